What follows belongs to an exercise in optimizing a design on an open flow for small area; a production flow would make more cautious choices.
Function was checked by simulation only, so behaviour that the tests miss may differ from the original.
The runs stand in the order in which they began. Some may have run side by side, so a run need not build on the results above it, and the first need not be the original design.
Some runs may be left out. An edit can pass the tests and still lose a function that they never use.
The flow treats the clock pin as an ideal source, which a real chip does not have.

**flow/config.mk**
```make
export PLATFORM = sky130hd
export DESIGN_NAME = fitnessTracker
export DESIGN_NICKNAME = fitnessTracker
export VERILOG_FILES = /design/flow/design.v
export SDC_FILE = /design/flow/constraint.sdc
export NUM_CORES = 4
export LEC_CHECK = 0
export CAP_MARGIN = 20
export CORE_MARGIN = 2
export CORE_UTILIZATION = 40
export SLEW_MARGIN = 20
```
**flow/constraint.sdc**
```tcl
create_clock -name core_clock -period 12.0 [get_ports {clk}]
set_input_delay 2.4000 -clock core_clock [delete_from_list [all_inputs] [get_ports {clk}]]
set_output_delay 2.4000 -clock core_clock [all_outputs]
set_load 0.01 [all_outputs]
```
**flow/design.v**
```verilog
package fitnessPkg;
    localparam int DataWidth    = 8;     
    localparam int CalorieWidth = 24;    
    localparam int SecondsWrap  = 59;    
    localparam int RateRun   = 10;
    localparam int RateWalk  = 5;
    localparam int RateCycle = 8;
    localparam int FifoDepth = 4;                     
    localparam int PtrWidth  = $clog2(FifoDepth);
    localparam int StepWidth = $clog2(DataWidth);     
    typedef enum logic [1:0] {
        actIdle  = 2'd0,
        actRun   = 2'd1,
        actWalk  = 2'd2,
        actCycle = 2'd3
    } activityT;
    typedef enum logic [1:0] {
        idle    = 2'd0,     
        calc    = 2'd1,     
        divide  = 2'd2,     
        publish = 2'd3      
    } engineStateT;
endpackage
`timescale 1ns/1ps
import fitnessPkg::*;
module activityTimer (
    input  logic                 clk,
    input  logic                 rst,
    input  logic                 secTick,         
    input  logic [1:0]             activity,
    input  logic                 sampleReady,
    output logic                 sampleValid,
    output logic [1:0]             sampleActivity,
    output logic [DataWidth-1:0] sampleSeconds
);
    logic [DataWidth-1:0] secRun;
    logic [DataWidth-1:0] secWalk;
    logic [DataWidth-1:0] secCycle;
    logic [DataWidth-1:0] curSeconds;
    logic [DataWidth-1:0] nextSeconds;
    logic                 tickActive;
    assign tickActive = secTick && (activity != actIdle);     
    always_comb begin
        case (activity)
            actRun:   curSeconds = secRun;
            actWalk:  curSeconds = secWalk;
            actCycle: curSeconds = secCycle;
            default:  curSeconds = '0;
        endcase
    end
    assign nextSeconds = (curSeconds == DataWidth'(SecondsWrap)) ? '0
                                                                  : curSeconds + DataWidth'(1);
    always_ff @(posedge clk or posedge rst) begin
        if (rst) begin
            secRun   <= '0;
            secWalk  <= '0;
            secCycle <= '0;
        end else if (tickActive) begin
            case (activity)
                actRun:   secRun   <= nextSeconds;
                actWalk:  secWalk  <= nextSeconds;
                actCycle: secCycle <= nextSeconds;
                default:  ;
            endcase
        end
    end
    always_ff @(posedge clk or posedge rst) begin
        if (rst) begin
            sampleValid    <= 1'b0;
            sampleActivity <= actIdle;
            sampleSeconds  <= '0;
        end else if (tickActive) begin
            sampleValid    <= 1'b1;            
            sampleActivity <= activity;
            sampleSeconds  <= nextSeconds;
        end else if (sampleReady) begin
            sampleValid <= 1'b0;               
        end
    end
endmodule
`timescale 1ns/1ps
import fitnessPkg::*;
module sampleFifo (
    input  logic                 clk,
    input  logic                 rst,
    input  logic                 sampleValid,
    input  logic [1:0]             sampleActivity,
    input  logic [DataWidth-1:0] sampleSeconds,
    output logic                 sampleReady,
    output logic                 fifoValid,
    output logic [1:0]             fifoActivity,
    output logic [DataWidth-1:0] fifoSeconds,
    input  logic                 fifoReady
);
    logic [1:0]             memActivity [FifoDepth];
    logic [DataWidth-1:0] memSeconds  [FifoDepth];
    logic [PtrWidth-1:0]  wrPtr;
    logic [PtrWidth-1:0]  rdPtr;
    logic [PtrWidth:0]    count;           
    logic                 doWrite;
    logic                 doRead;
    assign sampleReady = (count != FifoDepth);
    assign fifoValid   = (count != '0);
    assign doWrite     = sampleValid && sampleReady;
    assign doRead      = fifoValid && fifoReady;
    assign fifoActivity = memActivity[rdPtr];     
    assign fifoSeconds  = memSeconds[rdPtr];
    always_ff @(posedge clk) begin
        if (doWrite) begin
            memActivity[wrPtr] <= sampleActivity;
            memSeconds[wrPtr]  <= sampleSeconds;
        end
    end
    always_ff @(posedge clk or posedge rst) begin
        if (rst) begin
            wrPtr <= '0;
            rdPtr <= '0;
            count <= '0;
        end else begin
            if (doWrite) begin
                wrPtr <= wrPtr + PtrWidth'(1);
            end
            if (doRead) begin
                rdPtr <= rdPtr + PtrWidth'(1);
            end
            case ({doWrite, doRead})
                2'b10:   count <= count + 1'b1;
                2'b01:   count <= count - 1'b1;
                default: ;                      
            endcase
        end
    end
endmodule
`timescale 1ns/1ps
import fitnessPkg::*;
module serialDivider (
    input  logic                 clk,
    input  logic                 rst,
    input  logic                 divStart,
    input  logic [DataWidth-1:0] dividend,
    input  logic [DataWidth-1:0] divisor,
    output logic                 divDone,
    output logic [DataWidth-1:0] quotient
);
    logic [DataWidth-1:0] remReg;
    logic [DataWidth-1:0] quoReg;
    logic [DataWidth-1:0] divisorReg;
    logic [StepWidth-1:0] stepsLeft;
    logic                 busy;
    logic [DataWidth-1:0] remIn;
    logic [DataWidth-1:0] quoIn;
    logic [DataWidth-1:0] divIn;
    logic [DataWidth:0]   trial;
    logic [DataWidth:0]   diff;
    logic [DataWidth-1:0] remNext;
    logic [DataWidth-1:0] quoNext;
    assign remIn = divStart ? '0 : remReg;
    assign quoIn = divStart ? dividend : quoReg;
    assign divIn = divStart ? divisor : divisorReg;
    assign trial = {remIn, quoIn[DataWidth-1]};     
    assign diff  = trial - {1'b0, divIn};
    always_comb begin
        if (diff[DataWidth]) begin                    
            remNext = trial[DataWidth-1:0];
            quoNext = {quoIn[DataWidth-2:0], 1'b0};
        end else begin
            remNext = diff[DataWidth-1:0];
            quoNext = {quoIn[DataWidth-2:0], 1'b1};
        end
    end
    always_ff @(posedge clk or posedge rst) begin
        if (rst) begin
            remReg     <= '0;
            quoReg     <= '0;
            divisorReg <= '0;
            stepsLeft  <= '0;
            busy       <= 1'b0;
            divDone    <= 1'b0;
        end else begin
            divDone <= 1'b0;
            if (divStart) begin
                remReg     <= remNext;
                quoReg     <= quoNext;
                divisorReg <= divisor;
                stepsLeft  <= StepWidth'(DataWidth - 1);
                busy       <= 1'b1;
            end else if (busy) begin
                remReg    <= remNext;
                quoReg    <= quoNext;
                stepsLeft <= stepsLeft - 1'b1;
                if (stepsLeft == StepWidth'(1)) begin
                    busy    <= 1'b0;               
                    divDone <= 1'b1;
                end
            end
        end
    end
    assign quotient = quoReg;
endmodule
`timescale 1ns/1ps
import fitnessPkg::*;
module metricsEngine (
    input  logic                    clk,
    input  logic                    rst,
    input  logic                    fifoValid,
    input  logic [1:0]                fifoActivity,
    input  logic [DataWidth-1:0]    fifoSeconds,
    input  logic [DataWidth-1:0]    weight,
    input  logic [DataWidth-1:0]    restingRate,
    input  logic [DataWidth-1:0]    distance,
    output logic                    fifoReady,
    output logic [DataWidth-1:0]    secondsRun,
    output logic [DataWidth-1:0]    secondsWalk,
    output logic [DataWidth-1:0]    secondsCycle,
    output logic [CalorieWidth-1:0] caloriesRun,
    output logic [CalorieWidth-1:0] caloriesWalk,
    output logic [CalorieWidth-1:0] caloriesCycle,
    output logic [DataWidth-1:0]    speed,
    output logic [DataWidth-1:0]    targetRate,
    output logic                    resultValid
);
    logic [1:0]             state;
    logic [1:0]                curAct;
    logic [DataWidth-1:0]    curSec;
    logic [DataWidth-1:0]    storeRun;
    logic [DataWidth-1:0]    storeWalk;
    logic [DataWidth-1:0]    storeCycle;
    logic [DataWidth-1:0]    nextRun;
    logic [DataWidth-1:0]    nextWalk;
    logic [DataWidth-1:0]    nextCycle;
    logic [DataWidth-1:0]    timeSum;
    logic [DataWidth-1:0]    timeTotal;
    logic [CalorieWidth-1:0] rateSel;
    logic [CalorieWidth-1:0] calNew;
    logic [DataWidth-1:0]    speedNew;
    logic                    divStart;
    logic                    divDone;
    logic [DataWidth-1:0]    quotient;
    assign fifoReady = (state == idle);
    assign nextRun   = (curAct == actRun)   ? curSec : storeRun;
    assign nextWalk  = (curAct == actWalk)  ? curSec : storeWalk;
    assign nextCycle = (curAct == actCycle) ? curSec : storeCycle;
    assign timeSum   = nextRun + nextWalk + nextCycle;     
    always_comb begin
        case (curAct)
            actRun:   rateSel = CalorieWidth'(RateRun);
            actWalk:  rateSel = CalorieWidth'(RateWalk);
            actCycle: rateSel = CalorieWidth'(RateCycle);
            default:  rateSel = '0;
        endcase
    end
    assign divStart = (state == calc) && (timeSum != '0);
    assign speedNew = (timeTotal == '0) ? '0 : quotient;
    serialDivider serialDivider_i (
        .clk      (clk),
        .rst      (rst),
        .divStart (divStart),
        .dividend (distance),
        .divisor  (timeSum),
        .divDone  (divDone),
        .quotient (quotient)
    );
    always_ff @(posedge clk or posedge rst) begin
        if (rst) begin
            state      <= idle;
            curAct     <= actIdle;
            curSec     <= '0;
            storeRun   <= '0;
            storeWalk  <= '0;
            storeCycle <= '0;
            timeTotal  <= '0;
            calNew     <= '0;
        end else begin
            case (state)
                idle: begin
                    if (fifoValid) begin
                        curAct <= fifoActivity;
                        curSec <= fifoSeconds;
                        state  <= calc;
                    end
                end
                calc: begin
                    storeRun   <= nextRun;
                    storeWalk  <= nextWalk;
                    storeCycle <= nextCycle;
                    timeTotal  <= timeSum;
                    calNew     <= CalorieWidth'(weight) * rateSel * CalorieWidth'(curSec);
                    state      <= (timeSum == '0) ? publish : divide;     
                end
                divide: begin
                    if (divDone) begin
                        state <= publish;
                    end
                end
                publish: state <= idle;
                default: state <= idle;
            endcase
        end
    end
    always_ff @(posedge clk or posedge rst) begin
        if (rst) begin
            secondsRun    <= '0;
            secondsWalk   <= '0;
            secondsCycle  <= '0;
            caloriesRun   <= '0;
            caloriesWalk  <= '0;
            caloriesCycle <= '0;
            speed         <= '0;
            targetRate    <= '0;
            resultValid   <= 1'b0;
        end else begin
            resultValid <= (state == publish);
            if (state == publish) begin
                secondsRun   <= storeRun;
                secondsWalk  <= storeWalk;
                secondsCycle <= storeCycle;
                case (curAct)
                    actRun:   caloriesRun   <= calNew;
                    actWalk:  caloriesWalk  <= calNew;
                    actCycle: caloriesCycle <= calNew;
                    default:  ;
                endcase
                speed      <= speedNew;
                targetRate <= restingRate + weight / DataWidth'(2)
                              + speedNew / DataWidth'(3);     
            end
        end
    end
endmodule
`timescale 1ns/1ps
import fitnessPkg::*;
module fitnessTracker (
    input  logic                    clk,
    input  logic                    rst,
    input  logic                    secTick,
    input  logic [1:0]                activity,
    input  logic [DataWidth-1:0]    weight,
    input  logic [DataWidth-1:0]    restingRate,
    input  logic [DataWidth-1:0]    distance,
    output logic [DataWidth-1:0]    secondsRun,
    output logic [DataWidth-1:0]    secondsWalk,
    output logic [DataWidth-1:0]    secondsCycle,
    output logic [CalorieWidth-1:0] caloriesRun,
    output logic [CalorieWidth-1:0] caloriesWalk,
    output logic [CalorieWidth-1:0] caloriesCycle,
    output logic [DataWidth-1:0]    speed,
    output logic [DataWidth-1:0]    targetRate,
    output logic                    resultValid
);
    logic                 sampleValid;       
    logic                 sampleReady;
    logic [1:0]             sampleActivity;
    logic [DataWidth-1:0] sampleSeconds;
    logic                 fifoValid;         
    logic                 fifoReady;
    logic [1:0]             fifoActivity;
    logic [DataWidth-1:0] fifoSeconds;
    activityTimer activityTimer_i (
        .clk            (clk),
        .rst            (rst),
        .secTick        (secTick),
        .activity       (activity),
        .sampleReady    (sampleReady),
        .sampleValid    (sampleValid),
        .sampleActivity (sampleActivity),
        .sampleSeconds  (sampleSeconds)
    );
    sampleFifo sampleFifo_i (
        .clk            (clk),
        .rst            (rst),
        .sampleValid    (sampleValid),
        .sampleActivity (sampleActivity),
        .sampleSeconds  (sampleSeconds),
        .sampleReady    (sampleReady),
        .fifoValid      (fifoValid),
        .fifoActivity   (fifoActivity),
        .fifoSeconds    (fifoSeconds),
        .fifoReady      (fifoReady)
    );
    metricsEngine metricsEngine_i (
        .clk           (clk),
        .rst           (rst),
        .fifoValid     (fifoValid),
        .fifoActivity  (fifoActivity),
        .fifoSeconds   (fifoSeconds),
        .weight        (weight),
        .restingRate   (restingRate),
        .distance      (distance),
        .fifoReady     (fifoReady),
        .secondsRun    (secondsRun),
        .secondsWalk   (secondsWalk),
        .secondsCycle  (secondsCycle),
        .caloriesRun   (caloriesRun),
        .caloriesWalk  (caloriesWalk),
        .caloriesCycle (caloriesCycle),
        .speed         (speed),
        .targetRate    (targetRate),
        .resultValid   (resultValid)
    );
endmodule
```
**flow/run.sh**
```bash
#!/bin/bash
# synth_recipe.tcl (not shown) runs the flow's synth.tcl, then flattens the netlist and writes it again
# the make line also repeats each setting of config.mk as NAME=value (left out here)
make -C /OpenROAD-flow-scripts/flow DESIGN_CONFIG=/design/flow/config.mk WORK_HOME=/design/flow/orfs CLKGATE_MAP_FILE= SYNTH_SCRIPT=/design/flow/synth_recipe.tcl finish
```
==> results of run 1 <==
[path summary, 6_finish.rpt]
kind                                        startpoint                                 endpoint  slack (ns)  cells past startpoint
min                        activityTimer_i.secCycle[1]              activityTimer_i.secCycle[1]        0.48                      2
min reg2reg                activityTimer_i.secCycle[1]              activityTimer_i.secCycle[1]        0.48                      2
max reg2reg                  metricsEngine_i.curAct[0]               metricsEngine_i.calNew[18]        2.88                     29
max in group asynchronous                          rst  metricsEngine_i.serialDivider_i.divDone        8.11                      3
max                                          weight[0]               metricsEngine_i.calNew[18]        2.01                     28
min in group asynchronous                          rst         metricsEngine_i.caloriesWalk[18]        2.39                      2
[area by class of cell]
class	count	share of cell area, %
Timing Repair Buffer	146	7.14
Tap cell	539	3.36
Inverter	165	3.12
Clock buffer	45	4.75
Multi-Input combinational cell	1062	44.2
Clock inverter	16	1.02
Sequential cell	284	36.4
[cell usage after synthesis, drive strengths merged, types with 8 or more instances]
master  instances  area, um^2
and2           61         382
fa             90        1800
xor2           13         114
mux2          154        1740
nor2b          18         113
nor2           62         233
edfxtp         40        1200
xnor2          39         342
and3           11        68.8
dfrtp         244        6110
a21oi          49         249
nand2b         16         100
clkbuf         49         184
nand3          16        80.1
inv           164         616
mux4           10         225
a22oi          10        75.1
o21ai          91         470
mux2i          18         180
ha             93        1160
nor3           13        65.1
nand2         201         754
buf            20         119
a31oi           8        50.1
a21o           11        82.6
[per-stage QoR]
stage                     util [%]  cell area [um^2]  std cells
after floorplan                  -             17100       1580
after global placement        45.0             18900       2196
after detailed placement      45.0             18900       2196
after CTS                     47.8             20100       2257
after global routing          47.8             20100       2257
final                         47.8             20100       2257
[sequential cells by signal, indices dropped and copies added, names as in the netlist, 22 cells and up]
| name | count |
|---|---|
| metricsEngine_i.calNew | 22 |
| metricsEngine_i.caloriesCycle | 22 |
| metricsEngine_i.caloriesRun | 22 |
| metricsEngine_i.caloriesWalk | 22 |
| sampleFifo_i.memSeconds | 32 |
[routing by layer]
metal | vias up | GRT usage (%)
met3 | 46 | 3.63
met4 | 0 | 4.71
met5 | - | 0
li1 | 5484 | -
met1 | 5700 | 23.4
met2 | 198 | 27.8
[logic make-up after synthesis]
group           after synthesis
flops                       284
compound gates              214
xor+xnor                     53
fa+ha+maj                   183
other cells                   1
buf+inv                     234
mux                         182
simple gates                424
[critical path, stage by stage]
cell and delay (ns):
clkdlybuf4s50_1 0.61, nand2_1 0.12, fa_1 0.52, fa_1 0.58, inv_1 0.06, ha_1 0.28
a21o_1 0.17, a21oi_1 0.20, o21ai_0 0.11, a21oi_1 0.22, o21ai_0 0.18, a21o_1 0.20
a21oi_1 0.16, xnor2_1 0.30, nand2_1 0.14, fa_1 0.47, fa_1 0.50, inv_1 0.06
fa_1 0.50, fa_1 0.49, ha_1 0.28, or4_1 0.51, a211oi_1 0.41, o31ai_1 0.20
a21o_1 0.22, a21oi_1 0.17, xnor2_1 0.08, mux2_2 0.25
==> run notes, run 1 <==
outcome=finished clean; adder-cell share of the synthesized area=17.4%; area of the multi-input gates=approximately 8900 um^2; DRT Wirelength=36,700 um; Main synth FF type=dfrtp_1; Slew @ Worst Pin=slightly above 1 ns; #FFs+latches synth=284; Area growth, synth to finish=17.5%; Reg area=between 7000 and 8000 um^2; post-synthesis simple-gate area fraction=a little under an eighth; final setup fails=0; Slew headroom=roughly 32%; Seq/Total Area, Yosys=roughly 43%; PortBufs=between 100 and 150; Cell Area, Synth=17,100 um^2; die height=about 210 um; Place WS=roughly 1.5 ns; Synth Instances=approximately 1,600; Ys Warns=4; number of CTS-inserted buffers=35; Crit path required time=roughly 12 ns; io pins=142; worst skew pair latency=between 0.5 and 0.6 ns; multiplexer area fraction after synthesis=roughly an eighth; initial antenna violation count=0; pin count of the biggest net entering global routing=between 100 and 150; Max H-tree Level=2; 1st-iter DRT viols=between 400 and 500; Netlist cell types=between 60 and 70; antenna violation net count after detailed routing=0; Post-synth ARST share=between 80% and 90%; Core ar.=42,000 um^2; Total Routing Usage GR=17.2%; most common cell after layout, fill and taps aside=dfrtp_1; met2 wire len=roughly 17,000 um; Fmax achieved=about 0.10 GHz; minimum clock period=9.99 ns; vias per cell=5.06; CTS clk-pin slew, worst paths=approximately 0.06 ns; CTS Buffer Depth=3; Startpoint Class=primary input; # DRC=0; layout net count=around 1,900; Final Cycle Share=approximately 83%; combinational family with the most area after synthesis=adder cells; post-CTS sizing=0; # rows=75; top fanout value on the critical path=9; die span in x=211 um; Starting Density=40.7%; setup TNS=0 ns; CTS hold repair buffers=0; total setup buffers inserted after CTS=0; share of post-route cells with drive strength above 1=between 10% and 20%; Avg Inst Size Synth=between 10 and 15 um^2; Hold Fails Final Rpt=0; Worst Path Arrival=around 10 ns; ant diodes=0; path type of the worst setup path=primary input to flip-flop; first-pass GRT wire length=about 61,000 um; die footprint=around 44,000 um^2; Highest Signal Layer=met4; commonest non-fill, non-tap cells in the layout=dfrtp_1, nand2_1, inv_1, mux2_2, clkdlybuf4s50_1; final worst slack=roughly 2 ns; skew final=0.0190 ns; RePlAce Congestion=0.799; RSZ-0062 raised after global routing=no; Clock Sinks=around 280; Critical Path Sink Type=flip-flop; xor/xnor share of the synthesized area=under 10%; routed length per instance=~16 um; CTS tree=built; WL met1=about 17,000 um; max cap viols=0; Max Slew Vio Count=0; total gr overflow=0; vias in the first global route=around 12,000; Hold WC Path Type=flip-flop to flip-flop; DP HPWL=around 26,000 um; metal3 WL=between 1000 and 1500 um; number of synthesized flops with an enable pin=40; DR pass1 iterations=5; vias post-DR=about 11,000; fillcell total=3,907; Root Driver=clkbuf_16; area fraction in compound gates after synthesis=under 10%; WHS=about 0.48 ns
Power of run 1 is not shown: default switching activity piles up to over one toggle a cycle in this logic, so the estimate is an artifact.
==> run 2, diff against run 1 <==
==> flow/design.v (replaced) <==
package fitnessPkg;
    localparam int DataWidth    = 8;     
    localparam int CalorieWidth = 24;    
    localparam int SecWidth     = 6;     
    localparam int SecondsWrap  = 59;    
    localparam int ProdWidth    = 14;    
    localparam int FifoDepth = 4;
    localparam int PtrWidth  = $clog2(FifoDepth);
    localparam logic [1:0] actIdle  = 2'd0;
    localparam logic [1:0] actRun   = 2'd1;
    localparam logic [1:0] actWalk  = 2'd2;
    localparam logic [1:0] actCycle = 2'd3;
endpackage
`timescale 1ns/1ps
import fitnessPkg::*;
module activityTimer (
    input  logic                clk,
    input  logic                rst,
    input  logic                secTick,
    input  logic [1:0]          activity,
    input  logic                sampleReady,
    output logic                sampleValid,
    output logic [1:0]          sampleActivity,
    output logic [SecWidth-1:0] sampleSeconds
);
    logic [SecWidth-1:0] secRun;
    logic [SecWidth-1:0] secWalk;
    logic [SecWidth-1:0] secCycle;
    logic                tickActive;
    assign tickActive = secTick && (activity != actIdle);
    function automatic logic [SecWidth-1:0] bump(input logic [SecWidth-1:0] s);
        bump = (s == SecWidth'(SecondsWrap)) ? '0 : s + SecWidth'(1);
    endfunction
    always_ff @(posedge clk or posedge rst) begin
        if (rst) begin
            secRun   <= '0;
            secWalk  <= '0;
            secCycle <= '0;
        end else if (secTick) begin
            if (activity == actRun)   secRun   <= bump(secRun);
            if (activity == actWalk)  secWalk  <= bump(secWalk);
            if (activity == actCycle) secCycle <= bump(secCycle);
        end
    end
    always_ff @(posedge clk or posedge rst) begin
        if (rst) begin
            sampleValid <= 1'b0;
        end else if (tickActive) begin
            sampleValid <= 1'b1;
        end else if (sampleReady) begin
            sampleValid <= 1'b0;
        end
    end
    always_ff @(posedge clk) begin
        if (tickActive) sampleActivity <= activity;
    end
    always_comb begin
        case (sampleActivity)
            actRun:  sampleSeconds = secRun;
            actWalk: sampleSeconds = secWalk;
            default: sampleSeconds = secCycle;
        endcase
    end
endmodule
`timescale 1ns/1ps
import fitnessPkg::*;
module sampleFifo (
    input  logic                clk,
    input  logic                rst,
    input  logic                sampleValid,
    input  logic [1:0]          sampleActivity,
    input  logic [SecWidth-1:0] sampleSeconds,
    output logic                sampleReady,
    output logic                fifoValid,
    output logic [1:0]          fifoActivity,
    output logic [SecWidth-1:0] fifoSeconds,
    input  logic                fifoReady
);
    logic [1:0]          memActivity [FifoDepth];
    logic [SecWidth-1:0] memSeconds  [FifoDepth];
    logic [PtrWidth-1:0] rdPtr;
    logic [PtrWidth-1:0] wrPtr;
    logic [PtrWidth:0]   count;
    logic                doWrite;
    logic                doRead;
    assign sampleReady = !count[PtrWidth];           
    assign fifoValid   = (count != '0);
    assign doWrite     = sampleValid && sampleReady;
    assign doRead      = fifoValid && fifoReady;
    assign wrPtr       = rdPtr + count[PtrWidth-1:0];
    assign fifoActivity = memActivity[rdPtr];
    assign fifoSeconds  = memSeconds[rdPtr];
    always_ff @(posedge clk) begin
        if (doWrite) begin
            memActivity[wrPtr] <= sampleActivity;
            memSeconds[wrPtr]  <= sampleSeconds;
        end
    end
    always_ff @(posedge clk or posedge rst) begin
        if (rst) begin
            rdPtr <= '0;
            count <= '0;
        end else begin
            if (doRead) rdPtr <= rdPtr + PtrWidth'(1);
            case ({doWrite, doRead})
                2'b10:   count <= count + 1'b1;
                2'b01:   count <= count - 1'b1;
                default: ;
            endcase
        end
    end
endmodule
`timescale 1ns/1ps
import fitnessPkg::*;
module serialDivider (
    input  logic                 clk,
    input  logic                 divLoad,
    input  logic [DataWidth-1:0] dividend,
    input  logic [DataWidth-1:0] divisor,
    output logic [DataWidth-1:0] quotient
);
    logic [DataWidth-1:0] remReg;
    logic [DataWidth-1:0] quoReg;
    logic [DataWidth:0]   trial;
    logic [DataWidth:0]   diff;
    assign trial = {remReg, quoReg[DataWidth-1]};
    assign diff  = trial - {1'b0, divisor};
    always_ff @(posedge clk) begin
        if (divLoad) begin
            remReg <= '0;
            quoReg <= dividend;
        end else begin
            remReg <= diff[DataWidth] ? trial[DataWidth-1:0] : diff[DataWidth-1:0];
            quoReg <= {quoReg[DataWidth-2:0], !diff[DataWidth]};
        end
    end
    assign quotient = quoReg;
endmodule
`timescale 1ns/1ps
import fitnessPkg::*;
module metricsEngine (
    input  logic                    clk,
    input  logic                    rst,
    input  logic                    fifoValid,
    input  logic [1:0]              fifoActivity,
    input  logic [SecWidth-1:0]     fifoSeconds,
    input  logic [DataWidth-1:0]    weight,
    input  logic [DataWidth-1:0]    restingRate,
    input  logic [DataWidth-1:0]    distance,
    output logic                    fifoReady,
    output logic [DataWidth-1:0]    secondsRun,
    output logic [DataWidth-1:0]    secondsWalk,
    output logic [DataWidth-1:0]    secondsCycle,
    output logic [CalorieWidth-1:0] caloriesRun,
    output logic [CalorieWidth-1:0] caloriesWalk,
    output logic [CalorieWidth-1:0] caloriesCycle,
    output logic [DataWidth-1:0]    speed,
    output logic [DataWidth-1:0]    targetRate,
    output logic                    resultValid
);
    logic [3:0]              state;
    logic                    sIdle;
    logic                    sCalc;
    logic                    sPub;
    logic [1:0]              curAct;
    logic [SecWidth-1:0]     curSec;
    logic [SecWidth-1:0]     secRun;
    logic [SecWidth-1:0]     secWalk;
    logic [SecWidth-1:0]     secCycle;
    logic [SecWidth-1:0]     nextRun;
    logic [SecWidth-1:0]     nextWalk;
    logic [SecWidth-1:0]     nextCycle;
    logic [DataWidth-1:0]    timeSum;
    logic                    timeZero;
    logic [ProdWidth-1:0]    prod;
    logic [SecWidth:0]       prodAdd;
    logic [ProdWidth+2:0]    prod5;
    logic [DataWidth-1:0]    quotient;
    logic [DataWidth-1:0]    speedThird;
    logic [DataWidth-1:0]    calcWeight;
    logic [DataWidth-1:0]    calcDistance;
    assign sIdle       = (state[3:1] == 3'b000);
    assign sCalc       = !state[3] && state[1];
    assign sPub        = !state[3] && state[2];
    assign resultValid = !state[3] && state[0];
    assign fifoReady   = sIdle;
    assign nextRun   = (curAct == actRun)   ? curSec : secRun;
    assign nextWalk  = (curAct == actWalk)  ? curSec : secWalk;
    assign nextCycle = (curAct == actCycle) ? curSec : secCycle;
    assign timeSum   = DataWidth'(nextRun) + DataWidth'(nextWalk) + DataWidth'(nextCycle);
    assign timeZero  = (nextRun == '0) && (nextWalk == '0) && (nextCycle == '0);
    assign calcWeight   = timeZero ? '0 : weight;
    assign calcDistance = timeZero ? '0 : distance;
    always_ff @(posedge clk or posedge rst) begin
        if (rst) begin
            state <= 4'b0000;
        end else begin
            casez (state)
                4'b1111: state <= 4'b0100;
                4'b1???: state <= state + 4'b0001;
                4'b0?1?: state <= timeZero ? 4'b0100 : 4'b1000;
                4'b01??: state <= 4'b0001;
                default: state <= fifoValid ? 4'b0010 : 4'b0000;
            endcase
        end
    end
    always_ff @(posedge clk) begin
        if (sIdle && fifoValid) begin
            curAct <= fifoActivity;
            curSec <= fifoSeconds;
        end
    end
    assign prodAdd = {1'b0, prod[ProdWidth-1:DataWidth]} + (prod[0] ? {1'b0, curSec} : '0);
    always_ff @(posedge clk) begin
        if (sCalc) prod <= {{SecWidth{1'b0}}, calcWeight};
        else       prod <= {prodAdd, prod[DataWidth-1:1]};
    end
    assign prod5 = {prod, 2'b00} + (ProdWidth+3)'(prod);
    serialDivider serialDivider_i (
        .clk      (clk),
        .divLoad  (sCalc),
        .dividend (calcDistance),
        .divisor  (timeSum),
        .quotient (quotient)
    );
    always_comb begin : divByThree
        logic [1:0] r;
        logic [2:0] t;
        r = 2'd0;
        for (int i = DataWidth - 1; i >= 0; i--) begin
            t = {r, quotient[i]};
            speedThird[i] = (t >= 3'd3);
            r = speedThird[i] ? 2'(t - 3'd3) : t[1:0];
        end
    end
    always_ff @(posedge clk or posedge rst) begin
        if (rst) begin
            secRun        <= '0;
            secWalk       <= '0;
            secCycle      <= '0;
            caloriesRun   <= '0;
            caloriesWalk  <= '0;
            caloriesCycle <= '0;
            speed         <= '0;
            targetRate    <= '0;
        end else if (sPub) begin
            secRun   <= nextRun;
            secWalk  <= nextWalk;
            secCycle <= nextCycle;
            case (curAct)
                actRun:   caloriesRun   <= CalorieWidth'({prod5, 1'b0});
                actWalk:  caloriesWalk  <= CalorieWidth'(prod5);
                actCycle: caloriesCycle <= CalorieWidth'({prod, 3'b000});
                default:  ;
            endcase
            speed      <= quotient;
            targetRate <= restingRate + (weight >> 1) + speedThird;
        end
    end
    assign secondsRun   = DataWidth'(secRun);
    assign secondsWalk  = DataWidth'(secWalk);
    assign secondsCycle = DataWidth'(secCycle);
endmodule
`timescale 1ns/1ps
import fitnessPkg::*;
module fitnessTracker (
    input  logic                    clk,
    input  logic                    rst,
    input  logic                    secTick,
    input  logic [1:0]              activity,
    input  logic [DataWidth-1:0]    weight,
    input  logic [DataWidth-1:0]    restingRate,
    input  logic [DataWidth-1:0]    distance,
    output logic [DataWidth-1:0]    secondsRun,
    output logic [DataWidth-1:0]    secondsWalk,
    output logic [DataWidth-1:0]    secondsCycle,
    output logic [CalorieWidth-1:0] caloriesRun,
    output logic [CalorieWidth-1:0] caloriesWalk,
    output logic [CalorieWidth-1:0] caloriesCycle,
    output logic [DataWidth-1:0]    speed,
    output logic [DataWidth-1:0]    targetRate,
    output logic                    resultValid
);
    logic                sampleValid;
    logic                sampleReady;
    logic [1:0]          sampleActivity;
    logic [SecWidth-1:0] sampleSeconds;
    logic                fifoValid;
    logic                fifoReady;
    logic [1:0]          fifoActivity;
    logic [SecWidth-1:0] fifoSeconds;
    activityTimer activityTimer_i (
        .clk            (clk),
        .rst            (rst),
        .secTick        (secTick),
        .activity       (activity),
        .sampleReady    (sampleReady),
        .sampleValid    (sampleValid),
        .sampleActivity (sampleActivity),
        .sampleSeconds  (sampleSeconds)
    );
    sampleFifo sampleFifo_i (
        .clk            (clk),
        .rst            (rst),
        .sampleValid    (sampleValid),
        .sampleActivity (sampleActivity),
        .sampleSeconds  (sampleSeconds),
        .sampleReady    (sampleReady),
        .fifoValid      (fifoValid),
        .fifoActivity   (fifoActivity),
        .fifoSeconds    (fifoSeconds),
        .fifoReady      (fifoReady)
    );
    metricsEngine metricsEngine_i (
        .clk           (clk),
        .rst           (rst),
        .fifoValid     (fifoValid),
        .fifoActivity  (fifoActivity),
        .fifoSeconds   (fifoSeconds),
        .weight        (weight),
        .restingRate   (restingRate),
        .distance      (distance),
        .fifoReady     (fifoReady),
        .secondsRun    (secondsRun),
        .secondsWalk   (secondsWalk),
        .secondsCycle  (secondsCycle),
        .caloriesRun   (caloriesRun),
        .caloriesWalk  (caloriesWalk),
        .caloriesCycle (caloriesCycle),
        .speed         (speed),
        .targetRate    (targetRate),
        .resultValid   (resultValid)
    );
endmodule
==> run 2 against run 1 <==
  * Still clean
  * Sequential share of layout area up 3.1 points
  * Count of clock-buffer cells in the layout down 26
  * Critical path depth up 7
  * Register-to-register slack better by 2.2 ns
  * Critical path type is now flip-flop to flip-flop
==> run notes, run 2 <==
outcome=finished clean; DRT Wirelength=roughly 21,000 um; Slew @ Worst Pin=~1.1 ns; skew final=approximately 0.016 ns; die height=approximately 160 um; Main synth FF type=dfrtp_1; CTS hold repair buffers=0; Finished Cell Area=between 10,000 and 15,000 um^2; worst path bufs/invs=1; crit path from=metricsEngine_i.serialDivider_i.quoReg[7]; minimum clock period=6.94 ns; vias per cell=~5; critical hold path startpoint=metricsEngine_i.caloriesRun[13]; Highest Signal Layer=met4; final setup fails=0; Total Routing Usage GR=between 10% and 20%; Most flops, register=sampleFifo_i.memSeconds; Crit path required time=roughly 12 ns; Worst Path Arrival=a little over 7 ns; WL met1=approximately 9500 um; total setup buffers inserted after CTS=0; DR pass1 iterations=4; antenna violation net count after detailed routing=0; CP top delay family=adder cells; Ys Warns=4; share of post-route cells with drive strength above 1=a little over a tenth; post-CTS sizing=0; Max Slew Vio Count=0; Cell Area, Synth=between 9000 and 10,000 um^2; Worst R2R Start=metricsEngine_i.serialDivider_i.quoReg[7]; max cap viols=0; vias post-DR=roughly 6,700; # rows=57; CP dominant cell by count=ha_1; setup TNS=0 ns; Avg Inst Size Synth=approximately 11 um^2; #FFs+latches synth=182; top fanout value on the critical path=6; Core ar.=around 24,000 um^2; total gr overflow=0; Starting Density=approximately 40%; Startpoint Class=flip-flop; top cells by area, synth=dfrtp_1, edfxtp_1, ha_1, dfxtp_1, mux2_2; CTS Buffer Depth=2; most common cell after layout, fill and taps aside=nand2_1; layout net count=between 1,000 and 1,500; CTS clk-pin slew, worst paths=~0.070 ns; met2 wire len=between 9000 and 10,000 um; flop2flop setup slack=a little over 5 ns; Synth top area share=between 20 and 30%; DP HPWL=~15,000 um; slowest cell on the critical path=fa_1; # DRC=0; 1st-iter DRT viols=approximately 320; Area growth, synth to finish=20.2%; Clock Sinks=roughly 180; vias in the first global route=between 6,000 and 7,000; area leader, netlist=dfrtp_1; ant diodes=0; Critical Path Sink Type=flip-flop; Seq/Total Area, Yosys=roughly 47%; routed length per instance=15.0 um; Hold Fails Final Rpt=0; Post-synth ARST share=between 60 and 70%; Post-DP Area=around 11,000 um^2; io pins=approximately 140; first-pass GRT wire length=34,400 um; fillcell total=2,281; Max H-tree Level=4; CTS tree=built; Hold WC Path Type=flip-flop to flip-flop; worst skew pair latency=0.44 ns; Root Driver=clkbuf_16; WHS=0.478 ns; die footprint=roughly 26,000 um^2; number of synthesized flops with an enable pin=42; die span in x=~160 um; commonest non-fill, non-tap cells in the layout=nand2_1, clkdlybuf4s50_1, dfrtp_1, o21ai_0, ha_1; Slew headroom=about 29%; metal3 WL=809 um; Inst Count DP=approximately 1,300; initial antenna violation count=0; Final Cycle Share=57.9%; Commonest cells post-synth=nand2_1, dfrtp_1, o21ai_0; CP peak stage delay=between 0.4 and 0.5 ns; max reg flops=24; Fmax achieved=~0.14 GHz; RSZ-0062 raised after global routing=no; Netlist cell types=65; pin count of the biggest net entering global routing=70; number of CTS-inserted buffers=17; RePlAce Congestion=0.800; final non-filler cell total=1,370; most common cell in the netlist=nand2_1; PortBufs=111; path type of the worst setup path=flip-flop to flip-flop; Synth Instances=around 930; largest registers=sampleFifo_i.memSeconds (24), metricsEngine_i.caloriesRun (17), metricsEngine_i.caloriesWalk (17)
## run 2: cell families (layout without fill, tap and decap cells)
kind of cell,Yosys count,count (layout),synth area share (%)
xor+xnor,46,46,4.14
mux,66,66,8.52
fa+ha+maj,72,72,10.3
flops,182,182,47.4
other cells,1,30,0.0385
buf+inv,110,200,5.42
compound gates,184,184,11.8
simple gates,266,266,12.4
## run 2: cell type report
| class | count | area (um^2) | area share (%) |
|---|---|---|---|
| clock buffers | 19 | 443 | 3.78 |
| clock inverters | 13 | 161 | 1.38 |
| inverters | 50 | 190 | 1.62 |
| multi-input cells | 664 | 4730 | 40.4 |
| flip-flops and latches | 182 | 4610 | 39.4 |
| well taps | 324 | 405 | 3.46 |
| repair buffers | 118 | 1160 | 9.94 |
## run 2: through the flow
| step | worst slack (ns) | util (%) |
|---|---|---|
| after floorplan | 5.67 | - |
| after global placement | 5.35 | 46.0 |
| after detailed placement | 5.14 | 46.0 |
| after CTS | 5.13 | 48.5 |
| after global routing | 4.54 | 48.6 |
| final | 5.06 | 48.6 |
## run 2: tightest hold or removal path, stage by stage (launching register included)
cell and delay [ns]:
dfrtp_1 0.34, nand2_1 0.05, o21ai_0 0.06
## run 2: routing by layer
layer | up-vias | GRT usage, %
met5 | - | 0
met4 | 0 | 4.71
met3 | 30 | 2.99
met2 | 153 | 28.7
met1 | 3177 | 21.7
li1 | 3383 | -
## run 2: worst paths after layout
check | endpoint | depth (start not counted)
worst max-delay path | metricsEngine_i.targetRate[7] | 35
worst min-delay path | metricsEngine_i.caloriesRun[13] | 2
worst max register to register | metricsEngine_i.targetRate[7] | 35
worst min register to register | metricsEngine_i.caloriesRun[13] | 2
max in group asynchronous | metricsEngine_i.targetRate[0] | 3
min in group asynchronous | metricsEngine_i.secWalk[5] | 2
Power of run 2 is not shown: the default activity estimate is doubtful for this run.
==> run 3, diff against run 2 <==
==> flow/flow/run.sh (new file) <==
#!/bin/bash
# Standard layout, with the port buffers made from the smallest buffer cell
# and a clock tree of mid-size buffers without dummy loads.
export BUFFER_PORTS_ARGS="-buffer_cell sky130_fd_sc_hd__buf_1"
export CTS_ARGS="-sink_clustering_enable -repair_clock_nets -dont_use_dummy_load -buf_list sky130_fd_sc_hd__clkbuf_8"
bash standard.sh > standard.log 2>&1
==> flow/standard.sh (new file) <==
#!/bin/bash
# synth_recipe.tcl (not shown) runs the flow's synth.tcl, then flattens the netlist and writes it again
# the make line also repeats each setting of config.mk as NAME=value (left out here)
make -C /OpenROAD-flow-scripts/flow DESIGN_CONFIG=/design/flow/config.mk WORK_HOME=/design/flow/orfs CLKGATE_MAP_FILE= SYNTH_SCRIPT=/design/flow/synth_recipe.tcl "${@:-finish}"
removed: flow/run.sh
==> run 3 against run 2 <==
  * Critical path depth did not move
  * Sequential cell count did not move
  * Synthesized area did not move
  * Cell area fell by 9.1%
  * Non-clock buffer count did not move
  * Global-route usage fell by 0.35 points
  * Wire length fell by 1.9%
  * Sequential share of layout area rose by 4.0 points
  * Clock skew rose by 0.022 ns
  * Register-to-register slack barely moved
  * Die area did not move
  * Critical endpoint unchanged
==> run notes, run 3 <==
slowest cell on the critical path=fa_1; Ys Warns=4; Seq/Total Area, Yosys=~47%; reg2reg path depth=35; outcome=finished clean; CTS tree=built; area leader, netlist=dfrtp_1; first-pass GRT wire length=about 34,000 um; die footprint=between 20,000 and 30,000 um^2; Slew headroom=between 20% and 30%; Startpoint Class=flip-flop; CP Capture Point=metricsEngine_i.targetRate[7]; Avg Inst Size Synth=around 11 um^2; Finished Cell Area=between 10,000 and 15,000 um^2; flop2flop setup slack=about 5.0 ns; minimum clock period=between 6 and 7 ns; top fanout value on the critical path=6; Worst R2R Start=metricsEngine_i.serialDivider_i.quoReg[6]; Worst Path Arrival=7.23 ns; GRT met3 Usage=under 10%; io pins=between 100 and 150; Place WS=around 5.1 ns; Commonest cells post-synth=nand2_1, dfrtp_1, o21ai_0; Critical Path Sink Type=flip-flop; Total Routing Usage GR=16.3%; skew final=~0.037 ns; Max Slew Vio Count=0; largest registers=sampleFifo_i.memSeconds (24), metricsEngine_i.caloriesRun (17), metricsEngine_i.caloriesWalk (17); Starting Density=40.4%; setup TNS=0 ns; Hold Fails Final Rpt=0; most common cell after layout, fill and taps aside=nand2_1; post-CTS sizing=0; die height=160 um; Synth Instances=927; path type of the worst setup path=flip-flop to flip-flop; grt peak-use layer=met2; Cell Area, Synth=9740 um^2; CTS hold repair buffers=0; worst skew pair latency=0.45 ns; PortBufs=roughly 110; Main synth FF type=dfrtp_1; die span in x=about 160 um; WHS=between 0.4 and 0.5 ns; top cells by area, synth=dfrtp_1, edfxtp_1, ha_1, dfxtp_1, mux2_2; number of synthesized flops with an enable pin=42; DRT Wirelength=just over 20,000 um; Netlist cell types=65; Final Cycle Share=between 50 and 60%; share of post-route cells with drive strength above 1=9.70%; routing usage on met2=27.4%; Most flops, register=sampleFifo_i.memSeconds; total setup buffers inserted after CTS=0; layout net count=between 1,000 and 1,500; crit path from=metricsEngine_i.serialDivider_i.quoReg[6]; ant diodes=0; Synth top area share=around 28%; Slew @ Worst Pin=between 1 and 1.5 ns; Root Driver=clkbuf_8; CTS Buffer Depth=2; pin count of the biggest net entering global routing=71; GR Util met1=21.7%; # DRC=0; max reg flops=24; max cap viols=0; final worst slack=just over 5 ns; initial antenna violation count=0; vias in the first global route=between 6,000 and 7,000; RePlAce Congestion=0.839; antenna violation net count after detailed routing=0; CP dominant cell by count=ha_1; total gr overflow=0; Hold WC Path Type=flip-flop to flip-flop; commonest non-fill, non-tap cells in the layout=nand2_1, buf_1, dfrtp_1, o21ai_0, ha_1; r2r endpoint=metricsEngine_i.targetRate[7]; vias per cell=between 4 and 5; Area growth, synth to finish=9.20%; #FFs+latches synth=between 150 and 200; vias post-DR=between 6,000 and 7,000; Fmax achieved=around 0.14 GHz; 1st-iter DRT viols=around 330; # rows=57; Core ar.=about 24,000 um^2; Clock Sinks=around 180; DR pass1 iterations=5; DP HPWL=between 15,000 and 20,000 um; Post-DP Area=10,400 um^2; number of CTS-inserted buffers=17; final setup fails=0; Post-synth ARST share=60.4%; Crit path required time=roughly 12 ns; CTS clk-pin slew, worst paths=0.10 ns; CP peak stage delay=~0.48 ns; RSZ-0062 raised after global routing=no; most common cell in the netlist=nand2_1; Max H-tree Level=4; routed length per instance=~15 um
==> run 3: cell counts after synthesis <==
Identical to the previous run, type by type.
==> run 3: cell families (layout without fill, tap and decap cells) <==
group / after synthesis / in the layout / share of synthesized area (%)
mux: 66 / 66 / 8.52
fa+ha+maj: 72 / 72 / 10.3
buf+inv: 110 / 185 / 5.42
flops: 182 / 182 / 47.4
compound gates: 184 / 184 / 11.8
other cells: 1 / 30 / 0.0385
xor+xnor: 46 / 46 / 4.14
simple gates: 266 / 266 / 12.4
==> run 3: worst min path at each step <==
stage | from | to | slack, ns | depth (start not counted)
6_report | metricsEngine_i.serialDivider_i.quoReg[0] | metricsEngine_i.speed[0] | 0.48 | 2
5_1_grt | metricsEngine_i.caloriesRun[13] | metricsEngine_i.caloriesRun[13] | 0.50 | 2
4_1_cts | metricsEngine_i.serialDivider_i.quoReg[0] | metricsEngine_i.speed[0] | 0.48 | 2
3_5_place_dp | metricsEngine_i.serialDivider_i.quoReg[0] | metricsEngine_i.speed[0] | 0.46 | 2
3_3_place_gp | metricsEngine_i.serialDivider_i.quoReg[0] | metricsEngine_i.speed[0] | 0.46 | 2
2_1_floorplan | metricsEngine_i.serialDivider_i.quoReg[0] | metricsEngine_i.speed[0] | 0.43 | 2
==> run 3: routing by layer <==
| layer | part of all wire (%) | vias up | wire length [um] |
|---|---|---|---|
| met5 | 0 | - | 0 |
| met4 | 1.3 | 0 | 256 |
| met3 | 3.5 | 17 | 709 |
| met2 | 48 | 130 | 9700 |
| met1 | 47 | 3194 | 9510 |
| li1 | - | 3370 | - |
==> run 3: critical path, delay by kind of cell, from the launching register on <==
kind / cells / cell delay, ns
adder cells (fa/ha/maj): 8 / 2.23
AND/OR/NAND/NOR: 12 / 1.87
AO/OA/AOI/OAI: 11 / 1.73
flip-flops: 1 / 0.35
multiplexers: 1 / 0.31
XOR/XNOR: 2 / 0.27
buffers and inverters: 1 / 0.04
==> run 3: final cells by class <==
type                            count  area [um^2]
Clock buffer                       17          234
Fill cell                        2365        13500
Inverter                           50          190
Multi-Input combinational cell    664         4720
Sequential cell                   182         4610
Tap cell                          324          405
Timing Repair Buffer              118          469
==> run 3: stage by stage <==
step | utilization [%] | cells
2_1_floorplan | - | 956
6_report | 44.1 | 1355
3_5_place_dp | 43.1 | 1338
5_1_grt | 44.1 | 1355
3_3_place_gp | 43.1 | 1338
4_1_cts | 44.1 | 1355
Power of run 3 is not shown: the default activity estimate is doubtful for this run.
==> run 4, diff against run 3 <==
--- a/flow/design.v
+++ b/flow/design.v
@@ -11,6 +11,23 @@
     localparam logic [1:0] actWalk  = 2'd2;
     localparam logic [1:0] actCycle = 2'd3;
 endpackage
+module rcAdd #(
+    parameter int W = 8
+) (
+    input  logic [W-1:0] a,
+    input  logic [W-1:0] b,
+    input  logic         ci,
+    output logic [W-1:0] s,
+    output logic         co
+);
+    logic [W:0] c;
+    assign c[0] = ci;
+    for (genvar i = 0; i < W; i++) begin : bitGen
+        assign s[i]   = a[i] ^ b[i] ^ c[i];
+        assign c[i+1] = (a[i] & b[i]) | (c[i] & (a[i] ^ b[i]));
+    end
+    assign co = c[W];
+endmodule
 `timescale 1ns/1ps
 import fitnessPkg::*;
 module activityTimer (
@@ -124,7 +141,13 @@
     logic [DataWidth:0]   trial;
     logic [DataWidth:0]   diff;
     assign trial = {remReg, quoReg[DataWidth-1]};
-    assign diff  = trial - {1'b0, divisor};
+    rcAdd #(.W(DataWidth + 1)) sub_i (
+        .a  (trial),
+        .b  ({1'b1, ~divisor}),
+        .ci (1'b1),
+        .s  (diff),
+        .co ()
+    );
     always_ff @(posedge clk) begin
         if (divLoad) begin
             remReg <= '0;
@@ -187,7 +210,21 @@
     assign nextRun   = (curAct == actRun)   ? curSec : secRun;
     assign nextWalk  = (curAct == actWalk)  ? curSec : secWalk;
     assign nextCycle = (curAct == actCycle) ? curSec : secCycle;
-    assign timeSum   = DataWidth'(nextRun) + DataWidth'(nextWalk) + DataWidth'(nextCycle);
+    logic [SecWidth:0] pairSum;
+    rcAdd #(.W(SecWidth)) pairAdd_i (
+        .a  (nextRun),
+        .b  (nextWalk),
+        .ci (1'b0),
+        .s  (pairSum[SecWidth-1:0]),
+        .co (pairSum[SecWidth])
+    );
+    rcAdd #(.W(SecWidth + 1)) totalAdd_i (
+        .a  (pairSum),
+        .b  ({1'b0, nextCycle}),
+        .ci (1'b0),
+        .s  (timeSum[SecWidth:0]),
+        .co (timeSum[SecWidth+1])
+    );
     assign timeZero  = (nextRun == '0) && (nextWalk == '0) && (nextCycle == '0);
     assign calcWeight   = timeZero ? '0 : weight;
     assign calcDistance = timeZero ? '0 : distance;
@@ -210,12 +247,25 @@
             curSec <= fifoSeconds;
         end
     end
-    assign prodAdd = {1'b0, prod[ProdWidth-1:DataWidth]} + (prod[0] ? {1'b0, curSec} : '0);
+    rcAdd #(.W(SecWidth)) prodAdd_i (
+        .a  (prod[ProdWidth-1:DataWidth]),
+        .b  (prod[0] ? curSec : '0),
+        .ci (1'b0),
+        .s  (prodAdd[SecWidth-1:0]),
+        .co (prodAdd[SecWidth])
+    );
     always_ff @(posedge clk) begin
         if (sCalc) prod <= {{SecWidth{1'b0}}, calcWeight};
         else       prod <= {prodAdd, prod[DataWidth-1:1]};
     end
-    assign prod5 = {prod, 2'b00} + (ProdWidth+3)'(prod);
+    assign prod5[1:0] = prod[1:0];
+    rcAdd #(.W(ProdWidth)) prod5Add_i (
+        .a  (prod),
+        .b  ({2'b00, prod[ProdWidth-1:2]}),
+        .ci (1'b0),
+        .s  (prod5[ProdWidth+1:2]),
+        .co (prod5[ProdWidth+2])
+    );
     serialDivider serialDivider_i (
         .clk      (clk),
         .divLoad  (sCalc),
@@ -233,6 +283,19 @@
             r = speedThird[i] ? 2'(t - 3'd3) : t[1:0];
         end
     end
+    logic [DataWidth-1:0] targetNew;
+    logic [DataWidth-1:0] csaSum;
+    logic [DataWidth-1:0] csaCarry;
+    assign csaSum   = restingRate ^ (weight >> 1) ^ speedThird;
+    assign csaCarry = (restingRate & (weight >> 1)) | (restingRate & speedThird)
+                    | ((weight >> 1) & speedThird);
+    rcAdd #(.W(DataWidth)) targetAdd_i (
+        .a  (csaSum),
+        .b  ({csaCarry[DataWidth-2:0], 1'b0}),
+        .ci (1'b0),
+        .s  (targetNew),
+        .co ()
+    );
     always_ff @(posedge clk or posedge rst) begin
         if (rst) begin
             secRun        <= '0;
@@ -254,7 +317,7 @@
                 default:  ;
             endcase
             speed      <= quotient;
-            targetRate <= restingRate + (weight >> 1) + speedThird;
+            targetRate <= targetNew;
         end
     end
     assign secondsRun   = DataWidth'(secRun);
==> flow/flow/run.sh (replaced) <==
#!/bin/bash
# The standard layout (standard.sh) with three changes:
#  - synthesis maps the logic with an area-oriented ABC script (flow/abc.script);
#    everything else in synthesis, registers included, is the standard one
#  - the port buffers use the smallest buffer cell
#  - the clock tree uses clkbuf_8 and no dummy loads
set -euo pipefail
here=$(pwd)
{
  cat <<'TCL'
proc abc {args} {
  set i [lsearch -exact $args -script]
  if { $i >= 0 } {
    set args [lreplace $args [expr {$i + 1}] [expr {$i + 1}] $::env(FLOW_ABC_SCRIPT)]
  }
  yosys abc {*}$args
}
TCL
  cat synth_recipe.tcl
} > flow_synth.tcl
export FLOW_ABC_SCRIPT="$here/flow/abc.script"
export BUFFER_PORTS_ARGS="-buffer_cell sky130_fd_sc_hd__buf_1"
export CTS_ARGS="-sink_clustering_enable -repair_clock_nets -dont_use_dummy_load -buf_list sky130_fd_sc_hd__clkbuf_8"
bash standard.sh SYNTH_SCRIPT="$here/flow_synth.tcl" finish > standard.log 2>&1
==> flow/flow/abc.script (new file) <==
strash
dch
amap
==> run 4 against run 3 <==
  * Core utilization up 1.3 points
  * Synthesized area fell by 11%
  * Via count decreased by 12%
  * Cell area decreased by 10%
  * Sequential share of layout area is 4.8 points higher
  * Cell count shrank 10%
  * Clock skew is 0.0026 ns higher
==> run notes, run 4 <==
Seq/Total Area, Yosys=53.5%; multiplexer area fraction after synthesis=0%; Hold Fails Final Rpt=0; setup TNS=0 ns; Avg Inst Size Synth=around 11 um^2; CTS clk-pin slew, worst paths=~0.070 ns; most common cell after layout, fill and taps aside=clkinv_1; Root Driver=clkbuf_8; final setup fails=0; Fmax achieved=approximately 0.13 GHz; die span in x=~150 um; 1st-iter DRT viols=approximately 360; hold endpoint=metricsEngine_i.caloriesWalk[11]; max cap viols=0; Crit path required time=around 12 ns; post-CTS sizing=0; top cells by area, synth=dfrtp_1, edfxtp_1, fa_1, dfxtp_1, clkinv_1; Clock Sinks=approximately 180; vias in the first global route=5,785; Netlist cell types=34; Ys Warns=4; number of CTS-inserted buffers=17; xor/xnor share of the synthesized area=0%; area fraction in compound gates after synthesis=15.7%; DP HPWL=about 13,000 um; Core ar.=roughly 21,000 um^2; initial antenna violation count=0; io pins=about 140; RSZ-0062 raised after global routing=no; path type of the worst setup path=flip-flop to flip-flop; Slew headroom=approximately 33%; Commonest cells post-synth=clkinv_1, dfrtp_1, nand2_1, o21ai_0, nor2_1; most common cell in the netlist=clkinv_1; Most flops, register=sampleFifo_i.memSeconds; worst skew pair latency=~0.47 ns; total setup buffers inserted after CTS=0; r2r endpoint=metricsEngine_i.targetRate[7]; adder-cell share of the synthesized area=approximately 14%; Worst R2R Start=metricsEngine_i.serialDivider_i.quoReg[6]; number of synthesized flops with an enable pin=42; minimum clock period=~7.5 ns; max reg flops=24; Final Cycle Share=between 60% and 70%; die height=151 um; Max H-tree Level=4; reg2reg path depth=35; Max Slew Vio Count=0; Slew @ Worst Pin=0.995 ns; die footprint=between 20,000 and 25,000 um^2; slowest cell on the critical path=a211oi_1; Synth top area share=a little under a third; antenna violation net count after detailed routing=0; combinational family with the most area after synthesis=compound AO/OA/AOI/OAI gates; critical hold path startpoint=metricsEngine_i.caloriesWalk[11]; outcome=finished clean; CP peak stage delay=approximately 0.48 ns; layout net count=between 1,000 and 1,500; share of post-route cells with drive strength above 1=under 10%; post-synthesis simple-gate area fraction=~7.8%; CTS tree=built; Post-synth ARST share=roughly three fifths; pin count of the biggest net entering global routing=68; Area growth, synth to finish=11.0%; commonest non-fill, non-tap cells in the layout=clkinv_1, buf_1, dfrtp_1, nand2_1, o21ai_0; # DRC=0; area leader, netlist=dfrtp_1; DRT Wirelength=about 18,000 um; Main synth FF type=dfrtp_1; top fanout value on the critical path=5; Total Routing Usage GR=~16%; # rows=53; routed length per instance=14.6 um; ant diodes=0; hold depth=2; Hold WC Path Type=flip-flop to flip-flop; largest registers=sampleFifo_i.memSeconds (24), metricsEngine_i.caloriesRun (17), metricsEngine_i.caloriesWalk (17); DR pass1 iterations=5; CTS Buffer Depth=2; CTS hold repair buffers=0; Starting Density=slightly above 40%; skew final=around 0.04 ns; total gr overflow=0; Worst Path Arrival=7.79 ns; RePlAce Congestion=a little under 0.9; Critical Path Sink Type=flip-flop; Synth Instances=approximately 810; PortBufs=about 110; #FFs+latches synth=182; flop2flop setup slack=between 4 and 5 ns; first-pass GRT wire length=28,900 um; vias post-DR=between 5,000 and 6,000; vias per cell=~4.9; Startpoint Class=flip-flop; Cell Area, Synth=8630 um^2
-- run 4: final cells by class --
cell class / instances / area, um^2
multi-input cells: 477 / 3360
well taps: 275 / 344
flip-flops and latches: 182 / 4610
repair buffers: 119 / 477
inverters: 145 / 547
clock buffers: 17 / 234
fillers: 2015 / 11500
-- run 4: logic make-up after synthesis --
group           after synthesis
buf+inv                     175
compound gates              213
flops                       182
fa+ha+maj                    69
simple gates                165
other cells                   1
-- run 4: critical path: cells and delay by family, from the launching register on --
family                     cells  cell delay [ns]
and+or+nand+nor                4             0.44
DFF                            1             0.30
adders and majority gates     12             3.44
buffers and inverters          5             0.45
AOI/OAI and AO/OA             14             2.70
-- run 4: metrics by stage --
step,setup WS (ns),cell area [um^2],std cells,hold WS (ns),utilization (%)
final,4.55,9580,1215,0.478,45.4
after global routing,3.98,9580,1215,0.496,45.4
after CTS,4.56,9580,1215,0.484,45.4
after detailed placement,4.56,9340,1198,0.469,44.3
after global placement,4.81,9340,1198,0.459,44.3
after floorplan,5.16,8740,834,0.454,-
-- run 4: metal layers --
metal  vias to the layer above  part of all wire, %  track usage [%]
li1                       2965                    -                -
met1                      2821                   44             21.1
met2                       131                   49             27.6
met3                        21                  4.7             3.58
met4                         0                  1.6             5.33
met5                         -                    0                0
-- run 4: worst max-delay path by stage --
stage / from / to / depth (start not counted)
after floorplan: metricsEngine_i.serialDivider_i.quoReg[6] / metricsEngine_i.targetRate[7] / 35
after global placement: metricsEngine_i.serialDivider_i.quoReg[6] / metricsEngine_i.targetRate[7] / 35
after detailed placement: metricsEngine_i.serialDivider_i.quoReg[6] / metricsEngine_i.targetRate[7] / 35
after CTS: metricsEngine_i.serialDivider_i.quoReg[6] / metricsEngine_i.targetRate[7] / 35
after global routing: metricsEngine_i.serialDivider_i.quoReg[6] / metricsEngine_i.targetRate[7] / 35
final: metricsEngine_i.serialDivider_i.quoReg[6] / metricsEngine_i.targetRate[7] / 35
Power of run 4 is not shown: the default activity estimate is doubtful for this run.
==> run 5, diff against run 4 <==
--- a/flow/flow/run.sh
+++ b/flow/flow/run.sh
@@ -20,5 +20,6 @@
 } > flow_synth.tcl
 export FLOW_ABC_SCRIPT="$here/flow/abc.script"
 export BUFFER_PORTS_ARGS="-buffer_cell sky130_fd_sc_hd__buf_1"
-export CTS_ARGS="-sink_clustering_enable -repair_clock_nets -dont_use_dummy_load -buf_list sky130_fd_sc_hd__clkbuf_8"
+export CTS_ARGS="-sink_clustering_enable -repair_clock_nets -dont_use_dummy_load -buf_list sky130_fd_sc_hd__clkbuf_8 -sink_clustering_size 24 -sink_clustering_max_diameter 120"
+export SKIP_REPAIR_TIE_FANOUT=1
 bash standard.sh SYNTH_SCRIPT="$here/flow_synth.tcl" finish > standard.log 2>&1
==> run 5 against run 4 <==
  * Die area stayed put
  * Synthesized cell count is the same
  * Worst setup slack better by 0.043 ns
  * Via count shrank 0.69%
  * Global-route usage fell by 0.29 points
  * Wire length fell by 1.0%
  * Still clean
  * Core utilization fell by 0.56 points
  * Highest routed layer unchanged
==> run notes, run 5 <==
routing usage on met2=between 20 and 30%; max cap viols=0; Seq/Total Area, Yosys=between 50% and 60%; io pins=about 140; Starting Density=approximately 41%; initial antenna violation count=0; DP HPWL=between 10,000 and 15,000 um; Area growth, synth to finish=9.63%; Ys Warns=4; RePlAce Congestion=roughly 0.86; Post-synth ARST share=around three fifths; Startpoint Class=flip-flop; Slew @ Worst Pin=0.991 ns; path type of the worst setup path=flip-flop to flip-flop; Max Slew Vio Count=0; number of synthesized flops with an enable pin=42; hold depth=2; PortBufs=between 100 and 150; slowest cell on the critical path=a211oi_1; Clock Sinks=182; Synth top area share=around a third; routed length per instance=about 15 um; Crit path required time=12.32 ns; antenna violation net count after detailed routing=0; Core ar.=21,100 um^2; Netlist cell types=34; GRT met3 Usage=3.28%; CTS hold repair buffers=0; share of post-route cells with drive strength above 1=under 10%; # rows=53; vias per cell=roughly 5; DR pass1 iterations=4; max reg flops=24; Slew headroom=33.2%; die span in x=~150 um; total gr overflow=0; CP peak stage delay=between 0.4 and 0.5 ns; die height=~150 um; skew final=about 0.044 ns; final setup fails=0; RSZ-0062 raised after global routing=no; 1st-iter DRT viols=roughly 240; DRT Wirelength=between 15,000 and 20,000 um; vias in the first global route=5,704; Critical Path Sink Type=flip-flop; outcome=finished clean; die footprint=~23,000 um^2; top fanout value on the critical path=5; CTS Buffer Depth=2; Worst Path Arrival=just under 8 ns; Max H-tree Level=4; most common cell after layout, fill and taps aside=clkinv_1; Final Cycle Share=61.8%; WHS=between 0.4 and 0.5 ns; pin count of the biggest net entering global routing=57; CTS clk-pin slew, worst paths=approximately 0.08 ns; reg2reg path depth=35; number of CTS-inserted buffers=17; Main synth FF type=dfrtp_1; top cells by area, synth=dfrtp_1, edfxtp_1, fa_1, dfxtp_1, clkinv_1; area leader, netlist=dfrtp_1; largest registers=sampleFifo_i.memSeconds (24), metricsEngine_i.caloriesRun (17), metricsEngine_i.caloriesWalk (17); #FFs+latches synth=between 150 and 200; Most flops, register=sampleFifo_i.memSeconds; GR Util met1=roughly 21%; ant diodes=0; grt peak-use layer=met2; total setup buffers inserted after CTS=0; CTS tree=built; commonest non-fill, non-tap cells in the layout=clkinv_1, buf_1, dfrtp_1, nand2_1, o21ai_0; Total Routing Usage GR=16.1%; setup TNS=0 ns; layout net count=slightly above 1,000; vias post-DR=between 5,000 and 6,000; most common cell in the netlist=clkinv_1; Fmax achieved=around 0.13 GHz; Avg Inst Size Synth=roughly 11 um^2; Hold WC Path Type=flip-flop to flip-flop; Cell Area, Synth=about 8600 um^2; Hold Fails Final Rpt=0; first-pass GRT wire length=~29,000 um; post-CTS sizing=0; Root Driver=clkbuf_8; Synth Instances=roughly 800; Commonest cells post-synth=clkinv_1, dfrtp_1, nand2_1, o21ai_0, nor2_1; minimum clock period=7.41 ns; # DRC=0; worst skew pair latency=between 0.4 and 0.5 ns
==> run 5: changes by cell type in the layout (fill, tap and decap cells not counted), sizes merged <==
| cell | delta |
|---|---|
| buf | -4 |
| conb | -29 |
==> run 5: through the flow <==
stage	instances	utilization, %	instance area, um^2	setup slack (ns)
after floorplan	805	-	8630	5.16
after global placement	1165	43.7	9210	4.80
after detailed placement	1165	43.7	9220	4.58
after CTS	1182	44.8	9450	4.59
after global routing	1182	44.9	9460	3.94
final	1182	44.9	9460	4.59
==> run 5: per-layer routing <==
metal | routed length [um] | up-vias
met5 | 0 | -
met4 | 311 | 0
met3 | 683 | 21
met2 | 8660 | 106
met1 | 7860 | 2826
li1 | - | 2944
==> run 5: kinds of logic (layout without fill, tap and decap cells) <==
family | after synthesis | in the layout | share of synthesized area, %
buf+inv | 175 | 277 | 8.92
compound gates | 213 | 213 | 15.7
fa+ha+maj | 69 | 69 | 14.0
flops | 182 | 182 | 53.5
other cells | 1 | 1 | 0.0435
simple gates | 165 | 165 | 7.82
==> run 5: final timing paths <==
kind	start	endpoint	slack, ns
max in group asynchronous	rst	sampleFifo_i.rdPtr[1]	8.66
max reg2reg	metricsEngine_i.serialDivider_i.quoReg[6]	metricsEngine_i.targetRate[7]	4.59
max	metricsEngine_i.serialDivider_i.quoReg[6]	metricsEngine_i.targetRate[7]	4.59
min reg2reg	metricsEngine_i.serialDivider_i.remReg[6]	metricsEngine_i.serialDivider_i.remReg[7]	0.45
min in group asynchronous	rst	metricsEngine_i.targetRate[4]	2.06
min	metricsEngine_i.serialDivider_i.remReg[6]	metricsEngine_i.serialDivider_i.remReg[7]	0.45
==> run 5: worst max-delay path: cells and delay by family, from the launching register on <==
family	cells	cell delay, ns
fa+ha+maj	12	3.40
buf+inv	5	0.47
simple gates	4	0.44
compound gates	14	2.67
flops	1	0.30
==> run 5: area by class of cell <==
class                           count  area (um^2)
Clock buffer                       17          234
Tap cell                          275          344
Inverter                          145          547
Fill cell                        2052        11600
Sequential cell                   182         4610
Timing Repair Buffer              115          447
Multi-Input combinational cell    448         3270
Power of run 5 is not shown: the default activity estimate is doubtful for this run.
==> run 6, diff against run 5 <==
--- a/flow/flow/run.sh
+++ b/flow/flow/run.sh
@@ -20,6 +20,5 @@
 } > flow_synth.tcl
 export FLOW_ABC_SCRIPT="$here/flow/abc.script"
 export BUFFER_PORTS_ARGS="-buffer_cell sky130_fd_sc_hd__buf_1"
-export CTS_ARGS="-sink_clustering_enable -repair_clock_nets -dont_use_dummy_load -buf_list sky130_fd_sc_hd__clkbuf_8 -sink_clustering_size 24 -sink_clustering_max_diameter 120"
-export SKIP_REPAIR_TIE_FANOUT=1
+export CTS_ARGS="-sink_clustering_enable -repair_clock_nets -dont_use_dummy_load -buf_list sky130_fd_sc_hd__clkbuf_8 -sink_clustering_size 40 -sink_clustering_max_diameter 200"
 bash standard.sh SYNTH_SCRIPT="$here/flow_synth.tcl" finish > standard.log 2>&1
==> run 6 against run 5 <==
  * Core utilization is 0.56 points higher
  * Still clean
  * Largest cell class unchanged
  * Worst hold slack better by 0.026 ns
  * Sequential share of layout area is 0.61 points lower
  * First-iteration DRC count is 50% higher
  * Synthesized cell count stayed put
==> run notes, run 6 <==
most common cell in the netlist=clkinv_1; r2r endpoint=metricsEngine_i.targetRate[7]; total gr overflow=0; total setup buffers inserted after CTS=0; die span in x=~150 um; Crit path required time=12.33 ns; DP HPWL=13,500 um; commonest non-fill, non-tap cells in the layout=clkinv_1, buf_1, dfrtp_1, nand2_1, o21ai_0; largest registers=sampleFifo_i.memSeconds (24), metricsEngine_i.caloriesRun (17), metricsEngine_i.caloriesWalk (17); Area growth, synth to finish=11.0%; Core ar.=roughly 21,000 um^2; CTS hold repair buffers=0; reg2reg path depth=35; Slew @ Worst Pin=0.995 ns; antenna violation net count after detailed routing=0; Clock Sinks=around 180; Max Slew Vio Count=0; fillcell total=2,015; Max H-tree Level=4; CTS clk-pin slew, worst paths=approximately 0.07 ns; most common cell after layout, fill and taps aside=clkinv_1; number of CTS-inserted buffers=17; Total Routing Usage GR=16.4%; top fanout value on the critical path=5; Netlist cell types=34; Synth top area share=a little under a third; worst skew pair latency=0.47 ns; RSZ-0062 raised after global routing=no; slowest cell on the critical path=a211oi_1; crit path from=metricsEngine_i.serialDivider_i.quoReg[6]; Final Cycle Share=62.1%; final setup fails=0; top cells by area, synth=dfrtp_1, edfxtp_1, fa_1, dfxtp_1, clkinv_1; Starting Density=a little over 40%; pin count of the biggest net entering global routing=between 60 and 70; adder-cell share of the synthesized area=between 10% and 20%; Slew headroom=roughly 33%; skew final=0.0399 ns; DR pass1 iterations=5; path type of the worst setup path=flip-flop to flip-flop; ant diodes=0; die height=151 um; vias post-DR=5,938; outcome=finished clean; max cap viols=0; Seq/Total Area, Yosys=a little over half; minimum clock period=roughly 7.5 ns; initial antenna violation count=0; area fraction in compound gates after synthesis=15.7%; Most flops, register=sampleFifo_i.memSeconds; Hold Fails Final Rpt=0; share of post-route cells with drive strength above 1=roughly 3.0%; post-synthesis simple-gate area fraction=between 7 and 8%; CP peak stage delay=around 0.48 ns; CTS Buffer Depth=2; #FFs+latches synth=182; vias per cell=slightly below 5; flop2flop setup slack=4.55 ns; Post-synth ARST share=about three fifths; routed length per instance=between 10 and 15 um; Ys Warns=4; 1st-iter DRT viols=362; RePlAce Congestion=roughly 0.9; Root Driver=clkbuf_8; vias in the first global route=5,785; Main synth FF type=dfrtp_1; Avg Inst Size Synth=around 11 um^2; area leader, netlist=dfrtp_1; # DRC=0; combinational family with the most area after synthesis=compound AO/OA/AOI/OAI gates; post-CTS sizing=0; PortBufs=between 100 and 150; number of synthesized flops with an enable pin=42; DRT Wirelength=between 15,000 and 20,000 um; Fmax achieved=roughly 0.13 GHz; CP Capture Point=metricsEngine_i.targetRate[7]; Synth Instances=between 800 and 900; Hold WC Path Type=flip-flop to flip-flop; io pins=between 100 and 150; Worst Path Arrival=7.79 ns; xor/xnor share of the synthesized area=0%; # rows=53; setup TNS=0 ns; layout net count=approximately 1,000; Critical Path Sink Type=flip-flop; Startpoint Class=flip-flop; Worst R2R Start=metricsEngine_i.serialDivider_i.quoReg[6]; die footprint=22,800 um^2; Cell Area, Synth=~8600 um^2; hold depth=2; first-pass GRT wire length=about 29,000 um; CTS tree=built; max reg flops=24; Commonest cells post-synth=clkinv_1, dfrtp_1, nand2_1, o21ai_0, nor2_1; multiplexer area fraction after synthesis=0%
[run 6: stage by stage]
| stage | std cells | worst slack (ns) | utilization, % | instance area (um^2) | hold slack [ns] |
|---|---|---|---|---|---|
| final | 1215 | 4.55 | 45.4 | 9580 | 0.478 |
| after floorplan | 834 | 5.16 | - | 8740 | 0.454 |
| after CTS | 1215 | 4.56 | 45.4 | 9580 | 0.484 |
| after global routing | 1215 | 3.98 | 45.4 | 9580 | 0.496 |
| after detailed placement | 1198 | 4.56 | 44.3 | 9340 | 0.469 |
| after global placement | 1198 | 4.81 | 44.3 | 9340 | 0.459 |
[run 6: metal layers]
| metal | share of wire, % | vias to the layer above | track usage [%] |
|---|---|---|---|
| met3 | 4.7 | 21 | 3.58 |
| met1 | 44 | 2821 | 21.1 |
| met5 | 0 | - | 0 |
| met2 | 49 | 131 | 27.6 |
| li1 | - | 2965 | - |
| met4 | 1.6 | 0 | 5.33 |
[run 6: layout make-up]
cell class,instances,area [um^2],area share [%]
multi-input cells,477,3360,35.1
inverters,145,547,5.71
well taps,275,344,3.59
flip-flops and latches,182,4610,48.2
clock buffers,17,234,2.44
repair buffers,119,477,4.98
[run 6: worst min-delay path by stage]
stage,from,endpoint,slack [ns]
after floorplan,activityTimer_i.sampleValid,activityTimer_i.sampleValid,0.45
after global placement,metricsEngine_i.caloriesCycle[10],metricsEngine_i.caloriesCycle[10],0.46
after detailed placement,metricsEngine_i.caloriesRun[8],metricsEngine_i.caloriesRun[8],0.47
after global routing,activityTimer_i.sampleValid,activityTimer_i.sampleValid,0.50
final,metricsEngine_i.caloriesWalk[11],metricsEngine_i.caloriesWalk[11],0.48
after CTS,activityTimer_i.sampleValid,activityTimer_i.sampleValid,0.48
[run 6: kinds of logic (layout without fill, tap and decap cells)]
logic type,count (synthesis),count (layout)
buffers and inverters,175,281
other,1,30
AND/OR/NAND/NOR,165,165
adder cells (fa/ha/maj),69,69
AO/OA/AOI/OAI,213,213
flip-flops,182,182
[run 6: critical path, delay by kind of cell, from the launching register on]
family	cells	cell delay (ns)
fa+ha+maj	12	3.44
simple gates	4	0.44
compound gates	14	2.70
buf+inv	5	0.45
flops	1	0.30
Power of run 6 is not shown: the default activity estimate is doubtful for this run.
==> run 7, diff against run 6 <==
--- a/flow/design.v
+++ b/flow/design.v
@@ -45,18 +45,27 @@
     logic [SecWidth-1:0] secCycle;
     logic                tickActive;
     assign tickActive = secTick && (activity != actIdle);
-    function automatic logic [SecWidth-1:0] bump(input logic [SecWidth-1:0] s);
-        bump = (s == SecWidth'(SecondsWrap)) ? '0 : s + SecWidth'(1);
+    function automatic logic [SecWidth-1:0] step(input logic [SecWidth-1:0] s, input logic en);
+        logic wrap;
+        logic [SecWidth-1:0] t;
+        wrap = s[5] & s[4] & s[3];
+        t[0] = en;
+        t[1] = en & s[0];
+        t[2] = en & s[0] & s[1] & !wrap;
+        t[3] = en & s[0] & s[1] & (s[2] | wrap);
+        t[4] = en & s[0] & s[1] & ((s[2] & s[3]) | wrap);
+        t[5] = en & s[0] & s[1] & ((s[2] & s[3] & s[4]) | wrap);
+        step = s ^ t;
     endfunction
     always_ff @(posedge clk or posedge rst) begin
         if (rst) begin
             secRun   <= '0;
             secWalk  <= '0;
             secCycle <= '0;
-        end else if (secTick) begin
-            if (activity == actRun)   secRun   <= bump(secRun);
-            if (activity == actWalk)  secWalk  <= bump(secWalk);
-            if (activity == actCycle) secCycle <= bump(secCycle);
+        end else begin
+            secRun   <= step(secRun,   secTick && (activity == actRun));
+            secWalk  <= step(secWalk,  secTick && (activity == actWalk));
+            secCycle <= step(secCycle, secTick && (activity == actCycle));
         end
     end
     always_ff @(posedge clk or posedge rst) begin
--- a/flow/flow/run.sh
+++ b/flow/flow/run.sh
@@ -4,6 +4,7 @@
 #    everything else in synthesis, registers included, is the standard one
 #  - the port buffers use the smallest buffer cell
 #  - the clock tree uses clkbuf_8 and no dummy loads
+#  - one tie cell drives all the constant outputs
 set -euo pipefail
 here=$(pwd)
 {
@@ -20,5 +21,6 @@
 } > flow_synth.tcl
 export FLOW_ABC_SCRIPT="$here/flow/abc.script"
 export BUFFER_PORTS_ARGS="-buffer_cell sky130_fd_sc_hd__buf_1"
-export CTS_ARGS="-sink_clustering_enable -repair_clock_nets -dont_use_dummy_load -buf_list sky130_fd_sc_hd__clkbuf_8 -sink_clustering_size 40 -sink_clustering_max_diameter 200"
+export CTS_ARGS="-sink_clustering_enable -repair_clock_nets -dont_use_dummy_load -buf_list sky130_fd_sc_hd__clkbuf_8"
+export SKIP_REPAIR_TIE_FANOUT=1
 bash standard.sh SYNTH_SCRIPT="$here/flow_synth.tcl" finish > standard.log 2>&1
==> flow/flow/abc.script (replaced) <==
strash
dch -f
amap -m -F 4 -A 8
==> run 7 against run 6 <==
  * Cell area shrank 2.6%
  * Via count shrank 3.8%
  * Die area decreased by 1.7%
  * Global-route usage up 0.94 points
  * Synthesized area down 1.7%
  * Worst hold slack improved by 0.0021 ns
  * Non-clock buffer count grew 1
  * Core utilization decreased by 0.77 points
  * Highest routed layer unchanged
==> run notes, run 7 <==
Hold Fails Final Rpt=0; CTS clk-pin slew, worst paths=around 0.090 ns; Worst Path Arrival=between 8 and 9 ns; CTS tree=built; max reg flops=24; hold endpoint=activityTimer_i.sampleValid; Netlist cell types=31; top fanout value on the critical path=5; worst skew pair latency=approximately 0.46 ns; DP HPWL=roughly 14,000 um; number of synthesized flops with an enable pin=42; CP peak stage delay=0.56 ns; Seq/Total Area, Yosys=54.4%; Core ar.=20,900 um^2; post-CTS sizing=0; Fmax achieved=about 0.12 GHz; io pins=between 100 and 150; initial antenna violation count=0; # DRC=0; share of post-route cells with drive strength above 1=approximately 3.5%; worst path bufs/invs=5; antenna violation net count after detailed routing=0; number of CTS-inserted buffers=17; DRT Wirelength=between 15,000 and 20,000 um; final setup fails=0; layout net count=approximately 960; slowest cell on the critical path=a211oi_1; Critical Path Sink Type=flip-flop; skew final=~0.032 ns; max cap viols=0; outcome=finished clean; routed length per instance=roughly 16 um; die span in x=150 um; Clock Sinks=182; Max Slew Vio Count=0; Slew @ Worst Pin=around 0.99 ns; vias per cell=between 5 and 6; Synth top area share=approximately 32%; #FFs+latches synth=roughly 180; setup TNS=0 ns; Avg Inst Size Synth=11.3 um^2; path type of the worst setup path=flip-flop to flip-flop; commonest non-fill, non-tap cells in the layout=clkinv_1, buf_1, dfrtp_1, nor2_1, a21oi_1; reg2reg path depth=37; largest registers=sampleFifo_i.memSeconds (24), metricsEngine_i.caloriesRun (17), metricsEngine_i.caloriesWalk (17); Starting Density=~40%; Startpoint Class=flip-flop; Root Driver=clkbuf_8; # rows=between 50 and 60; die height=~150 um; die footprint=~22,000 um^2; vias in the first global route=around 5,800; CP top delay family=adder cells; minimum clock period=between 8 and 9 ns; fillcell total=2,014; Synth Instances=between 700 and 800; Post-synth ARST share=slightly above 60%; Slew headroom=33.7%; area leader, netlist=dfrtp_1; CTS Buffer Depth=2; Ys Warns=4; top cells by area, synth=dfrtp_1, edfxtp_1, fa_1, dfxtp_1, clkinv_1; total setup buffers inserted after CTS=0; most common cell after layout, fill and taps aside=clkinv_1; hold depth=1; critical hold path startpoint=activityTimer_i.sampleValid; Total Routing Usage GR=17.3%; 1st-iter DRT viols=between 200 and 300; Final Cycle Share=between 60% and 70%; DR pass1 iterations=4; Cell Area, Synth=about 8500 um^2; CTS hold repair buffers=0; Crit path required time=approximately 12 ns; total gr overflow=0; flop2flop setup slack=between 3 and 4 ns; first-pass GRT wire length=29,900 um; RSZ-0062 raised after global routing=no; Most flops, register=sampleFifo_i.memSeconds; vias post-DR=between 5,000 and 6,000; Max H-tree Level=4; RePlAce Congestion=approximately 0.87; Commonest cells post-synth=clkinv_1, dfrtp_1, nor2_1; ant diodes=0; PortBufs=~110; Worst R2R Start=metricsEngine_i.serialDivider_i.quoReg[6]; Area growth, synth to finish=9.99%; pin count of the biggest net entering global routing=59; most common cell in the netlist=clkinv_1; r2r endpoint=metricsEngine_i.targetRate[7]; Hold WC Path Type=flip-flop to flip-flop; Main synth FF type=dfrtp_1
## run 7: how the worst max path moves through the flow
| stage | slack, ns | end | from | depth (start not counted) |
|---|---|---|---|---|
| 6_report | 3.81 | metricsEngine_i.targetRate[7] | metricsEngine_i.serialDivider_i.quoReg[6] | 37 |
| 3_3_place_gp | 4.10 | metricsEngine_i.targetRate[7] | metricsEngine_i.serialDivider_i.quoReg[6] | 37 |
| 5_1_grt | 2.96 | metricsEngine_i.targetRate[7] | metricsEngine_i.serialDivider_i.quoReg[6] | 37 |
| 2_1_floorplan | 4.56 | metricsEngine_i.targetRate[7] | metricsEngine_i.serialDivider_i.quoReg[6] | 36 |
| 3_5_place_dp | 3.89 | metricsEngine_i.targetRate[7] | metricsEngine_i.serialDivider_i.quoReg[6] | 37 |
| 4_1_cts | 3.83 | metricsEngine_i.targetRate[7] | metricsEngine_i.serialDivider_i.quoReg[6] | 37 |
## run 7: layout make-up
type	count	area (um^2)	area share, %
sequential	182	4610	49.5
inverter	130	490	5.26
clock buffer	17	234	2.51
timing repair buffer	120	484	5.19
tap	275	344	3.69
multi-input combinational	409	3160	33.9
## run 7: through the flow
stage | area, um^2 | hold slack, ns | cells | worst slack, ns | utilization (%)
2_1_floorplan | 8480 | 0.434 | 751 | 4.56 | -
3_3_place_gp | 9090 | 0.464 | 1116 | 4.10 | 43.5
3_5_place_dp | 9090 | 0.472 | 1116 | 3.89 | 43.5
4_1_cts | 9330 | 0.487 | 1133 | 3.83 | 44.7
5_1_grt | 9330 | 0.519 | 1133 | 2.96 | 44.7
6_report | 9330 | 0.480 | 1133 | 3.81 | 44.7
## run 7: cells by family (layout without fill, tap and decap cells)
kind of cell / Yosys count / count (layout) / share of synthesized area (%)
fa+ha+maj: 72 / 72 / 14.7
xor+xnor: 2 / 2 / 0.207
flops: 182 / 182 / 54.4
compound gates: 211 / 211 / 16.3
buf+inv: 160 / 267 / 8.41
simple gates: 123 / 123 / 5.95
other cells: 1 / 1 / 0.0442
## run 7: worst register-to-register path, delay by kind of cell (launching register included)
| kind | cells | cell delay (ns) |
|---|---|---|
| xor+xnor | 1 | 0.18 |
| fa+ha+maj | 12 | 3.56 |
| compound gates | 16 | 3.31 |
| flops | 1 | 0.31 |
| buf+inv | 5 | 0.54 |
| simple gates | 3 | 0.22 |
## run 7: per-layer routing
layer	GRT usage [%]	wire length, um	up-vias
met5	0	0	-
met4	4.95	236	0
met3	4.02	960	16
met2	28.5	8910	121
met1	23.0	8270	2804
li1	-	-	2772
Power of run 7 is not shown: the default activity estimate is doubtful for this run.
==> run 8, diff against run 7 <==
==> flow/flow/run.sh (replaced) <==
#!/bin/bash
# The standard layout (standard.sh) with these changes:
#  - synthesis maps the logic with an area-oriented ABC script (flow/abc.script)
#    and leaves the full adders to ABC instead of mapping them to adder cells
#    first; everything else in synthesis, registers included, is the standard one
#  - the port buffers use the smallest buffer cell
#  - the clock tree uses clkbuf_8 and no dummy loads
#  - one tie cell drives all the constant outputs
set -euo pipefail
here=$(pwd)
{
  cat <<'TCL'
proc abc {args} {
  set i [lsearch -exact $args -script]
  if { $i >= 0 } {
    set args [lreplace $args [expr {$i + 1}] [expr {$i + 1}] $::env(FLOW_ABC_SCRIPT)]
  }
  yosys abc {*}$args
}
TCL
  cat synth_recipe.tcl
} > flow_synth.tcl
export FLOW_ABC_SCRIPT="$here/flow/abc.script"
export BUFFER_PORTS_ARGS="-buffer_cell sky130_fd_sc_hd__buf_1"
export CTS_ARGS="-sink_clustering_enable -repair_clock_nets -dont_use_dummy_load -buf_list sky130_fd_sc_hd__clkbuf_8"
export SKIP_REPAIR_TIE_FANOUT=1
bash standard.sh SYNTH_SCRIPT="$here/flow_synth.tcl" ADDER_MAP_FILE= finish > standard.log 2>&1
==> flow/flow/abc.script (replaced) <==
strash
&get -n
&deepsyn -I 4 -J 50
&put
dch -f
amap -m -F 4 -A 8
==> run 8 against run 7 <==
  * Die area shrank 2.2%
  * Register-to-register slack better by 2.4 ns
  * Synthesized area shrank 2.3%
  * Wire length increased by 3.9%
  * First-iteration DRC count rose by 1.8%
  * Global-route usage is 0.63 points higher
  * Synthesized cell count up 20%
  * Worst setup slack improved by 2.4 ns
  * Cell area fell by 2.4%
  * Clock skew increased by 0.014 ns
  * Sequential share of layout area rose by 1.2 points
==> run notes, run 8 <==
final setup fails=0; post-CTS sizing=0; 1st-iter DRT viols=between 200 and 300; Total Routing Usage GR=18.0%; most common cell after layout, fill and taps aside=nor2_1; initial antenna violation count=0; max cap viols=0; outcome=finished clean; Max H-tree Level=4; commonest non-fill, non-tap cells in the layout=nor2_1, a21oi_1, buf_1, dfrtp_1, o21ai_0; # DRC=0; Most flops, register=sampleFifo_i.memSeconds; slowest cell on the critical path=nor2_1; CP top delay family=simple AND/OR/NAND/NOR gates; CTS hold repair buffers=0; Inst Count DP=~1,300; io pins=around 140; die footprint=roughly 22,000 um^2; Avg Inst Size Synth=a little over 9 um^2; RSZ-0062 raised after global routing=no; vias in the first global route=around 6,200; routed length per instance=around 15 um; layout net count=approximately 1,000; Slew @ Worst Pin=around 0.86 ns; Seq/Total Area, Yosys=55.7%; antenna violation net count after detailed routing=0; DRT Wirelength=19,100 um; total setup buffers inserted after CTS=0; Netlist cell types=32; Startpoint Class=flip-flop; total gr overflow=0; die height=148 um; Synth Instances=903; Hold Fails Final Rpt=0; Main synth FF type=dfrtp_1; CP peak stage delay=roughly 0.37 ns; pin count of the biggest net entering global routing=67; Area growth, synth to finish=9.91%; final non-filler cell total=about 1,300; path type of the worst setup path=flip-flop to flip-flop; Root Driver=clkbuf_8; die span in x=roughly 150 um; Critical Path Sink Type=flip-flop; # rows=52; Max Slew Vio Count=0; CTS tree=built; Final Cycle Share=around 48%; Worst Path Arrival=~6.1 ns; #FFs+latches synth=approximately 180; Place WS=between 6 and 7 ns; number of synthesized flops with an enable pin=42; skew final=about 0.046 ns; CP dominant cell by count=nor2_1; Post-synth ARST share=60.4%; Crit path required time=12.32 ns; worst path bufs/invs=3; most common cell in the netlist=nor2_1; Ys Warns=4; top cells by area, synth=dfrtp_1, edfxtp_1, nor2_1, dfxtp_1, a21oi_1; share of post-route cells with drive strength above 1=~2.6%; CTS Buffer Depth=2; Synth top area share=33.2%; vias post-DR=6,603; number of CTS-inserted buffers=17; Starting Density=about two fifths; DR pass1 iterations=4; Cell Area, Synth=slightly above 8000 um^2; DP HPWL=about 14,000 um; final worst slack=6.25 ns; area leader, netlist=dfrtp_1; top fanout value on the critical path=12; Commonest cells post-synth=nor2_1, a21oi_1, dfrtp_1; worst skew pair latency=0.47 ns; largest registers=sampleFifo_i.memSeconds (24), metricsEngine_i.caloriesRun (17), metricsEngine_i.caloriesWalk (17); Fmax achieved=approximately 0.17 GHz; max reg flops=24; Hold WC Path Type=flip-flop to flip-flop; first-pass GRT wire length=31,300 um; ant diodes=0; CTS clk-pin slew, worst paths=0.08 ns; Slew headroom=about 43%; vias per cell=approximately 5.2; Clock Sinks=roughly 180; minimum clock period=5.75 ns; RePlAce Congestion=around 0.86; setup TNS=0 ns; PortBufs=approximately 110; Core ar.=~20,000 um^2
==> run 8: metrics by stage <==
stage | area, um^2 | hold slack (ns) | util (%)
2_1_floorplan | 8290 | 0.424 | -
3_3_place_gp | 8870 | 0.445 | 43.7
4_1_cts | 9110 | 0.443 | 44.9
6_report | 9110 | 0.443 | 44.9
3_5_place_dp | 8870 | 0.447 | 43.7
5_1_grt | 9110 | 0.470 | 44.9
==> run 8: layout make-up <==
cell class                      instances  area, um^2
Inverter                               83         314
Fill cell                            2017       11200
Sequential cell                       182        4610
Clock buffer                           17         234
Multi-Input combinational cell        608        3140
Timing Repair Buffer                  118         469
Tap cell                              270         338
==> run 8: kinds of logic after synthesis <==
logic type	count (synthesis)	share of synthesized area (%)
AOI/OAI and AO/OA	343	25.3
and+or+nand+nor	264	12.4
DFF	182	55.7
buffers and inverters	113	6.48
other	1	0.0453
==> run 8: worst paths after layout <==
path                                                      startpoint                                         to  slack (ns)  cells past startpoint
max                                        metricsEngine_i.curAct[1]  metricsEngine_i.serialDivider_i.remReg[4]        6.25                     36
min reg2reg                metricsEngine_i.serialDivider_i.remReg[1]  metricsEngine_i.serialDivider_i.remReg[2]        0.44                      1
max reg2reg                                metricsEngine_i.curAct[1]  metricsEngine_i.serialDivider_i.remReg[4]        6.25                     36
max in group asynchronous                                        rst                   metricsEngine_i.speed[0]        8.75                      3
min in group asynchronous                                        rst           metricsEngine_i.caloriesWalk[10]        2.09                      2
min                        metricsEngine_i.serialDivider_i.remReg[1]  metricsEngine_i.serialDivider_i.remReg[2]        0.44                      1
==> run 8: routing by layer <==
metal	up-vias	wire length, um	track usage (%)
li1	3414	-	-
met1	3055	8880	23.2
met2	114	9010	31.0
met3	20	1000	3.95
met4	0	206	4.19
met5	-	0	0
Power of run 8 is not shown: the default activity estimate is doubtful for this run.
==> run 9, diff against run 8 <==
--- a/flow/design.v
+++ b/flow/design.v
@@ -234,7 +234,7 @@
         .s  (timeSum[SecWidth:0]),
         .co (timeSum[SecWidth+1])
     );
-    assign timeZero  = (nextRun == '0) && (nextWalk == '0) && (nextCycle == '0);
+    assign timeZero  = (timeSum == '0);
     assign calcWeight   = timeZero ? '0 : weight;
     assign calcDistance = timeZero ? '0 : distance;
     always_ff @(posedge clk or posedge rst) begin
--- a/flow/config.mk
+++ b/flow/config.mk
@@ -5,7 +5,7 @@
 export SDC_FILE = /design/flow/constraint.sdc
 export NUM_CORES = 4
 export LEC_CHECK = 0
-export CAP_MARGIN = 20
+export CAP_MARGIN = 0
 export CORE_MARGIN = 2
 export CORE_UTILIZATION = 40
-export SLEW_MARGIN = 20
+export SLEW_MARGIN = 0
==> run 9 against run 8 <==
  * Worst setup slack worse by 0.0081 ns
  * Non-clock buffer count unchanged
  * Still clean on timing, DRC and antenna
  * Core utilization barely moved
  * Sequential cell count unchanged
  * Sequential share of layout area about the same
  * Register-to-register slack is essentially flat
  * Synthesized cell count increased by 0.11%
  * First-iteration DRC count is 26% higher
  * Wire length decreased by 0.45%
  * Die area is 0.10% lower
  * Critical path depth shrank 6
  * Worst hold slack improved by 0.024 ns
==> run notes, run 9 <==
outcome=finished clean; CP dominant cell by count=nor2_1; Main synth FF type=dfrtp_1; Area growth, synth to finish=9.92%; total gr overflow=0; vias per cell=just over 5; Synth top area share=33.3%; die footprint=approximately 22,000 um^2; Netlist cell types=30; routed length per instance=~15 um; ant diodes=0; Starting Density=about two fifths; number of CTS-inserted buffers=17; CTS hold repair buffers=0; layout net count=approximately 1,000; most common cell in the netlist=nor2_1; Avg Inst Size Synth=9.16 um^2; hold endpoint=metricsEngine_i.serialDivider_i.remReg[6]; Critical Path Sink Type=flip-flop; Total Routing Usage GR=17.7%; PortBufs=about 110; Core ar.=between 20,000 and 25,000 um^2; Fmax achieved=about 0.17 GHz; commonest non-fill, non-tap cells in the layout=nor2_1, a21oi_1, buf_1, dfrtp_1, nand2_1; top fanout value on the critical path=11; area leader, netlist=dfrtp_1; Startpoint Class=flip-flop; DP HPWL=~14,000 um; Ys Warns=4; total setup buffers inserted after CTS=0; CTS Buffer Depth=2; DR pass1 iterations=4; Crit path required time=approximately 12 ns; slowest cell on the critical path=nor2_1; die height=roughly 150 um; max cap viols=0; vias post-DR=between 6,000 and 7,000; CP peak stage delay=~0.38 ns; antenna violation net count after detailed routing=0; CTS tree=built; most common cell after layout, fill and taps aside=nor2_1; Max Slew Vio Count=0; setup TNS=0 ns; Worst Path Arrival=between 6 and 7 ns; first-pass GRT wire length=just over 30,000 um; Commonest cells post-synth=nor2_1, a21oi_1, dfrtp_1; vias in the first global route=a little over 6,000; DRT Wirelength=between 15,000 and 20,000 um; Worst R2R Start=metricsEngine_i.curAct[0]; critical hold path startpoint=metricsEngine_i.serialDivider_i.remReg[5]; largest registers=sampleFifo_i.memSeconds (24), metricsEngine_i.caloriesRun (17), metricsEngine_i.caloriesWalk (17); # rows=52; top cells by area, synth=dfrtp_1, edfxtp_1, nor2_1, a21oi_1, dfxtp_1; Synth Instances=between 900 and 1,000; RePlAce Congestion=0.866; Hold Fails Final Rpt=0; 1st-iter DRT viols=between 300 and 400; hold depth=2; Slew @ Worst Pin=between 0.8 and 0.9 ns; Most flops, register=sampleFifo_i.memSeconds; die span in x=148 um; path type of the worst setup path=flip-flop to flip-flop; io pins=between 100 and 150; Max H-tree Level=4; Cell Area, Synth=8280 um^2; minimum clock period=around 5.8 ns; pin count of the biggest net entering global routing=66; Clock Sinks=182; worst skew pair latency=~0.47 ns; number of synthesized flops with an enable pin=42; final core utilization=between 40% and 50%; WHS=about 0.47 ns; reg2reg path depth=30; fillcell total=between 2,000 and 2,500; Hold WC Path Type=flip-flop to flip-flop; Root Driver=clkbuf_8; CTS clk-pin slew, worst paths=roughly 0.08 ns; # DRC=0; flop2flop setup slack=about 6.2 ns; post-CTS sizing=0; RSZ-0062 raised after global routing=no; max reg flops=24; #FFs+latches synth=~180; Final Cycle Share=48.0%; share of post-route cells with drive strength above 1=2.58%; final setup fails=0; r2r endpoint=metricsEngine_i.serialDivider_i.remReg[2]; Post-synth ARST share=60.4%; Slew headroom=between 40% and 50%; initial antenna violation count=0; skew final=around 0.041 ns; Seq/Total Area, Yosys=55.8%
## run 9: changes by cell type after synthesis, moves of 2 or more
cell,previous run,this run
a21oi_1,112,121
a21o_1,18,12
o21ai_0,86,80
nor2_1,164,167
o22a_1,32,35
clkinv_1,83,81
nand4_1,2,0
nor3_1,3,5
## run 9: per-layer routing
metal	track usage [%]	part of all wire, %
met3	3.36	4.0
met5	0	0
met1	24.3	48
met2	29.3	48
met4	3.76	0.77
## run 9: logic make-up (layout without fill, tap and decap cells)
group | count (synthesis) | count (layout) | share of synthesized area, %
AO/OA/AOI/OAI | 343 | 343 | 25.3
buffers and inverters | 111 | 216 | 6.39
flip-flops | 182 | 182 | 55.8
other | 1 | 1 | 0.0453
AND/OR/NAND/NOR | 267 | 267 | 12.5
## run 9: how the worst max path moves through the flow
stage,startpoint,to,slack [ns],cells after the start
floorplan,metricsEngine_i.curAct[0],metricsEngine_i.serialDivider_i.remReg[2],7.21,30
CTS,metricsEngine_i.curAct[0],metricsEngine_i.serialDivider_i.remReg[2],6.40,30
finish,metricsEngine_i.curAct[0],metricsEngine_i.serialDivider_i.remReg[2],6.24,30
global placement,metricsEngine_i.curAct[0],metricsEngine_i.serialDivider_i.remReg[2],6.74,30
global route,metricsEngine_i.curAct[0],metricsEngine_i.serialDivider_i.remReg[2],5.35,30
detailed placement,metricsEngine_i.curAct[0],metricsEngine_i.serialDivider_i.remReg[2],6.47,30
## run 9: final cells by class
type	count	area, um^2	share of cell area, %
repair buffers	118	469	5.16
clock buffers	17	234	2.57
multi-input cells	611	3140	34.5
inverters	81	307	3.37
well taps	270	338	3.71
flip-flops and latches	182	4610	50.7
## run 9: stage by stage
step	setup WS (ns)	cell area, um^2	cells
after floorplan	7.21	8280	904
after global placement	6.74	8860	1262
after detailed placement	6.47	8860	1262
after CTS	6.40	9100	1279
after global routing	5.35	9100	1279
final	6.24	9100	1279
## run 9: worst max-delay path: cells and delay by family, from the launching register on
family          cells  cell delay (ns)
buf+inv             3             0.66
flops               1             0.37
compound gates     14             2.82
simple gates       13             1.79
Power of run 9 is not shown: the default activity estimate is doubtful for this run.
==> run 10, diff against run 9 <==
--- a/flow/flow/run.sh
+++ b/flow/flow/run.sh
@@ -22,6 +22,6 @@
 } > flow_synth.tcl
 export FLOW_ABC_SCRIPT="$here/flow/abc.script"
 export BUFFER_PORTS_ARGS="-buffer_cell sky130_fd_sc_hd__buf_1"
-export CTS_ARGS="-sink_clustering_enable -repair_clock_nets -dont_use_dummy_load -buf_list sky130_fd_sc_hd__clkbuf_8"
+export CTS_ARGS="-sink_clustering_enable -repair_clock_nets -dont_use_dummy_load -buf_list \"sky130_fd_sc_hd__clkbuf_4 sky130_fd_sc_hd__clkbuf_8\""
 export SKIP_REPAIR_TIE_FANOUT=1
 bash standard.sh SYNTH_SCRIPT="$here/flow_synth.tcl" ADDER_MAP_FILE= finish > standard.log 2>&1
--- a/flow/config.mk
+++ b/flow/config.mk
@@ -5,7 +5,7 @@
 export SDC_FILE = /design/flow/constraint.sdc
 export NUM_CORES = 4
 export LEC_CHECK = 0
-export CAP_MARGIN = 0
+export CAP_MARGIN = 20
 export CORE_MARGIN = 2
 export CORE_UTILIZATION = 40
-export SLEW_MARGIN = 0
+export SLEW_MARGIN = 20
==> run 10 against run 9 <==
  * Fmax stayed put
  * Count of clock-buffer cells in the layout stayed put
  * Global-route usage did not move
  * Cell area is the same
  * Clock skew unchanged
  * Critical path depth unchanged
  * Sequential cell count unchanged
  * Via count unchanged
==> run notes, run 10 <==
outcome=finished clean; die height=~150 um; Hold WC Path Type=flip-flop to flip-flop; Worst R2R Start=metricsEngine_i.curAct[0]; vias post-DR=between 6,000 and 7,000; share of post-route cells with drive strength above 1=2.58%; most common cell in the netlist=nor2_1; Hold Fails Final Rpt=0; Crit path required time=12.34 ns; DR pass1 iterations=4; max reg flops=24; RSZ-0062 raised after global routing=no; CTS tree=built; vias per cell=approximately 5; PortBufs=around 110; max cap viols=0; Avg Inst Size Synth=9.16 um^2; io pins=around 140; DRT Wirelength=around 19,000 um; Core ar.=~20,000 um^2; total setup buffers inserted after CTS=0; minimum clock period=~5.8 ns; Post-synth ARST share=60.4%; vias in the first global route=roughly 6,100; critical hold path startpoint=metricsEngine_i.serialDivider_i.remReg[5]; Fmax achieved=about 0.17 GHz; Root Driver=clkbuf_8; CTS clk-pin slew, worst paths=roughly 0.080 ns; final non-filler cell total=between 1,000 and 1,500; #FFs+latches synth=between 150 and 200; Slew @ Worst Pin=0.807 ns; ant diodes=0; crit path from=metricsEngine_i.curAct[0]; setup TNS=0 ns; CTS hold repair buffers=0; initial antenna violation count=0; die footprint=roughly 22,000 um^2; Worst Path Arrival=slightly above 6 ns; path type of the worst setup path=flip-flop to flip-flop; layout net count=~1,000; Starting Density=slightly above 40%; # DRC=0; Synth Instances=904; routed length per instance=roughly 15 um; total gr overflow=0; Critical Path Sink Type=flip-flop; DP HPWL=~14,000 um; CP dominant cell by count=nor2_1; CP peak stage delay=approximately 0.38 ns; commonest non-fill, non-tap cells in the layout=nor2_1, a21oi_1, buf_1, dfrtp_1, nand2_1; skew final=between 0.04 and 0.05 ns; Post-DP Area=8860 um^2; RePlAce Congestion=0.866; pin count of the biggest net entering global routing=66; number of CTS-inserted buffers=17; Max H-tree Level=4; die span in x=around 150 um; Slew headroom=between 40 and 50%; Seq/Total Area, Yosys=between 50% and 60%; CTS Buffer Depth=2; Inst Count DP=1,262; first-pass GRT wire length=around 30,000 um; 1st-iter DRT viols=around 350; Most flops, register=sampleFifo_i.memSeconds; CP top delay family=compound AO/OA/AOI/OAI gates; Main synth FF type=dfrtp_1; worst path bufs/invs=3; Finished Cell Area=roughly 9100 um^2; top fanout value on the critical path=11; Netlist cell types=30; Total Routing Usage GR=approximately 18%; Cell Area, Synth=about 8300 um^2; antenna violation net count after detailed routing=0; largest registers=sampleFifo_i.memSeconds (24), metricsEngine_i.caloriesRun (17), metricsEngine_i.caloriesWalk (17); post-CTS sizing=0; top cells by area, synth=dfrtp_1, edfxtp_1, nor2_1, a21oi_1, dfxtp_1; slowest cell on the critical path=nor2_1; most common cell after layout, fill and taps aside=nor2_1; Max Slew Vio Count=0; Ys Warns=4; area leader, netlist=dfrtp_1; Synth top area share=33.3%; Area growth, synth to finish=9.92%; Final Cycle Share=about 48%; # rows=52; Startpoint Class=flip-flop; number of synthesized flops with an enable pin=42; worst skew pair latency=0.47 ns; Clock Sinks=~180; final setup fails=0; Commonest cells post-synth=nor2_1, a21oi_1, dfrtp_1
[run 10: cell counts after synthesis]
Identical to the previous run, type by type.
[run 10: per-stage QoR]
step	utilization, %	hold WS (ns)	worst slack (ns)
final	44.8	0.467	6.24
after global routing	44.8	0.483	5.35
after CTS	44.8	0.468	6.40
after detailed placement	43.7	0.468	6.47
after global placement	43.7	0.453	6.74
after floorplan	-	0.424	7.21
[run 10: layout make-up]
class                   count  area, um^2
well taps                 270         338
repair buffers            118         469
flip-flops and latches    182        4610
clock buffers              17         234
inverters                  81         307
fillers                  2030       11200
multi-input cells         611        3140
[run 10: worst paths after layout]
kind	to	slack [ns]	cells past startpoint
max in group asynchronous	metricsEngine_i.caloriesRun[3]	8.71	3
max	metricsEngine_i.serialDivider_i.remReg[2]	6.24	30
min	metricsEngine_i.serialDivider_i.remReg[6]	0.47	2
min in group asynchronous	activityTimer_i.secWalk[3]	2.01	2
min reg2reg	metricsEngine_i.serialDivider_i.remReg[6]	0.47	2
max reg2reg	metricsEngine_i.serialDivider_i.remReg[2]	6.24	30
[run 10: routing by layer]
metal / global-route usage (%) / share of wire [%] / wire length [um]
met4: 3.76 / 0.77 / 147
met2: 29.3 / 48 / 9040
met1: 24.3 / 48 / 9070
met3: 3.36 / 4.0 / 760
met5: 0 / 0 / 0
[run 10: worst min-delay path: cells and delay by family, from the launching register on]
kind	cells	cell delay [ns]
AO/OA/AOI/OAI	1	0.06
flip-flops	1	0.30
buffers and inverters	1	0.07
[run 10: logic make-up (layout without fill, tap and decap cells)]
kind of cell / count (synthesis) / in the layout / synth area share (%)
AO/OA/AOI/OAI: 343 / 343 / 25.3
buffers and inverters: 111 / 216 / 6.39
flip-flops: 182 / 182 / 55.8
other: 1 / 1 / 0.0453
AND/OR/NAND/NOR: 267 / 267 / 12.5
Power of run 10 is not shown: the default activity estimate is doubtful for this run.
==> run 11, diff against run 10 <==
--- a/flow/flow/run.sh
+++ b/flow/flow/run.sh
@@ -22,6 +22,6 @@
 } > flow_synth.tcl
 export FLOW_ABC_SCRIPT="$here/flow/abc.script"
 export BUFFER_PORTS_ARGS="-buffer_cell sky130_fd_sc_hd__buf_1"
-export CTS_ARGS="-sink_clustering_enable -repair_clock_nets -dont_use_dummy_load -buf_list \"sky130_fd_sc_hd__clkbuf_4 sky130_fd_sc_hd__clkbuf_8\""
+export CTS_ARGS="-sink_clustering_enable -repair_clock_nets -dont_use_dummy_load -buf_list sky130_fd_sc_hd__clkbuf_8"
 export SKIP_REPAIR_TIE_FANOUT=1
 bash standard.sh SYNTH_SCRIPT="$here/flow_synth.tcl" ADDER_MAP_FILE= finish > standard.log 2>&1
==> run 11 against run 10 <==
  * Still clean on timing, DRC and antenna
  * Worst setup slack unchanged
  * Synthesized area unchanged
  * First-iteration DRC count stayed put
  * Largest cell class unchanged
  * Cell area did not move
  * Clock skew stayed put
==> run notes, run 11 <==
CTS hold repair buffers=0; Synth top area share=between 30% and 40%; CP Capture Point=metricsEngine_i.serialDivider_i.remReg[2]; flop2flop setup slack=roughly 6.2 ns; most common cell after layout, fill and taps aside=nor2_1; PortBufs=111; 1st-iter DRT viols=approximately 350; Max H-tree Level=4; post-CTS sizing=0; Hold WC Path Type=flip-flop to flip-flop; setup TNS=0 ns; minimum clock period=5.76 ns; vias in the first global route=about 6,000; Critical Path Sink Type=flip-flop; slowest cell on the critical path=nor2_1; Startpoint Class=flip-flop; Slew headroom=46.0%; Synth Instances=904; Total Routing Usage GR=between 10% and 20%; io pins=around 140; CTS clk-pin slew, worst paths=around 0.08 ns; Worst Path Arrival=roughly 6.1 ns; Ys Warns=4; routed length per instance=between 10 and 15 um; Crit path required time=~12 ns; final setup fails=0; CP peak stage delay=about 0.38 ns; vias post-DR=around 6,500; Max Slew Vio Count=0; first-pass GRT wire length=a little over 30,000 um; ant diodes=0; DR pass1 iterations=4; Seq/Total Area, Yosys=between 50% and 60%; max cap viols=0; number of synthesized flops with an enable pin=42; CP dominant cell by count=nor2_1; Main synth FF type=dfrtp_1; Cell Area, Synth=8280 um^2; RePlAce Congestion=roughly 0.87; Core ar.=between 20,000 and 25,000 um^2; top fanout value on the critical path=11; Most flops, register=sampleFifo_i.memSeconds; largest registers=sampleFifo_i.memSeconds (24), metricsEngine_i.caloriesRun (17), metricsEngine_i.caloriesWalk (17); die footprint=around 22,000 um^2; pin count of the biggest net entering global routing=66; Area growth, synth to finish=9.92%; vias per cell=~5.1; critical hold path startpoint=metricsEngine_i.serialDivider_i.remReg[5]; Netlist cell types=30; path type of the worst setup path=flip-flop to flip-flop; max reg flops=24; RSZ-0062 raised after global routing=no; r2r endpoint=metricsEngine_i.serialDivider_i.remReg[2]; area leader, netlist=dfrtp_1; fillcell total=between 2,000 and 2,500; Clock Sinks=182; die height=between 100 and 150 um; share of post-route cells with drive strength above 1=approximately 2.6%; Avg Inst Size Synth=just over 9 um^2; CTS Buffer Depth=2; Reg area=between 4000 and 5000 um^2; area of the multi-input gates=between 3000 and 4000 um^2; number of CTS-inserted buffers=17; DP HPWL=~14,000 um; Fmax achieved=around 0.17 GHz; Slew @ Worst Pin=0.807 ns; top cells by area, synth=dfrtp_1, edfxtp_1, nor2_1, a21oi_1, dfxtp_1; Root Driver=clkbuf_8; Final Cycle Share=a little under half; Hold Fails Final Rpt=0; # DRC=0; reg2reg path depth=30; total setup buffers inserted after CTS=0; final core utilization=between 40 and 50%; CTS tree=built; Starting Density=roughly two fifths; Post-synth ARST share=approximately three fifths; crit path from=metricsEngine_i.curAct[0]; total gr overflow=0; layout net count=approximately 1,000; skew final=~0.04 ns; die span in x=148 um; #FFs+latches synth=around 180; Commonest cells post-synth=nor2_1, a21oi_1, dfrtp_1; DRT Wirelength=19,000 um; Worst R2R Start=metricsEngine_i.curAct[0]; commonest non-fill, non-tap cells in the layout=nor2_1, a21oi_1, buf_1, dfrtp_1, nand2_1; initial antenna violation count=0; # rows=52; antenna violation net count after detailed routing=0; worst skew pair latency=approximately 0.47 ns; outcome=finished clean; most common cell in the netlist=nor2_1
[run 11: how the worst min path moves through the flow]
stage	endpoint	slack (ns)	cells after the start
2_1_floorplan	metricsEngine_i.speed[0]	0.42	2
3_3_place_gp	metricsEngine_i.serialDivider_i.remReg[4]	0.45	1
3_5_place_dp	metricsEngine_i.serialDivider_i.remReg[7]	0.47	2
4_1_cts	metricsEngine_i.serialDivider_i.remReg[6]	0.47	2
5_1_grt	metricsEngine_i.serialDivider_i.remReg[6]	0.48	2
6_report	metricsEngine_i.serialDivider_i.remReg[6]	0.47	2
[run 11: layout make-up]
class / count / area share [%]
flip-flops and latches: 182 / 50.7
multi-input cells: 611 / 34.5
repair buffers: 118 / 5.16
well taps: 270 / 3.71
inverters: 81 / 3.37
clock buffers: 17 / 2.57
[run 11: per-stage QoR]
stage	area (um^2)	cells	worst slack [ns]	hold slack, ns
4_1_cts	9100	1279	6.40	0.468
6_report	9100	1279	6.24	0.467
3_5_place_dp	8860	1262	6.47	0.468
3_3_place_gp	8860	1262	6.74	0.453
2_1_floorplan	8280	904	7.21	0.424
5_1_grt	9100	1279	5.35	0.483
[run 11: per-layer routing]
layer  up-vias  track usage [%]  share of wire, %
met5         -                0                 0
met1      3000             24.3                48
met2       122             29.3                48
met4         0             3.76              0.77
li1       3406                -                 -
met3        14             3.36               4.0
[run 11: kinds of logic after synthesis]
kind of cell,Yosys count,synth area share (%)
other cells,1,0.0453
compound gates,343,25.3
flops,182,55.8
simple gates,267,12.5
buf+inv,111,6.39
[run 11: worst max-delay path, delay by kind of cell, from the launching register on]
kind | cells | cell delay (ns)
compound gates | 14 | 2.82
simple gates | 13 | 1.79
buf+inv | 3 | 0.66
flops | 1 | 0.37
Power of run 11 is not shown: the default activity estimate is doubtful for this run.
==> run 12, diff against run 11 <==
--- a/flow/config.mk
+++ b/flow/config.mk
@@ -7,5 +7,6 @@
 export LEC_CHECK = 0
 export CAP_MARGIN = 20
 export CORE_MARGIN = 2
-export CORE_UTILIZATION = 40
+export CORE_UTILIZATION = 70
+export PLACE_DENSITY = 0.8
 export SLEW_MARGIN = 20
==> run 12 against run 11 <==
  * Die area down 42%
  * Critical path depth unchanged
  * Fmax down 4.0%
  * Register-to-register slack worse by 0.24 ns
  * Via count up 8.1%
  * Sequential share of layout area up 0.88 points
  * Count of clock-buffer cells in the layout unchanged
  * Core utilization up 33 points
  * Cell count down 9.9%
  * First-iteration DRC count up 91%
  * Worst hold slack better by 0.0025 ns
  * Sequential cell count unchanged
==> run notes, run 12 <==
max cap viols=0; Main synth FF type=dfrtp_1; final setup fails=0; RSZ-0062 raised after global routing=no; # rows=39; Fmax achieved=~0.17 GHz; Startpoint Class=flip-flop; vias per cell=~6; outcome=finished clean; largest registers=sampleFifo_i.memSeconds (24), metricsEngine_i.caloriesRun (17), metricsEngine_i.caloriesWalk (17); antenna violation net count after detailed routing=0; 1st-iter DRT viols=between 600 and 700; # DRC=0; CTS clk-pin slew, worst paths=around 0.090 ns; Slew @ Worst Pin=roughly 0.8 ns; die span in x=approximately 110 um; post-CTS sizing=0; vias in the first global route=about 6,700; number of CTS-inserted buffers=17; top cells by area, synth=dfrtp_1, edfxtp_1, nor2_1, a21oi_1, dfxtp_1; CTS tree=built; io pins=142; minimum clock period=around 6.0 ns; CP dominant cell by count=nor2_1; Hold Fails Final Rpt=0; DR pass1 iterations=5; top fanout value on the critical path=11; Root Driver=clkbuf_8; most common cell after layout, fill and taps aside=nor2_1; max reg flops=24; die footprint=about 13,000 um^2; Area growth, synth to finish=8.04%; Final Cycle Share=between 40% and 50%; Synth top area share=33.3%; layout net count=~1,000; pin count of the biggest net entering global routing=between 80 and 90; Avg Inst Size Synth=between 9 and 10 um^2; path type of the worst setup path=flip-flop to flip-flop; Core ar.=11,500 um^2; die height=between 100 and 150 um; first-pass GRT wire length=about 31,000 um; Slew headroom=a little under half; ant diodes=0; setup TNS=0 ns; DRT Wirelength=approximately 19,000 um; CP peak stage delay=approximately 0.40 ns; CP top delay family=compound AO/OA/AOI/OAI gates; Commonest cells post-synth=nor2_1, a21oi_1, dfrtp_1; Reg area=between 4000 and 5000 um^2; #FFs+latches synth=about 180; Cell Area, Synth=approximately 8300 um^2; skew final=between 0.03 and 0.04 ns; Max H-tree Level=4; Post-synth ARST share=between 60% and 70%; routed length per instance=~16 um; RePlAce Congestion=approximately 0.9; slowest cell on the critical path=nor2_1; Hold WC Path Type=flip-flop to flip-flop; Ys Warns=4; Seq/Total Area, Yosys=between 50% and 60%; area leader, netlist=dfrtp_1; worst path bufs/invs=3; fillcell total=just over 800; Clock Sinks=~180; CTS hold repair buffers=0; vias post-DR=about 7,100; number of synthesized flops with an enable pin=42; Synth Instances=roughly 900; CTS Buffer Depth=2; most common cell in the netlist=nor2_1; Max Slew Vio Count=0; commonest non-fill, non-tap cells in the layout=nor2_1, a21oi_1, buf_1, dfrtp_1, nand2_1; DP HPWL=about 13,000 um; area of the multi-input gates=between 3000 and 4000 um^2; worst skew pair latency=0.46 ns; total setup buffers inserted after CTS=0; Worst Path Arrival=roughly 6.4 ns; Critical Path Sink Type=flip-flop; Most flops, register=sampleFifo_i.memSeconds; Netlist cell types=30; Starting Density=72.2%; total gr overflow=0; Crit path required time=approximately 12 ns; initial antenna violation count=0; share of post-route cells with drive strength above 1=under 10%; PortBufs=~110; Total Routing Usage GR=between 30% and 40%
-- run 12: kinds of logic after synthesis --
logic type | share of synthesized area (%)
buf+inv | 6.39
simple gates | 12.5
flops | 55.8
other cells | 0.0453
compound gates | 25.3
-- run 12: through the flow --
step                instance area (um^2)  util, %  worst slack [ns]  hold WS [ns]  instances
detailed placement                  8700     75.9              6.26         0.456       1135
CTS                                 8940     77.9              6.24         0.471       1152
global placement                    8700     75.9              6.88         0.433       1135
floorplan                           8280        -              7.21         0.424        904
finish                              8940     78.0              6.00         0.470       1152
global route                        8940     78.0              5.41         0.486       1152
-- run 12: layout make-up --
type,instances,area share [%]
Clock buffer,17,2.62
Sequential cell,182,51.6
Multi-Input combinational cell,611,35.1
Timing Repair Buffer,118,5.29
Inverter,81,3.43
Tap cell,143,2.00
-- run 12: worst register-to-register path, delay by kind of cell, from the launching register on --
family / cells / cell delay (ns)
AND/OR/NAND/NOR: 13 / 1.92
flip-flops: 1 / 0.37
buffers and inverters: 3 / 0.70
AO/OA/AOI/OAI: 14 / 2.89
-- run 12: routing by layer --
metal | up-vias | wire length [um] | track usage [%]
li1 | 3405 | - | -
met1 | 3383 | 7520 | 37.1
met2 | 238 | 9520 | 52.3
met3 | 48 | 1110 | 6.96
met4 | 0 | 550 | 13.3
met5 | - | 0 | 0
-- run 12: final timing paths --
| path | endpoint | slack, ns | startpoint | cells after the start |
|---|---|---|---|---|
| max | metricsEngine_i.serialDivider_i.remReg[2] | 6.00 | metricsEngine_i.curAct[1] | 30 |
| min | metricsEngine_i.serialDivider_i.remReg[3] | 0.47 | metricsEngine_i.serialDivider_i.remReg[2] | 1 |
| max reg2reg | metricsEngine_i.serialDivider_i.remReg[2] | 6.00 | metricsEngine_i.curAct[1] | 30 |
| min reg2reg | metricsEngine_i.serialDivider_i.remReg[3] | 0.47 | metricsEngine_i.serialDivider_i.remReg[2] | 1 |
| max in group asynchronous | metricsEngine_i.secCycle[2] | 9.02 | rst | 3 |
| min in group asynchronous | metricsEngine_i.caloriesRun[15] | 1.89 | rst | 2 |
Power of run 12 is not shown: the default activity estimate is doubtful for this run.
==> run 13, diff against run 12 <==
--- a/flow/flow/run.sh
+++ b/flow/flow/run.sh
@@ -4,7 +4,9 @@
 #    and leaves the full adders to ABC instead of mapping them to adder cells
 #    first; everything else in synthesis, registers included, is the standard one
 #  - the port buffers use the smallest buffer cell
-#  - the clock tree uses clkbuf_8 and no dummy loads
+#  - the clock tree has no dummy loads; its root is a clkbuf_8, and each leaf a
+#    clkbuf_4, made a clkbuf_8 where the clkbuf_4 would leave its flip-flops'
+#    clock slew over 110 ps (flow/post_cts.tcl)
 #  - one tie cell drives all the constant outputs
 set -euo pipefail
 here=$(pwd)
@@ -22,6 +24,7 @@
 } > flow_synth.tcl
 export FLOW_ABC_SCRIPT="$here/flow/abc.script"
 export BUFFER_PORTS_ARGS="-buffer_cell sky130_fd_sc_hd__buf_1"
-export CTS_ARGS="-sink_clustering_enable -repair_clock_nets -dont_use_dummy_load -buf_list sky130_fd_sc_hd__clkbuf_8"
+export CTS_ARGS="-sink_clustering_enable -repair_clock_nets -dont_use_dummy_load -root_buf sky130_fd_sc_hd__clkbuf_8 -buf_list sky130_fd_sc_hd__clkbuf_4"
+export POST_CTS_TCL="$here/flow/post_cts.tcl"
 export SKIP_REPAIR_TIE_FANOUT=1
 bash standard.sh SYNTH_SCRIPT="$here/flow_synth.tcl" ADDER_MAP_FILE= finish > standard.log 2>&1
==> flow/flow/post_cts.tcl (new file) <==
# Clock leaves: keep clkbuf_4 where its flip-flops' clock slew stays low, else clkbuf_8
estimate_parasitics -placement
set changed 0
foreach inst [get_cells clkbuf_*] {
  if { [get_property $inst ref_name] ne "sky130_fd_sc_hd__clkbuf_4" } { continue }
  set net [get_nets -of_objects [get_pins -of_objects $inst -filter "direction==output"]]
  set worst 0
  foreach p [get_pins -of_objects $net -filter "direction==input"] {
    set s [get_property $p slew_max]
    if { $s > $worst } { set worst $s }
  }
  if { $worst > 0.110 } {
    replace_cell $inst sky130_fd_sc_hd__clkbuf_8
    incr changed
  }
}
puts "post_cts: upsized $changed clock buffers"
if { $changed > 0 } {
  detailed_placement
  check_placement -verbose
  estimate_parasitics -placement
}
--- a/flow/config.mk
+++ b/flow/config.mk
@@ -7,6 +7,5 @@
 export LEC_CHECK = 0
 export CAP_MARGIN = 20
 export CORE_MARGIN = 2
-export CORE_UTILIZATION = 70
-export PLACE_DENSITY = 0.8
+export CORE_UTILIZATION = 40
 export SLEW_MARGIN = 20
==> run 13 against run 12 <==
  * Critical endpoint unchanged
  * Non-clock buffer count did not move
  * Cell count rose by 11%
  * Wire length rose by 1.8%
  * Critical path type unchanged
  * Die area rose by 72%
  * Critical path depth did not move
  * First-iteration DRC count fell by 49%
  * Clock skew fell by 0.0013 ns
  * Synthesized area did not move
==> run notes, run 13 <==
pin count of the biggest net entering global routing=between 60 and 70; vias post-DR=6,565; Area growth, synth to finish=9.31%; Netlist cell types=30; DRT Wirelength=19,000 um; Commonest cells post-synth=nor2_1, a21oi_1, dfrtp_1; Worst Path Arrival=6.02 ns; minimum clock period=around 5.7 ns; ant diodes=0; routed length per instance=roughly 15 um; setup TNS=0 ns; DR pass1 iterations=5; Total Routing Usage GR=around 18%; crit path from=metricsEngine_i.curAct[0]; Most flops, register=sampleFifo_i.memSeconds; layout net count=between 1,000 and 1,500; CTS tree=built; Avg Inst Size Synth=between 9 and 10 um^2; area leader, netlist=dfrtp_1; number of synthesized flops with an enable pin=42; 1st-iter DRT viols=about 340; antenna violation net count after detailed routing=0; DP HPWL=approximately 14,000 um; Seq/Total Area, Yosys=a little under three fifths; Slew @ Worst Pin=roughly 0.8 ns; Max Slew Vio Count=0; largest registers=sampleFifo_i.memSeconds (24), metricsEngine_i.caloriesRun (17), metricsEngine_i.caloriesWalk (17); most common cell after layout, fill and taps aside=nor2_1; RSZ-0062 raised after global routing=no; die span in x=about 150 um; outcome=finished clean; slowest cell on the critical path=nor2_1; first-pass GRT wire length=30,900 um; # rows=between 50 and 60; Main synth FF type=dfrtp_1; Startpoint Class=flip-flop; critical hold path startpoint=metricsEngine_i.serialDivider_i.remReg[5]; Starting Density=40.8%; most common cell in the netlist=nor2_1; share of post-route cells with drive strength above 1=2.58%; path type of the worst setup path=flip-flop to flip-flop; reg2reg path depth=30; io pins=around 140; Core ar.=between 20,000 and 25,000 um^2; Critical Path Sink Type=flip-flop; area of the multi-input gates=roughly 3100 um^2; Reg area=about 4600 um^2; fillcell total=around 2,000; total gr overflow=0; Slew headroom=around 46%; Cell Area, Synth=8280 um^2; CTS clk-pin slew, worst paths=about 0.1 ns; Clock Sinks=182; die footprint=around 22,000 um^2; Worst R2R Start=metricsEngine_i.curAct[0]; Final Cycle Share=47.3%; commonest non-fill, non-tap cells in the layout=nor2_1, a21oi_1, buf_1, dfrtp_1, nand2_1; Hold WC Path Type=flip-flop to flip-flop; Crit path required time=between 10 and 15 ns; Synth top area share=between 30% and 40%; #FFs+latches synth=roughly 180; CP peak stage delay=approximately 0.38 ns; Fmax achieved=approximately 0.18 GHz; skew final=0.0290 ns; worst skew pair latency=0.45 ns; max cap viols=0; # DRC=0; Synth Instances=904; RePlAce Congestion=about 0.87; Hold Fails Final Rpt=0; PortBufs=111; max reg flops=24; hold depth=2; top fanout value on the critical path=11; die height=between 100 and 150 um; initial antenna violation count=0; vias in the first global route=approximately 6,100; final setup fails=0; vias per cell=5.13; top cells by area, synth=dfrtp_1, edfxtp_1, nor2_1, a21oi_1, dfxtp_1; Ys Warns=4; CP dominant cell by count=nor2_1; Post-synth ARST share=between 60 and 70%
==> run 13: cell count changes in the layout (fill, tap and decap cells not counted) <==
cell and change:
buf_4 +1, buf_6 -1, clkbuf_4 +8, clkbuf_8 -8
==> run 13: through the flow <==
step | hold slack [ns] | instances | utilization, % | worst slack, ns | cell area (um^2)
floorplan | 0.424 | 904 | - | 7.21 | 8280
global placement | 0.453 | 1262 | 43.7 | 6.74 | 8860
detailed placement | 0.468 | 1262 | 43.7 | 6.47 | 8860
global route | 0.472 | 1279 | 44.6 | 5.40 | 9050
finish | 0.456 | 1279 | 44.6 | 6.33 | 9050
==> run 13: routing by layer <==
metal	track usage, %	vias to the layer above	share of wire, %
met5	0	-	0
met4	3.48	0	0.65
met3	3.55	11	3.9
met2	29.3	121	48
met1	24.4	3025	48
li1	-	3408	-
==> run 13: logic make-up (layout without fill, tap and decap cells) <==
| family | after synthesis | count (layout) | synth area share (%) |
|---|---|---|---|
| flip-flops | 182 | 182 | 55.8 |
| buffers and inverters | 111 | 216 | 6.39 |
| AO/OA/AOI/OAI | 343 | 343 | 25.3 |
| AND/OR/NAND/NOR | 267 | 267 | 12.5 |
| other | 1 | 1 | 0.0453 |
==> run 13: critical path: cells and delay by family, from the launching register on <==
kind	cells	cell delay (ns)
simple gates	13	1.77
flops	1	0.37
buf+inv	3	0.65
compound gates	14	2.80
==> run 13: worst paths after layout <==
path                                                                  end  slack [ns]
worst min register to register  metricsEngine_i.serialDivider_i.remReg[6]        0.46
worst min-delay path            metricsEngine_i.serialDivider_i.remReg[6]        0.46
min in group asynchronous                      activityTimer_i.secWalk[3]        2.03
worst max register to register  metricsEngine_i.serialDivider_i.remReg[2]        6.33
max in group asynchronous                 metricsEngine_i.caloriesWalk[3]        8.71
worst max-delay path            metricsEngine_i.serialDivider_i.remReg[2]        6.33
==> run 13: area by class of cell <==
class                      count  share of cell area, %
sequential                   182                   51.0
multi-input combinational    611                   34.7
timing repair buffer         118                   5.19
tap                          270                   3.73
inverter                      81                   3.39
clock buffer                  17                   2.03
Power of run 13 is not shown: the default activity estimate is doubtful for this run.
==> run 14, diff against run 13 <==
==> flow/flow/abc.script (replaced) <==
strash
&get -n
&deepsyn -I 4 -J 50
&put
dch -f
amap -m -F 8 -A 16 -C 1000
==> run 14 against run 13 <==
  * Register-to-register slack got worse by 0.35 ns
  * Synthesized cell count shrank 1.2%
  * Die area fell by 0.31%
  * Still clean
  * Wire length shrank 0.51%
  * Worst hold slack improved by 0.0036 ns
  * Core utilization increased by 0.11 points
  * Global-route usage is 0.11 points lower
  * Non-clock buffer count unchanged
  * Count of clock-buffer cells in the layout unchanged
==> run notes, run 14 <==
die span in x=148 um; Place WS=6.11 ns; Crit path required time=around 12 ns; Main synth FF type=dfrtp_1; Commonest cells post-synth=nor2_1, a21oi_1, dfrtp_1; max reg flops=24; vias in the first global route=approximately 6,000; Final Cycle Share=~50%; Fmax achieved=0.166 GHz; DRT Wirelength=18,900 um; minimum clock period=6.02 ns; CP peak stage delay=roughly 0.44 ns; first-pass GRT wire length=30,400 um; crit path from=metricsEngine_i.curAct[0]; reg2reg path depth=30; top cells by area, synth=dfrtp_1, edfxtp_1, dfxtp_1, nor2_1, a21oi_1; area leader, netlist=dfrtp_1; die footprint=21,800 um^2; Worst Path Arrival=roughly 6.4 ns; worst skew pair latency=0.46 ns; hold depth=2; final non-filler cell total=approximately 1,300; multiplexer area fraction after synthesis=0%; ant diodes=0; Clock Sinks=~180; 1st-iter DRT viols=roughly 400; io pins=roughly 140; Synth Instances=~900; largest registers=sampleFifo_i.memSeconds (24), metricsEngine_i.caloriesRun (17), metricsEngine_i.caloriesWalk (17); max cap viols=0; flop2flop setup slack=5.98 ns; post-synthesis simple-gate area fraction=approximately an eighth; Starting Density=between 40% and 50%; number of synthesized flops with an enable pin=42; Netlist cell types=33; top fanout value on the critical path=11; Ys Warns=4; Worst R2R Start=metricsEngine_i.curAct[0]; Total Routing Usage GR=around 18%; skew final=approximately 0.036 ns; Critical Path Sink Type=flip-flop; final core utilization=approximately 45%; most common cell after layout, fill and taps aside=nor2_1; vias per cell=5.21; final worst slack=between 5 and 6 ns; initial antenna violation count=0; area fraction in compound gates after synthesis=between 20% and 30%; # rows=between 50 and 60; critical hold path startpoint=metricsEngine_i.serialDivider_i.remReg[3]; vias post-DR=about 6,600; DP HPWL=13,700 um; Hold Fails Final Rpt=0; # DRC=0; final setup fails=0; Startpoint Class=flip-flop; r2r endpoint=metricsEngine_i.serialDivider_i.remReg[2]; Hold WC Path Type=flip-flop to flip-flop; layout net count=1,029; CP dominant cell by count=nor2_1; CTS tree=built; #FFs+latches synth=between 150 and 200; Post-synth ARST share=about three fifths; Slew headroom=approximately 45%; RePlAce Congestion=0.840; most common cell in the netlist=nor2_1; Area growth, synth to finish=9.57%; Synth top area share=between 30% and 40%; Max Slew Vio Count=0; antenna violation net count after detailed routing=0; commonest non-fill, non-tap cells in the layout=nor2_1, a21oi_1, buf_1, dfrtp_1, o21ai_0; DR pass1 iterations=5; path type of the worst setup path=flip-flop to flip-flop; die height=approximately 150 um; Most flops, register=sampleFifo_i.memSeconds; Cell Area, Synth=slightly above 8000 um^2; pin count of the biggest net entering global routing=67; CTS clk-pin slew, worst paths=0.10 ns; xor/xnor share of the synthesized area=0%; routed length per instance=14.9 um; combinational family with the most area after synthesis=compound AO/OA/AOI/OAI gates; Core ar.=just over 20,000 um^2; Slew @ Worst Pin=between 0.8 and 0.9 ns; PortBufs=roughly 110; Seq/Total Area, Yosys=55.9%; Avg Inst Size Synth=about 9.2 um^2; slowest cell on the critical path=nor2_1; outcome=finished clean; Inst Count DP=about 1,300; total gr overflow=0; hold endpoint=metricsEngine_i.serialDivider_i.remReg[4]; adder-cell share of the synthesized area=0%; share of post-route cells with drive strength above 1=2.61%; setup TNS=0 ns; RSZ-0062 raised after global routing=no
-- run 14: metrics by stage --
| step | instance area (um^2) | hold slack [ns] |
|---|---|---|
| global route | 9040 | 0.497 |
| floorplan | 8250 | 0.424 |
| detailed placement | 8840 | 0.448 |
| finish | 9040 | 0.459 |
| global placement | 8840 | 0.444 |
-- run 14: worst max-delay path: cells and delay by family (launching register included) --
family / cells / cell delay [ns]
AO/OA/AOI/OAI: 14 / 2.79
buffers and inverters: 3 / 0.74
flip-flops: 1 / 0.37
AND/OR/NAND/NOR: 13 / 2.00
-- run 14: cell families after synthesis --
group | after synthesis
simple gates | 260
flops | 182
other cells | 1
buf+inv | 106
compound gates | 344
-- run 14: area by class of cell --
cell class	count	area [um^2]
clock buffer	17	203
fill	2028	11200
inverter	76	288
multi-input combinational	605	3130
sequential	182	4610
tap	270	338
timing repair buffer	118	469
-- run 14: layer usage --
layer / track usage, % / routed length [um] / up-vias / share of wire (%)
li1: - / - / 3384 / -
met1: 24.0 / 8830 / 3076 / 47
met2: 28.9 / 9110 / 119 / 48
met3: 3.43 / 727 / 25 / 3.8
met4: 4.86 / 268 / 0 / 1.4
met5: 0 / 0 / - / 0
-- run 14: how the worst max path moves through the flow --
stage,endpoint,slack (ns),cells past startpoint
after floorplan,metricsEngine_i.serialDivider_i.remReg[2],6.98,30
final,metricsEngine_i.serialDivider_i.remReg[2],5.98,30
after detailed placement,metricsEngine_i.serialDivider_i.remReg[2],6.11,30
after global placement,metricsEngine_i.serialDivider_i.remReg[2],6.45,30
after global routing,metricsEngine_i.serialDivider_i.remReg[2],5.36,30
Power of run 14 is not shown: the default activity estimate is doubtful for this run.

## afterwards: timing with drivers on the ports
The results above use ideal ports. As a check the final layouts listed here were re-extracted and re-timed, cells and wires unchanged.
Step 1: set_driving_cell puts a clkbuf_16 on clk and a buf_2 on each other input, an assumption about the parent block.
Step 2 moves the port delays by t, midway between the first and last clock arrival at a register: inputs arrive t later, outputs are due t later. That takes back most of the time a late clock gives input paths.
a / b / c = ideal ports / drivers / drivers and shift; a / b = the first two.
| run | t, ns | setup slack, ns | latest minus earliest clock arrival (ns) | slew at the worst register clock pin (ns) | worst slew at a driven data input, ns |
|---|---|---|---|---|---|
| run 1 | 0.581 | 2.008 / 2.018 / 1.437 | 0.024 / 0.025 | 0.06 / 0.06 | 0.05 |
| run 2 | 0.474 | 5.058 / 5.058 / 5.058 | 0.017 / 0.017 | 0.08 / 0.08 | 0.04 |
| run 3 | 0.474 | 5.045 / 5.045 / 5.045 | 0.040 / 0.039 | 0.11 / 0.11 | 0.03 |
| run 4 | 0.483 | 4.547 / 4.547 / 4.547 | 0.040 / 0.040 | 0.11 / 0.11 | 0.06 |
| run 5 | 0.476 | 4.590 / 4.590 / 4.590 | 0.052 / 0.052 | 0.11 / 0.11 | 0.07 |
| run 6 | 0.483 | 4.547 / 4.547 / 4.547 | 0.040 / 0.040 | 0.11 / 0.11 | 0.06 |
| run 7 | 0.481 | 3.808 / 3.808 / 3.808 | 0.033 / 0.033 | 0.11 / 0.11 | 0.06 |
| run 8 | 0.483 | 6.252 / 6.252 / 6.252 | 0.051 / 0.051 | 0.12 / 0.12 | 0.06 |
| run 9 | 0.480 | 6.244 / 6.244 / 6.244 | 0.041 / 0.041 | 0.11 / 0.11 | 0.04 |
| run 10 | 0.480 | 6.244 / 6.244 / 6.244 | 0.041 / 0.041 | 0.11 / 0.11 | 0.04 |
| run 11 | 0.480 | 6.244 / 6.244 / 6.244 | 0.041 / 0.041 | 0.11 / 0.11 | 0.04 |
| run 12 | 0.484 | 6.001 / 6.001 / 6.001 | 0.030 / 0.030 | 0.09 / 0.09 | 0.05 |
| run 13 | 0.468 | 6.327 / 6.327 / 6.327 | 0.033 / 0.033 | 0.11 / 0.11 | 0.04 |
| run 14 | 0.477 | 5.979 / 5.979 / 5.979 | 0.036 / 0.037 | 0.11 / 0.11 | 0.04 |
After both steps setup and hold are still met in every run listed. For run 1, which loses most, drivers alone change the setup slack by +0.010 ns; drivers and shift together by -0.571 ns.
